This is an optimization exercise on Yosys and OpenROAD, whose aim is small area, a short achievable clock period and few clock cycles per item, not a production implementation. At most, simulation tests tie the RTL to the original design; equivalence was not proved. The runs stand in the order in which they began. Some may have run side by side, so a run need not build on the results above it, and the first need not be the original design. The series may have gaps, and a smaller design here may also do less where the tests do not look. Function not checked in runs 1 and 2: the RTL went through the layout flow alone. No activity file was given, so power comes from the tool's default toggle rates.

**design/flow/run.sh**
```bash
#!/bin/bash
# synth_recipe.tcl (not shown) runs the flow's synth.tcl, then flattens the netlist and writes it again
# the make line also repeats each setting of config.mk as NAME=value (left out here)
make -C /OpenROAD-flow-scripts/flow DESIGN_CONFIG=/design/flow/config.mk WORK_HOME=/design/flow/orfs CLKGATE_MAP_FILE= SYNTH_SCRIPT=/design/flow/synth_recipe.tcl finish
```
**design/flow/config.mk**
```make
export PLATFORM = sky130hd
export DESIGN_NAME = baseband_test_wrapper
export DESIGN_NICKNAME = baseband_test_wrapper
export VERILOG_FILES = /design/flow/design.v
export SDC_FILE = /design/flow/constraint.sdc
export NUM_CORES = 4
export LEC_CHECK = 0
export CAP_MARGIN = 20
export CORE_MARGIN = 2
export CORE_UTILIZATION = 40
export SLEW_MARGIN = 20
```
**design/flow/constraint.sdc**
```tcl
create_clock -name core_clock -period 13.0 [get_ports {clk}]
set_input_delay 2.6000 -clock core_clock [delete_from_list [all_inputs] [get_ports {clk}]]
set_output_delay 2.6000 -clock core_clock [all_outputs]
set_load 0.01 [all_outputs]
```
**design/flow/design.v**
```verilog
`timescale 1ns/1ps
module baseband_test_wrapper (
    input  logic        clk,
    input  logic        aresetn,
    input  logic [31:0] s_axil_awaddr,
    input  logic [2:0]  s_axil_awprot,
    input  logic        s_axil_awvalid,
    output logic        s_axil_awready,
    input  logic [31:0] s_axil_wdata,
    input  logic [3:0]  s_axil_wstrb,
    input  logic        s_axil_wvalid,
    output logic        s_axil_wready,
    output logic [1:0]  s_axil_bresp,
    output logic        s_axil_bvalid,
    input  logic        s_axil_bready,
    input  logic [31:0] s_axil_araddr,
    input  logic [2:0]  s_axil_arprot,
    input  logic        s_axil_arvalid,
    output logic        s_axil_arready,
    output logic [31:0] s_axil_rdata,
    output logic [1:0]  s_axil_rresp,
    output logic        s_axil_rvalid,
    input  logic        s_axil_rready,
    input  logic [31:0] s_axis_tdata,
    input  logic        s_axis_tvalid,
    output logic        s_axis_tready,
    output logic [31:0] m_axi_awaddr,
    output logic [7:0]  m_axi_awlen,
    output logic [2:0]  m_axi_awsize,
    output logic [1:0]  m_axi_awburst,
    output logic        m_axi_awvalid,
    input  logic        m_axi_awready,
    output logic [31:0] m_axi_wdata,
    output logic [3:0]  m_axi_wstrb,
    output logic        m_axi_wlast,
    output logic        m_axi_wvalid,
    input  logic        m_axi_wready,
    input  logic [1:0]  m_axi_bresp,
    input  logic        m_axi_bvalid,
    output logic        m_axi_bready
);
    localparam int AWD = 7;    
    logic        bvalid_q;
    logic        rvalid_q;
    logic        rpend_q;
    logic [8:0]  raddr_q;
    logic [31:0] rdata_q;
    logic        dma_en_q, al_en_q;
    logic [31:0] base_q, len_q, cyc_q, max_q;
    logic [31:0] cnt_q;
    logic        run_q;           
    logic [63:0] left_q;          
    logic [5:0]  pend_q;          
    logic [5:0]  step_q;          
    logic        tready_q;
    logic [4:0]  infl_q;          
    logic        awvalid_q;
    logic [2:0]  awcnt_q;         
    logic [29:0] awaddr_q;
    logic [31:0] awleft_q;        
    logic        wvalid_q, skv_q;
    logic [31:0] wdata_q, skd_q;
    logic        busy;
    logic        lite_rdy;
    logic        wr_fire, rd_fire;
    logic        start;
    logic        fire;
    logic        aw_pop, w_pop;
    logic        mul_shift;
    logic        mul_bit;
    logic [63:0] add_a, add_b, add_s;
    logic        add_c;
    logic        ovf;
    logic [5:0]  pend_n;
    logic [2:0]  awcnt_n;
    logic [1:0]  wcnt_n;
    logic [4:0]  infl_n;
    logic        ok_n;
    logic [31:0] rd_mux;
    logic        unused_bits;
    assign unused_bits = ^{s_axil_awaddr[31:9], s_axil_awprot,
                           s_axil_wstrb, s_axil_araddr,
                           s_axil_arprot, m_axi_bresp};
    assign busy      = (step_q != 6'd34);
    assign lite_rdy  = ~bvalid_q & ~busy;
    assign s_axil_awready = lite_rdy;
    assign s_axil_wready  = lite_rdy;
    assign wr_fire   = lite_rdy & s_axil_awvalid & s_axil_wvalid;
    assign s_axil_bvalid  = bvalid_q;
    assign s_axil_bresp   = 2'b00;
    assign s_axil_arready = ~rpend_q & ~rvalid_q;
    assign rd_fire   = s_axil_arvalid & ~rpend_q & ~rvalid_q;
    assign s_axil_rvalid  = rvalid_q;
    assign s_axil_rdata   = rdata_q;
    assign s_axil_rresp   = 2'b00;
    assign start = wr_fire & ~s_axil_awaddr[8] &
                   (s_axil_awaddr[7:0] == 8'h20) & dma_en_q;
    assign s_axis_tready = tready_q;
    assign fire          = s_axis_tvalid & tready_q;
    assign m_axi_awaddr  = {awaddr_q, base_q[1:0]};
    assign m_axi_awlen   = 8'd0;
    assign m_axi_awsize  = 3'd2;
    assign m_axi_awburst = 2'b01;
    assign m_axi_awvalid = awvalid_q;
    assign m_axi_wdata   = wdata_q;
    assign m_axi_wstrb   = 4'hF;
    assign m_axi_wlast   = 1'b1;
    assign m_axi_wvalid  = wvalid_q;
    assign m_axi_bready  = 1'b1;
    assign aw_pop = awvalid_q & m_axi_awready;
    assign w_pop  = wvalid_q & m_axi_wready;
    assign mul_shift = (step_q < 6'd32);
    assign mul_bit   = step_q[5] | cyc_q[~step_q[4:0]];
    always_comb begin
        if (busy && step_q != 6'd33) begin
            add_a = mul_shift ? {left_q[62:0], 1'b0} : left_q;
            add_b = {32'd0, mul_bit ? len_q : 32'd0};
            add_c = mul_bit;
        end else begin
            add_a = left_q;
            add_b = {58'h3FF_FFFF_FFFF_FFFF, ~pend_q};
            add_c = 1'b1;
        end
    end
    assign add_s = add_a + add_b + {63'd0, add_c};
    assign ovf = (&len_q) & (&cyc_q);
    assign awcnt_n = awcnt_q + {2'b0, fire} - {2'b0, aw_pop};
    assign wcnt_n  = {1'b0, wvalid_q} + {1'b0, skv_q} + {1'b0, fire}
                     - {1'b0, w_pop};
    assign infl_n  = infl_q + {4'd0, fire} - {4'd0, m_axi_bvalid};
    assign pend_n  = pend_q + {5'd0, fire};
    always_comb begin
        if (busy && step_q != 6'd33) begin
            ok_n = ~ovf & ((|len_q[31:6]) | (pend_n <= len_q[5:0]));
        end else begin
            ok_n = fire ? (add_s > 64'd1) : (add_s != 64'd0);
        end
    end
    always_comb begin
        rd_mux = 32'd0;
        if (!raddr_q[8]) begin
            case (raddr_q[7:0])
                8'h00:   rd_mux = {31'd0, dma_en_q};
                8'h10:   rd_mux = base_q;
                8'h14:   rd_mux = len_q;
                8'h18:   rd_mux = cyc_q;
                8'h20:   rd_mux = left_q[31:0];
                8'h24:   rd_mux = left_q[63:32];
                default: rd_mux = 32'd0;
            endcase
        end else begin
            case (raddr_q[7:0])
                8'h00:   rd_mux = {31'd0, al_en_q};
                8'h04:   rd_mux = cnt_q;
                8'h0C:   rd_mux = max_q;
                default: rd_mux = 32'd0;
            endcase
        end
    end
    always_ff @(posedge clk) begin
        if (!aresetn) begin
            bvalid_q  <= 1'b0;
            rvalid_q  <= 1'b0;
            rpend_q   <= 1'b0;
            raddr_q   <= 9'd0;
            rdata_q   <= 32'd0;
            dma_en_q  <= 1'b0;
            al_en_q   <= 1'b0;
            base_q    <= 32'd0;
            len_q     <= 32'd0;
            cyc_q     <= 32'd0;
            max_q     <= 32'd0;
            cnt_q     <= 32'd0;
            run_q     <= 1'b0;
            left_q    <= 64'd0;
            pend_q    <= 6'd0;
            step_q    <= 6'd34;
            tready_q  <= 1'b0;
            infl_q    <= 5'd0;
            awvalid_q <= 1'b0;
            awcnt_q   <= 3'd0;
            awaddr_q  <= 30'd0;
            awleft_q  <= 32'd0;
            wvalid_q  <= 1'b0;
            skv_q     <= 1'b0;
            wdata_q   <= 32'd0;
            skd_q     <= 32'd0;
        end else begin
            if (wr_fire) begin
                bvalid_q <= 1'b1;
                if (!s_axil_awaddr[8]) begin
                    case (s_axil_awaddr[7:0])
                        8'h00: begin
                            dma_en_q <= s_axil_wdata[0];
                            if (!s_axil_wdata[0]) run_q <= 1'b0;
                        end
                        8'h10: base_q <= s_axil_wdata;
                        8'h14: len_q  <= s_axil_wdata;
                        8'h18: cyc_q  <= s_axil_wdata;
                        default: ;
                    endcase
                end else begin
                    case (s_axil_awaddr[7:0])
                        8'h00: al_en_q <= s_axil_wdata[0];
                        8'h0C: max_q   <= s_axil_wdata;
                        default: ;
                    endcase
                end
            end else if (s_axil_bready) begin
                bvalid_q <= 1'b0;
            end
            if (rd_fire) begin
                rpend_q <= 1'b1;
                raddr_q <= s_axil_araddr[8:0];
            end
            if (rpend_q && !busy) begin
                rpend_q  <= 1'b0;
                rvalid_q <= 1'b1;
                rdata_q  <= rd_mux;
            end else if (rvalid_q && s_axil_rready) begin
                rvalid_q <= 1'b0;
            end
            if (fire) cnt_q <= cnt_q + 32'd1;
            if (start) begin
                run_q  <= 1'b1;
                left_q <= 64'd0;
                pend_q <= 6'd0;
                step_q <= 6'd0;
            end else begin
                left_q <= add_s;
                if (busy && step_q != 6'd33) begin
                    pend_q <= pend_n;
                end else begin
                    pend_q <= {5'd0, fire};
                end
                if (busy) step_q <= step_q + 6'd1;
            end
            tready_q <= (start | (run_q & ~(wr_fire & ~s_axil_awaddr[8] &
                                           (s_axil_awaddr[7:0] == 8'h00) &
                                           ~s_axil_wdata[0]))) &
                        dma_en_q & al_en_q &
                        (start ? ~ovf : ok_n) &
                        (awcnt_n < AWD[2:0]) & (wcnt_n < 2'd2) & ~infl_q[4];
            infl_q <= infl_n;
            awcnt_q   <= awcnt_n;
            awvalid_q <= (awcnt_n != 3'd0);
            if (start) begin
                awaddr_q <= base_q[31:2];
                awleft_q <= len_q;
            end else if (aw_pop) begin
                if (awleft_q == 32'd0) begin
                    awaddr_q <= base_q[31:2];
                    awleft_q <= len_q;
                end else begin
                    awaddr_q <= awaddr_q + 30'd1;
                    awleft_q <= awleft_q - 32'd1;
                end
            end
            if (!wvalid_q || w_pop) begin
                if (skv_q) begin
                    wdata_q <= skd_q;
                    skv_q   <= fire;
                    if (fire) skd_q <= s_axis_tdata;
                end else begin
                    wvalid_q <= fire;
                    if (fire) wdata_q <= s_axis_tdata;
                end
            end else if (fire) begin
                skv_q <= 1'b1;
                skd_q <= s_axis_tdata;
            end
        end
    end
endmodule
```
==> results of run 1 <==
-- routing by layer --
layer	vias up	track usage	part of all wire
met2	925	0.4079	0.44
met5	-	0	0
met1	11741	0.3780	0.45
li1	12002	-	-
met3	140	0.05492	0.084
met4	0	0.07218	0.024
-- Yosys cell counts (7+ instances only) --
| library cell | instances |
|---|---|
| mux4_2 | 8 |
| nor4_1 | 37 |
| o21a_1 | 11 |
| o211ai_1 | 18 |
| buf_1 | 23 |
| and3_1 | 34 |
| nand2_1 | 524 |
| nand3_1 | 72 |
| nand3b_1 | 9 |
| dfxtp_1 | 421 |
| or3_1 | 23 |
| a31oi_1 | 22 |
| ha_1 | 54 |
| o31ai_1 | 14 |
| nand2b_1 | 11 |
| nand4_1 | 64 |
| a21o_1 | 16 |
| clkbuf_1 | 196 |
| inv_1 | 55 |
| and4_1 | 7 |
| o22ai_1 | 15 |
| and2_1 | 40 |
| mux2i_1 | 82 |
| nor3b_1 | 21 |
| a211oi_1 | 97 |
| buf_4 | 28 |
| or4_1 | 7 |
| buf_2 | 18 |
| nor3_1 | 68 |
| o21ai_0 | 138 |
| xor2_1 | 48 |
| a2bb2oi_1 | 9 |
| xnor2_1 | 50 |
| a21oi_1 | 435 |
| a22oi_1 | 41 |
| nor2b_1 | 41 |
| a211o_1 | 7 |
| mux2_2 | 78 |
| nor2_1 | 397 |
-- placed cells by master, fill, tap and decap left out, drive strengths merged, types with 54 or more instances in the layout --
| master | count |
|---|---|
| dfxtp | 421 |
| nand2 | 524 |
| clkdlybuf4s50 | 196 |
| clkbuf | 70 |
| nor2 | 398 |
| o21ai | 146 |
| a211oi | 98 |
| a21oi | 435 |
| nor3 | 69 |
| inv | 59 |
| nand3 | 74 |
| mux2i | 82 |
| ha | 54 |
| nand4 | 64 |
| mux2 | 78 |
-- power groups by stage --
stage	registers (mW)	logic [mW]	clock network [mW]
final	1.72	4.55	1.48
after global routing	1.74	4.97	1.55
after CTS	1.71	4.45	1.50
after detailed placement	1.73	4.43	0
after global placement	1.73	4.42	0
after floorplan	1.60	3.40	0
-- worst max-delay path by stage --
stage,depth (start not counted),slack (ns),end,start
floorplan,25,7.38,tready_q,step_q[0]
global placement,19,6.05,tready_q,step_q[0]
detailed placement,20,6.06,tready_q,step_q[0]
CTS,20,6.05,tready_q,step_q[0]
global route,20,5.60,tready_q,step_q[0]
finish,19,5.74,tready_q,step_q[0]
-- through the flow --
stage	utilization	total power, mW	worst slack [ns]	cells	cell area [um^2]
after global routing	0.4720	8.256	5.595	4285	29240
after floorplan	-	5.001	7.379	3387	25270
after CTS	0.4720	7.658	6.047	4285	29240
after detailed placement	0.4440	6.165	6.056	4191	27500
after global placement	0.4440	6.150	6.052	4191	27500
final	0.4720	7.747	5.745	4285	29240
-- state kept, by name (all words and copies together), names as in the netlist, 3 cells and up --
| register | cells |
|---|---|
| pend_q | 6 |
| wdata_q | 32 |
| infl_q | 5 |
| skd_q | 32 |
| awaddr_q | 30 |
| raddr_q | 9 |
| step_q | 6 |
| base_q | 32 |
| left_q | 64 |
| cyc_q | 32 |
| cnt_q | 32 |
| max_q | 32 |
| awleft_q | 32 |
| awcnt_q | 3 |
| len_q | 32 |
| rdata_q | 32 |
-- layout make-up --
type / count / area [um^2] / share of cell area
clock buffer: 70 / 1456 / 0.04982
clock inverter: 24 / 277.8 / 0.009501
inverter: 56 / 217.7 / 0.007447
multi-input combinational: 2643 / 15550 / 0.5320
sequential: 421 / 8436 / 0.2885
tap: 837 / 1047 / 0.03582
timing repair buffer: 234 / 2247 / 0.07686
-- critical path: stages, from the launching register on --
cell and delay (ns):
dfxtp_1 0.88, mux4_2 0.61, mux4_1 0.58, nor2_1 0.11, o21ai_0 0.17, inv_1 0.12
buf_4 0.32, a211oi_1 0.13, ha_1 0.39, a21o_1 0.20, a31oi_1 0.43, nand2_1 0.22
a311oi_1 0.57, o221ai_1 0.26, a2111oi_0 0.63, nand4_1 0.24, nor4_1 0.54, nand4_1 0.18
nor4_1 0.36, a31oi_1 0.17
-- cell families (layout without fill, tap and decap cells) --
| logic type | after synthesis | after routing |
|---|---|---|
| buffers and inverters | 323 | 384 |
| xor gates and xnor gates | 98 | 98 |
| and+or+nand+nor | 1385 | 1385 |
| DFF | 421 | 421 |
| muxes | 170 | 170 |
| adders and majority gates | 58 | 58 |
| other | 2 | 23 |
| AOI/OAI and AO/OA | 909 | 909 |
==> out/metrics.cfg, run 1 <==
[outcome]
outcome=complete, no violations

[cells_and_area]
layout.nets=3615
antenna_cells=0
fill_cells=6281
layout-drive-gt1-share=0.07454
area_growth_pct=16.08

[grt]
grt.total_usage=0.2662
antenna_found_initial=0
grt_pass1_vias=22703
grt_pass1_wl_mm=136.1
grt_max_degree=140
overflow=0

[cts]
post_cts_buffers=0
htree_levels=2
tritoncts=done
clk_latency_ns=0.62
path_clk_slew_ns=0.06
post_cts_resized=0
clock-sinks=421
holdBufCountCts=0
numCtsBuffers=50
cts_buffer_depth=3
root_buffer=clkbuf_16

[timing]
relSlewSlack=0.2900
drv_slew=0
rsz0062_at_grt=false
tightest_slew_ns=1.055
max_freq_mhz=137.8
setup_viol=0
tns_ns=0
hold_viol=0
fin_skew_ns=0.02001
finalCriticalPeriod_ns=7.255
hold_ws_ns=0.4489
fin_crit_sh=0.5581

[worst_setup_path]
r2r_cells=19
r2r-end=tready_q
cp_max_fo=32
critPathLaunchType=flip-flop
timing.rr.start=step_q[0]
critical_path_class=flip-flop to flip-flop
worst_ep_required_time_ns=13.47
reg2reg_slack_ns=5.74
worst_ep_arrival_time_ns=7.73
worstSetupEndpointType=flip-flop

[drt]
drc=0
drt-initial-drc-count=2585
post_drt_via_cell_ratio=5.789
postRouteAntennaNets=0
wl_per_cell_um=20.85
dr.pass1.iters=5
routed_wl_mm=89.35
dr_total_vias=24808

[synth]
synth-compound-area-share=0.2186
synthAdderAreaFrac=0.03000
ys_seq_area_frac=0.3346
synth_area_leader_cell=dfxtp_1
synth-seq-cells=421
synthArstFlopShare=0
muxShareOfSynthArea=0.07670
yosys.area_share.simple=0.2519
syn_inst=3366
synth_top_area_share=0.3346
synth.avg_cell_area_um2=7.483
synth-xor-area-share=0.03408
ys.flop_type=dfxtp_1
yosys_warnings=1
synth_edf_count=0
synth_cell_type_count=94
synth.area.top_cells=dfxtp_1 33%, a21oi_1 8.6%, nand2_1 7.8%
syn_area_mm2=0.02519
synth_comb_area_leader=simple AND/OR/NAND/NOR gates

[run]
cap_violations=0

[hold_path]
hold_path_end=max_q[28]
min_from=max_q[28]
hold_class=flip-flop to flip-flop
whs_path_depth=2

[die]
core_mm2=0.06194
io_pins=278
die_x_um=254.9
die_area_mm2=0.06499
start_util=0.4066
rows=91
die_h_um=254.9

[power]
p_comb_frac=0.587
leakagePower_nw=10.16
switching_share=0.4892
p_switching_mw=3.790
intPower_mw=3.957
clkPwrFrac=0.191
powerDensity_mw_per_mm2=265.0
vdd_drop_max_uv=321.5
seq_power_share=0.221

[placement]
io_buffer_count=196
place.gp.congestion=0.9640
hpwl_mm=64.00

==> run 2: changes to the inputs <==
--- a/design/flow/design.v
+++ b/design/flow/design.v
@@ -49,9 +49,11 @@
     logic [31:0] base_q, len_q, cyc_q, max_q;
     logic [31:0] cnt_q;
     logic        run_q;           
-    logic [63:0] left_q;          
+    logic [65:0] left_q;          
     logic [5:0]  pend_q;          
+    logic        busy_q;          
     logic [5:0]  step_q;          
+    logic        kc_q;            
     logic        tready_q;
     logic [4:0]  infl_q;          
     logic        awvalid_q;
@@ -60,36 +62,34 @@
     logic [31:0] awleft_q;        
     logic        wvalid_q, skv_q;
     logic [31:0] wdata_q, skd_q;
-    logic        busy;
     logic        lite_rdy;
     logic        wr_fire, rd_fire;
     logic        start;
     logic        fire;
     logic        aw_pop, w_pop;
-    logic        mul_shift;
-    logic        mul_bit;
-    logic [63:0] add_a, add_b, add_s;
-    logic        add_c;
+    logic        last_step;
+    logic        cbit, kbit;
+    logic [33:0] msum;
     logic        ovf;
-    logic [5:0]  pend_n;
+    logic        pnz;
+    logic [5:0]  pend_1;
+    logic        ok_bound, ok_exact;
     logic [2:0]  awcnt_n;
     logic [1:0]  wcnt_n;
-    logic [4:0]  infl_n;
-    logic        ok_n;
+    logic        room;
     logic [31:0] rd_mux;
     logic        unused_bits;
     assign unused_bits = ^{s_axil_awaddr[31:9], s_axil_awprot,
-                           s_axil_wstrb, s_axil_araddr,
+                           s_axil_wstrb, s_axil_araddr[31:9],
                            s_axil_arprot, m_axi_bresp};
-    assign busy      = (step_q != 6'd34);
-    assign lite_rdy  = ~bvalid_q & ~busy;
+    assign lite_rdy       = ~bvalid_q & ~busy_q;
     assign s_axil_awready = lite_rdy;
     assign s_axil_wready  = lite_rdy;
-    assign wr_fire   = lite_rdy & s_axil_awvalid & s_axil_wvalid;
+    assign wr_fire        = lite_rdy & s_axil_awvalid & s_axil_wvalid;
     assign s_axil_bvalid  = bvalid_q;
     assign s_axil_bresp   = 2'b00;
-    assign s_axil_arready = ~rpend_q & ~rvalid_q;
-    assign rd_fire   = s_axil_arvalid & ~rpend_q & ~rvalid_q;
+    assign s_axil_arready = ~rpend_q & ~rvalid_q & ~busy_q;
+    assign rd_fire        = s_axil_arvalid & s_axil_arready;
     assign s_axil_rvalid  = rvalid_q;
     assign s_axil_rdata   = rdata_q;
     assign s_axil_rresp   = 2'b00;
@@ -109,33 +109,23 @@
     assign m_axi_bready  = 1'b1;
     assign aw_pop = awvalid_q & m_axi_awready;
     assign w_pop  = wvalid_q & m_axi_wready;
-    assign mul_shift = (step_q < 6'd32);
-    assign mul_bit   = step_q[5] | cyc_q[~step_q[4:0]];
-    always_comb begin
-        if (busy && step_q != 6'd33) begin
-            add_a = mul_shift ? {left_q[62:0], 1'b0} : left_q;
-            add_b = {32'd0, mul_bit ? len_q : 32'd0};
-            add_c = mul_bit;
-        end else begin
-            add_a = left_q;
-            add_b = {58'h3FF_FFFF_FFFF_FFFF, ~pend_q};
-            add_c = 1'b1;
-        end
-    end
-    assign add_s = add_a + add_b + {63'd0, add_c};
+    assign last_step = step_q[5];
+    assign cbit      = cyc_q[0] & ~last_step;
+    assign kbit      = cbit ^ kc_q;
+    assign msum      = {1'b0, left_q[65:33]} +
+                       {2'b0, (kbit ? len_q : 32'd0)} + {33'd0, kbit};
     assign ovf = (&len_q) & (&cyc_q);
+    assign pnz    = (pend_q != 6'd0);
+    assign pend_1 = pend_q + 6'd1;
+    assign ok_bound = ~ovf & ((|len_q[31:6]) |
+                              (fire ? (pend_1 <= len_q[5:0])
+                                    : (pend_q <= len_q[5:0])));
+    assign ok_exact = (|left_q[63:6]) |
+                      (fire ? (left_q[5:0] > pend_1) : (left_q[5:0] > pend_q));
     assign awcnt_n = awcnt_q + {2'b0, fire} - {2'b0, aw_pop};
     assign wcnt_n  = {1'b0, wvalid_q} + {1'b0, skv_q} + {1'b0, fire}
                      - {1'b0, w_pop};
-    assign infl_n  = infl_q + {4'd0, fire} - {4'd0, m_axi_bvalid};
-    assign pend_n  = pend_q + {5'd0, fire};
-    always_comb begin
-        if (busy && step_q != 6'd33) begin
-            ok_n = ~ovf & ((|len_q[31:6]) | (pend_n <= len_q[5:0]));
-        end else begin
-            ok_n = fire ? (add_s > 64'd1) : (add_s != 64'd0);
-        end
-    end
+    assign room    = (awcnt_n < AWD[2:0]) & (wcnt_n < 2'd2) & ~infl_q[4];
     always_comb begin
         rd_mux = 32'd0;
         if (!raddr_q[8]) begin
@@ -158,12 +148,31 @@
         end
     end
     always_ff @(posedge clk) begin
+        if (rd_fire) raddr_q <= s_axil_araddr[8:0];
+        if (rpend_q && (!pnz || tready_q)) rdata_q <= rd_mux;
+        if (start) begin
+            awaddr_q <= base_q[31:2];
+            awleft_q <= len_q;
+        end else if (aw_pop) begin
+            if (awleft_q == 32'd0) begin
+                awaddr_q <= base_q[31:2];
+                awleft_q <= len_q;
+            end else begin
+                awaddr_q <= awaddr_q + 30'd1;
+                awleft_q <= awleft_q - 32'd1;
+            end
+        end
+        if (!wvalid_q || w_pop) begin
+            if (skv_q)     wdata_q <= skd_q;
+            else if (fire) wdata_q <= s_axis_tdata;
+        end
+        if (fire) skd_q <= s_axis_tdata;
+    end
+    always_ff @(posedge clk) begin
         if (!aresetn) begin
             bvalid_q  <= 1'b0;
             rvalid_q  <= 1'b0;
             rpend_q   <= 1'b0;
-            raddr_q   <= 9'd0;
-            rdata_q   <= 32'd0;
             dma_en_q  <= 1'b0;
             al_en_q   <= 1'b0;
             base_q    <= 32'd0;
@@ -172,19 +181,17 @@
             max_q     <= 32'd0;
             cnt_q     <= 32'd0;
             run_q     <= 1'b0;
-            left_q    <= 64'd0;
+            left_q    <= 66'd0;
             pend_q    <= 6'd0;
-            step_q    <= 6'd34;
+            busy_q    <= 1'b0;
+            step_q    <= 6'd0;
+            kc_q      <= 1'b0;
             tready_q  <= 1'b0;
             infl_q    <= 5'd0;
             awvalid_q <= 1'b0;
             awcnt_q   <= 3'd0;
-            awaddr_q  <= 30'd0;
-            awleft_q  <= 32'd0;
             wvalid_q  <= 1'b0;
             skv_q     <= 1'b0;
-            wdata_q   <= 32'd0;
-            skd_q     <= 32'd0;
         end else begin
             if (wr_fire) begin
                 bvalid_q <= 1'b1;
@@ -211,63 +218,45 @@
             end
             if (rd_fire) begin
                 rpend_q <= 1'b1;
-                raddr_q <= s_axil_araddr[8:0];
-            end
-            if (rpend_q && !busy) begin
+            end else if (rpend_q && (!pnz || tready_q)) begin
                 rpend_q  <= 1'b0;
                 rvalid_q <= 1'b1;
-                rdata_q  <= rd_mux;
             end else if (rvalid_q && s_axil_rready) begin
                 rvalid_q <= 1'b0;
             end
             if (fire) cnt_q <= cnt_q + 32'd1;
             if (start) begin
                 run_q  <= 1'b1;
-                left_q <= 64'd0;
+                left_q <= 66'd0;
                 pend_q <= 6'd0;
+                busy_q <= 1'b1;
                 step_q <= 6'd0;
+                kc_q   <= 1'b1;
+            end else if (busy_q) begin
+                left_q <= {msum, left_q[32:1]};
+                pend_q <= pend_q + {5'd0, fire};
+                kc_q   <= cbit & kc_q;
+                if (!last_step) cyc_q <= {cyc_q[0], cyc_q[31:1]};
+                step_q <= step_q + 6'd1;
+                if (step_q == 6'd32) busy_q <= 1'b0;
             end else begin
-                left_q <= add_s;
-                if (busy && step_q != 6'd33) begin
-                    pend_q <= pend_n;
-                end else begin
-                    pend_q <= {5'd0, fire};
-                end
-                if (busy) step_q <= step_q + 6'd1;
-            end
-            tready_q <= (start | (run_q & ~(wr_fire & ~s_axil_awaddr[8] &
-                                           (s_axil_awaddr[7:0] == 8'h00) &
-                                           ~s_axil_wdata[0]))) &
-                        dma_en_q & al_en_q &
-                        (start ? ~ovf : ok_n) &
-                        (awcnt_n < AWD[2:0]) & (wcnt_n < 2'd2) & ~infl_q[4];
-            infl_q <= infl_n;
+                left_q <= left_q - {65'd0, pnz};
+                pend_q <= pend_q + {5'd0, fire} - {5'd0, pnz};
+            end
+            tready_q <= start ? (al_en_q & ~ovf & room)
+                              : (run_q & dma_en_q & al_en_q & room &
+                                 (busy_q ? ok_bound : ok_exact));
+            infl_q <= infl_q + {4'd0, fire} - {4'd0, m_axi_bvalid};
             awcnt_q   <= awcnt_n;
             awvalid_q <= (awcnt_n != 3'd0);
-            if (start) begin
-                awaddr_q <= base_q[31:2];
-                awleft_q <= len_q;
-            end else if (aw_pop) begin
-                if (awleft_q == 32'd0) begin
-                    awaddr_q <= base_q[31:2];
-                    awleft_q <= len_q;
-                end else begin
-                    awaddr_q <= awaddr_q + 30'd1;
-                    awleft_q <= awleft_q - 32'd1;
-                end
-            end
             if (!wvalid_q || w_pop) begin
                 if (skv_q) begin
-                    wdata_q <= skd_q;
-                    skv_q   <= fire;
-                    if (fire) skd_q <= s_axis_tdata;
+                    skv_q <= fire;
                 end else begin
                     wvalid_q <= fire;
-                    if (fire) wdata_q <= s_axis_tdata;
                 end
             end else if (fire) begin
                 skv_q <= 1'b1;
-                skd_q <= s_axis_tdata;
             end
         end
     end
==> run 2 against run 1 <==
Effect of this change:
- still clean
- fmax rose by 23%
- register-to-register slack improved by 2.2 ns
- setup slack better by 1.4 ns
- global-route usage down 3.9 points
- via count down 23%
- area after synthesis down 8.8%
- clock skew decreased by 0.0072 ns
- clock power decreased by 14%
- synthesized cell count is 26% lower
- sequential share of layout area up 8.9 points
- cell area shrank 7.8%
- count of clock-buffer cells in the layout down 2
==> out/metrics.cfg, run 2 <==
[hold_path]
hold_class=flip-flop to flip-flop

[drt]
routed_wl_mm=69.23  ; -23%
wl_met3_mm=4.475  ; -41%
drc=0  ; unchanged
routed-wl-met2_mm=32.57  ; -17%
dr.pass1.iters=8  ; +3
postRouteAntennaNets=0  ; unchanged
post_drt_via_cell_ratio=5.597  ; -3.3%
wl_per_cell_um=20.30  ; -2.6%
top_layer_used=met4
dr_total_vias=19086  ; -23%
wl_met1_mm=30.33  ; -25%
drt-initial-drc-count=1552  ; -40%

[worst_setup_path]
worst_ep_required_time_ns=13.33  ; -0.14 ns
critPathMaxStageDelay_ns=0.82  ; -0.06 ns
worstSetupEndpointType=flip-flop
crit_path_end=awaddr_q[1]
timing.rr.start=cyc_q[0]
critical_path_class=input pin to flip-flop
critPathLaunchType=input pin
cp_max_fo=99  ; +210%
reg2reg_slack_ns=7.96  ; +2.22 ns
startpoint=s_axil_wvalid
crit_chain=clkdlybuf4s50_1 -> nand3_1 -> nor4_1 -> nand4_1 -> o21ai_4 -> buf_4 -> mux2_2
worst_ep_arrival_time_ns=6.21  ; -1.52 ns
r2r_cells=15  ; -4
r2r-end=left_q[58]
crit_slowest_cell=buf_4

[timing]
setup_viol=0  ; unchanged
hold_ws_ns=0.4656  ; +0.01675 ns
rsz0062_at_grt=false
worst_slack_ns=7.121  ; +1.377 ns
hold_viol=0  ; unchanged
drv_slew=0  ; unchanged
tightest_slew_ns=1.078  ; +0.02282 ns
fin_crit_sh=0.4522  ; -0.1059
max_freq_mhz=170.1  ; +23%
fin_skew_ns=0.01276  ; -0.007250 ns
tns_ns=0  ; unchanged
relSlewSlack=0.2813  ; -0.008727
finalCriticalPeriod_ns=5.879  ; -1.377 ns

[placement]
place.gp.congestion=0.8786  ; -8.9%
pre_cts_slack_ns=6.494  ; +0.4380 ns
io_buffer_count=196  ; unchanged
postPlaceCellArea_mm2=0.02545  ; -7.5%
hpwl_mm=49.46  ; -23%

[cts]
clock-sinks=425  ; +0.95%
numCtsBuffers=47  ; -6.0%
clk_latency_ns=0.58  ; -0.04 ns
htree_levels=2  ; unchanged
post_cts_buffers=0  ; unchanged
post_cts_resized=0  ; unchanged
holdBufCountCts=0  ; unchanged
path_clk_slew_ns=0.06  ; about the same
tritoncts=done
cts_buffer_depth=3  ; unchanged
root_buffer=clkbuf_16

[synth]
synth_cell_type_count=78  ; -17%
syn_inst=2486  ; -26%
ys_seq_area_frac=0.4434  ; +0.1088
yosys_warnings=1  ; unchanged
syn_area_mm2=0.02296  ; -8.8%
synth-seq-cells=425  ; +0.95%
synth_top_area_share=0.2250  ; -0.1097
synth_edf_count=167  ; +167
synth.area.top_cells=dfxtp_1 22%, edfxtp_1 22%, nand2_1 6.5%
synthArstFlopShare=0  ; unchanged
synth_area_leader_cell=dfxtp_1
ys.flop_type=dfxtp_1
synth.avg_cell_area_um2=9.236  ; +23%
synthTopCellsByCount=398 x nand2_1, 258 x dfxtp_1, 167 x edfxtp_1, 164 x nor2_1, 113 x clkbuf_1
yosysMostFrequentCell=nand2_1

[cells_and_area]
area_growth_pct=17.45
final_common_cell=nand2_1
antenna_cells=0  ; unchanged
final_cell_area_mm2=0.02697  ; -7.8%
top_register=left_q
final_cell_mix=396 x nand2_1, 257 x dfxtp_1, 195 x clkdlybuf4s50_1, 167 x edfxtp_1, 160 x nor2_1
layout-drive-gt1-share=0.06029  ; -0.01425
layout.nets=2848  ; -21%
largest_reg_flops=66  ; +3.1%

[die]
rows=87  ; -4.4%
start_util=0.4056  ; -0.001019
core_mm2=0.05660  ; -8.6%
die_h_um=243.6  ; -4.5%
io_pins=278  ; unchanged
die_x_um=243.6  ; -4.5%
die_area_mm2=0.05933  ; -8.7%

[power]
powerDensity_mw_per_mm2=166.8  ; -37%
power_mw=4.498  ; -42%
p_comb_frac=0.317  ; -0.270
intPower_mw=2.903  ; -27%
seq_power_share=0.398  ; +0.177
leakagePower_nw=9.865  ; -2.9%
vdd_drop_max_uv=122.2  ; -62%
p_switching_mw=1.595  ; -58%
switching_share=0.3545  ; -0.1346
clkPwrFrac=0.286  ; +0.095

[run]
cap_violations=0  ; unchanged

[grt]
grt_pass1_vias=18266  ; -20%
grt.total_usage=0.2276  ; -0.03866
overflow=0  ; unchanged
grt_max_degree=100  ; -29%
grt_pass1_wl_mm=107.2  ; -21%
antenna_found_initial=0  ; unchanged

[outcome]
outcome=complete, no violations

## run 2: cell count changes after synthesis, sizes merged, moves of 38 or more
cell | previous run | this run
dfxtp | 421 | 258
a21oi | 435 | 90
mux2 | 78 | 35
a21boi | 6 | 112
clkbuf | 196 | 113
nand3 | 74 | 36
mux2i | 82 | 37
nand2 | 524 | 399
nor2 | 398 | 164
edfxtp | 0 | 167
o21ai | 146 | 108
a211oi | 98 | 22
xnor2 | 50 | 112
## run 2: metrics by stage
stage,cells,utilization
2_1_floorplan,2507,-
3_3_place_gp,3320,0.4496
3_5_place_dp,3320,0.4496
4_1_cts,3408,0.4754
5_1_grt,3410,0.4764
6_report,3410,0.4764
## run 2: final cells by class
class                           count  area, um^2
Clock buffer                       68        1316
Clock inverter                     20       142.6
Fill cell                        5356       29640
Inverter                           70       262.8
Multi-Input combinational cell   1851       11940
Sequential cell                   425       10180
Tap cell                          756       945.9
Timing Repair Buffer              220        2172
## run 2: worst min path at each step
stage / from / end / depth (start not counted) / slack (ns)
finish: max_q[15] / max_q[15] / 2 / 0.47
global route: max_q[18] / max_q[18] / 2 / 0.49
CTS: max_q[6] / max_q[6] / 2 / 0.47
detailed placement: max_q[6] / max_q[6] / 2 / 0.46
global placement: max_q[1] / max_q[1] / 2 / 0.45
floorplan: max_q[10] / max_q[10] / 2 / 0.44
## run 2: power by group through the flow
| stage | Clock, mW | Sequential [mW] | Combinational [mW] |
|---|---|---|---|
| 6_report | 1.28 | 1.79 | 1.43 |
| 5_1_grt | 1.36 | 1.81 | 1.59 |
| 4_1_cts | 1.31 | 1.78 | 1.41 |
| 3_5_place_dp | 0 | 1.81 | 1.39 |
| 3_3_place_gp | 0 | 1.81 | 1.36 |
| 2_1_floorplan | 0 | 1.73 | 1.03 |
## run 2: logic make-up (layout without fill, tap and decap cells)
family	Yosys count	after routing	share of synthesized area
other	2	23	0.0003271
adder cells (fa/ha/maj)	82	82	0.04599
AND/OR/NAND/NOR	935	935	0.1973
buffers and inverters	231	378	0.04272
multiplexers	72	72	0.03330
flip-flops	425	425	0.4434
XOR/XNOR	186	186	0.07095
AO/OA/AOI/OAI	553	553	0.1660
## run 2: critical path: cells and delay by family
| kind | cells | cell delay (ns) |
|---|---|---|
| AOI/OAI and AO/OA | 1 | 0.44 |
| and+or+nand+nor | 3 | 1.35 |
| buffers and inverters | 2 | 1.29 |
| muxes | 1 | 0.42 |
## run 2: routing by layer
layer / vias to the layer above / track usage
met4: 0 / 0.06761
met2: 614 / 0.3827
met1: 9246 / 0.3029
met3: 102 / 0.03371
met5: - / 0
li1: 9124 / -
==> run 3: changes to the inputs <==
==> design/flow/design.v (replaced) <==
`timescale 1ns/1ps
module baseband_test_wrapper (
    input  logic        clk,
    input  logic        aresetn,
    input  logic [31:0] s_axil_awaddr,
    input  logic [2:0]  s_axil_awprot,
    input  logic        s_axil_awvalid,
    output logic        s_axil_awready,
    input  logic [31:0] s_axil_wdata,
    input  logic [3:0]  s_axil_wstrb,
    input  logic        s_axil_wvalid,
    output logic        s_axil_wready,
    output logic [1:0]  s_axil_bresp,
    output logic        s_axil_bvalid,
    input  logic        s_axil_bready,
    input  logic [31:0] s_axil_araddr,
    input  logic [2:0]  s_axil_arprot,
    input  logic        s_axil_arvalid,
    output logic        s_axil_arready,
    output logic [31:0] s_axil_rdata,
    output logic [1:0]  s_axil_rresp,
    output logic        s_axil_rvalid,
    input  logic        s_axil_rready,
    input  logic [31:0] s_axis_tdata,
    input  logic        s_axis_tvalid,
    output logic        s_axis_tready,
    output logic [31:0] m_axi_awaddr,
    output logic [7:0]  m_axi_awlen,
    output logic [2:0]  m_axi_awsize,
    output logic [1:0]  m_axi_awburst,
    output logic        m_axi_awvalid,
    input  logic        m_axi_awready,
    output logic [31:0] m_axi_wdata,
    output logic [3:0]  m_axi_wstrb,
    output logic        m_axi_wlast,
    output logic        m_axi_wvalid,
    input  logic        m_axi_wready,
    input  logic [1:0]  m_axi_bresp,
    input  logic        m_axi_bvalid,
    output logic        m_axi_bready
);
    localparam int AWD = 7;    
    logic        wseen_q;
    logic        awrdy_q;         
    logic        ws_en_q, ws_base_q, ws_len_q, ws_cyc_q, ws_start_q;
    logic        ws_al_q, ws_max_q;
    logic        bvalid_q;
    logic        arrdy_q;
    logic        rpend_q;
    logic [8:0]  raddr_q;
    logic        rvalid_q;
    logic [31:0] rdata_q;
    logic        dma_en_q, al_en_q;
    logic [31:0] base_q, len_q, cyc_q, max_q;
    logic [31:0] cnt_q;
    logic        run_q;           
    logic [65:0] left_q;          
    logic [5:0]  pend_q;          
    logic        fire_q;          
    logic        busy_q;          
    logic [5:0]  step_q;          
    logic        kc_q;            
    logic        kbit_q;          
    logic        tready_q;
    logic [4:0]  infl_q;          
    logic        awvalid_q;
    logic [2:0]  awcnt_q;         
    logic [29:0] awaddr_q;
    logic [31:0] awleft_q;        
    logic        awwrap_q;        
    logic        wvalid_q, skv_q;
    logic [31:0] wdata_q, skd_q;
    logic        rst_q;           
    logic        start;
    logic        fire;
    logic        aw_pop, w_pop;
    logic        last_step;
    logic        cbit, cbit1;
    logic        ok_b0, ok_b1, ok_e0, ok_e1;
    logic [33:0] msum;
    logic        ovf;
    logic [5:0]  pendf;
    logic        ok_bound, ok_exact;
    logic        aw_up, aw_dn;
    logic [2:0]  awcnt_n;
    logic        awroom, wroom, room;
    logic        rd_ok;
    logic [31:0] rd_mux;
    logic        unused_bits;
    assign unused_bits = ^{s_axil_awaddr[31:9], s_axil_awprot,
                           s_axil_wstrb, s_axil_araddr[31:9],
                           s_axil_arprot, m_axi_bresp};
    assign s_axil_awready = awrdy_q;
    assign s_axil_wready  = awrdy_q;
    assign s_axil_bvalid  = bvalid_q;
    assign s_axil_bresp   = 2'b00;
    assign s_axil_arready = arrdy_q;
    assign s_axil_rvalid  = rvalid_q;
    assign s_axil_rdata   = rdata_q;
    assign s_axil_rresp   = 2'b00;
    assign start = wseen_q & ws_start_q & dma_en_q;
    assign s_axis_tready = tready_q;
    assign fire          = s_axis_tvalid & tready_q;
    assign m_axi_awaddr  = {awaddr_q, base_q[1:0]};
    assign m_axi_awlen   = 8'd0;
    assign m_axi_awsize  = 3'd2;
    assign m_axi_awburst = 2'b01;
    assign m_axi_awvalid = awvalid_q;
    assign m_axi_wdata   = wdata_q;
    assign m_axi_wstrb   = 4'hF;
    assign m_axi_wlast   = 1'b1;
    assign m_axi_wvalid  = wvalid_q;
    assign m_axi_bready  = 1'b1;
    assign aw_pop = awvalid_q & m_axi_awready;
    assign w_pop  = wvalid_q & m_axi_wready;
    assign last_step = step_q[5];
    assign cbit      = cyc_q[0] & ~last_step;
    assign cbit1     = cyc_q[1] & (step_q != 6'd31) & ~last_step;
    assign msum      = {1'b0, left_q[65:33]} +
                       {2'b0, (kbit_q ? len_q : 32'd0)} + {33'd0, kbit_q};
    assign ovf = (&len_q) & (&cyc_q);
    assign pendf = pend_q + {5'd0, fire_q};
    assign ok_b1    = ~ovf & ((|len_q[31:6]) | (pendf < len_q[5:0]));
    assign ok_b0    = ~ovf & ((|len_q[31:6]) | (pendf <= len_q[5:0]));
    assign ok_e1    = (|left_q[63:6]) | (left_q[5:0] > pendf + 6'd1);
    assign ok_e0    = (|left_q[63:6]) | (left_q[5:0] > pendf);
    assign ok_bound = (fire & ok_b1) | (~fire & ok_b0);
    assign ok_exact = (fire & ok_e1) | (~fire & ok_e0);
    assign aw_up   = fire & ~aw_pop;
    assign aw_dn   = aw_pop & ~fire;
    assign awcnt_n = ({3{aw_up}} & (awcnt_q + 3'd1)) |
                     ({3{aw_dn}} & (awcnt_q - 3'd1)) |
                     ({3{~aw_up & ~aw_dn}} & awcnt_q);
    assign awroom  = (aw_up & (awcnt_q < AWD[2:0] - 3'd1)) | aw_dn |
                     (~aw_up & (awcnt_q < AWD[2:0]));
    assign wroom   = (fire & ~w_pop & ~wvalid_q) | (~fire & w_pop) |
                     (~(fire & ~w_pop) & ~skv_q);
    assign room    = awroom & wroom & ~infl_q[4];
    assign rd_ok = rpend_q & ((pendf == 6'd0) | tready_q);
    always_comb begin
        rd_mux = 32'd0;
        if (!raddr_q[8]) begin
            case (raddr_q[7:0])
                8'h00:   rd_mux = {31'd0, dma_en_q};
                8'h10:   rd_mux = base_q;
                8'h14:   rd_mux = len_q;
                8'h18:   rd_mux = cyc_q;
                8'h20:   rd_mux = left_q[31:0];
                8'h24:   rd_mux = left_q[63:32];
                default: rd_mux = 32'd0;
            endcase
        end else begin
            case (raddr_q[7:0])
                8'h00:   rd_mux = {31'd0, al_en_q};
                8'h04:   rd_mux = cnt_q;
                8'h0C:   rd_mux = max_q;
                default: rd_mux = 32'd0;
            endcase
        end
    end
    always_ff @(posedge clk) begin
        if (s_axil_arvalid && arrdy_q) raddr_q <= s_axil_araddr[8:0];
        if (rd_ok) rdata_q <= rd_mux;
        if (!wseen_q) begin
            ws_en_q    <= (s_axil_awaddr[8:0] == 9'h000);
            ws_base_q  <= (s_axil_awaddr[8:0] == 9'h010);
            ws_len_q   <= (s_axil_awaddr[8:0] == 9'h014);
            ws_cyc_q   <= (s_axil_awaddr[8:0] == 9'h018);
            ws_start_q <= (s_axil_awaddr[8:0] == 9'h020);
            ws_al_q    <= (s_axil_awaddr[8:0] == 9'h100);
            ws_max_q   <= (s_axil_awaddr[8:0] == 9'h10C);
        end
        if (start) begin
            awaddr_q <= base_q[31:2];
            awleft_q <= len_q;
            awwrap_q <= (len_q == 32'd0);
        end else if (aw_pop) begin
            awaddr_q <= awwrap_q ? base_q[31:2] : awaddr_q + 30'd1;
            awleft_q <= awwrap_q ? len_q : awleft_q - 32'd1;
            awwrap_q <= awwrap_q ? (len_q == 32'd0) : (awleft_q == 32'd1);
        end
        if (!wvalid_q || w_pop) begin
            if (skv_q)     wdata_q <= skd_q;
            else if (fire) wdata_q <= s_axis_tdata;
        end
        if (fire) skd_q <= s_axis_tdata;
    end
    always_ff @(posedge clk) begin
        rst_q <= ~aresetn;
        if (rst_q) begin
            wseen_q   <= 1'b0;
            awrdy_q   <= 1'b0;
            bvalid_q  <= 1'b0;
            arrdy_q   <= 1'b0;
            rpend_q   <= 1'b0;
            rvalid_q  <= 1'b0;
            dma_en_q  <= 1'b0;
            al_en_q   <= 1'b0;
            base_q    <= 32'd0;
            len_q     <= 32'd0;
            cyc_q     <= 32'd0;
            max_q     <= 32'd0;
            cnt_q     <= 32'd0;
            run_q     <= 1'b0;
            left_q    <= 66'd0;
            pend_q    <= 6'd0;
            fire_q    <= 1'b0;
            busy_q    <= 1'b0;
            step_q    <= 6'd0;
            kc_q      <= 1'b0;
            kbit_q    <= 1'b0;
            tready_q  <= 1'b0;
            infl_q    <= 5'd0;
            awvalid_q <= 1'b0;
            awcnt_q   <= 3'd0;
            wvalid_q  <= 1'b0;
            skv_q     <= 1'b0;
        end else begin
            if (wseen_q) begin
                wseen_q  <= 1'b0;
                awrdy_q  <= 1'b0;
                bvalid_q <= 1'b1;
                if (ws_en_q) begin
                    dma_en_q <= s_axil_wdata[0];
                    if (!s_axil_wdata[0]) run_q <= 1'b0;
                end
                if (ws_base_q) base_q  <= s_axil_wdata;
                if (ws_len_q)  len_q   <= s_axil_wdata;
                if (ws_cyc_q)  cyc_q   <= s_axil_wdata;
                if (ws_al_q)   al_en_q <= s_axil_wdata[0];
                if (ws_max_q)  max_q   <= s_axil_wdata;
            end else begin
                if (s_axil_bready) bvalid_q <= 1'b0;
                if (s_axil_awvalid && s_axil_wvalid && !bvalid_q && !busy_q) begin
                    wseen_q <= 1'b1;
                    awrdy_q <= 1'b1;
                end
            end
            arrdy_q <= ~arrdy_q & ~rpend_q & ~rvalid_q & ~busy_q &
                       s_axil_arvalid;
            if (s_axil_arvalid && arrdy_q) begin
                rpend_q <= 1'b1;
            end else if (rd_ok) begin
                rpend_q  <= 1'b0;
                rvalid_q <= 1'b1;
            end else if (rvalid_q && s_axil_rready) begin
                rvalid_q <= 1'b0;
            end
            fire_q <= fire;
            if (fire_q) cnt_q <= cnt_q + 32'd1;
            if (start) begin
                run_q  <= 1'b1;
                left_q <= 66'd0;
                pend_q <= 6'd0;
                busy_q <= 1'b1;
                step_q <= 6'd0;
                kc_q   <= 1'b1;
                kbit_q <= ~cyc_q[0];
            end else if (busy_q) begin
                left_q <= {msum, left_q[32:1]};
                pend_q <= pendf;
                kc_q   <= cbit & kc_q;
                kbit_q <= cbit1 ^ (cbit & kc_q);
                if (!last_step) cyc_q <= {cyc_q[0], cyc_q[31:1]};
                step_q <= step_q + 6'd1;
                if (step_q == 6'd32) busy_q <= 1'b0;
            end else if (pendf != 6'd0) begin
                left_q <= left_q - 66'd1;
                pend_q <= pendf - 6'd1;
            end
            tready_q <= start ? (al_en_q & ~ovf)
                              : (run_q & dma_en_q & al_en_q & room &
                                 (busy_q ? ok_bound : ok_exact));
            infl_q <= infl_q + {4'd0, fire_q} - {4'd0, m_axi_bvalid};
            awcnt_q   <= awcnt_n;
            awvalid_q <= aw_up | (aw_dn & (awcnt_q != 3'd1)) |
                         (~aw_dn & (awcnt_q != 3'd0));
            if (!wvalid_q || w_pop) begin
                if (skv_q) begin
                    skv_q <= fire;
                end else begin
                    wvalid_q <= fire;
                end
            end else if (fire) begin
                skv_q <= 1'b1;
            end
        end
        if (!aresetn) begin
            wseen_q   <= 1'b0;
            awrdy_q   <= 1'b0;
            bvalid_q  <= 1'b0;
            arrdy_q   <= 1'b0;
            rvalid_q  <= 1'b0;
            tready_q  <= 1'b0;
            awvalid_q <= 1'b0;
            wvalid_q  <= 1'b0;
        end
    end
endmodule
==> run 3 against run 2 <==
Effect of this change:
- still clean on timing, DRC and antenna
- clock skew rose by 0.017 ns
- non-clock buffer count increased by 5
- cell area increased by 1.6%
- first-iteration DRC count increased by 40%
- via count is 5.4% higher
- clock power is 9% higher
- count of clock-buffer cells in the layout grew 10
- die area is 1.6% higher
- hold slack worse by 0.013 ns
==> out/metrics.cfg, run 3 <==
[grt]
antenna_found_initial=0  ; unchanged
grt_max_degree=92  ; -8.0%
grt_pass1_vias=19137  ; +4.8%
grt_pass1_wl_mm=111.6  ; +4.1%
grt.total_usage=0.2345  ; +0.006933
overflow=0  ; unchanged

[worst_setup_path]
critical_path_class=flip-flop to output port
startpoint=awaddr_q[11]
critical_path_buf_inv_count=1  ; -1
worst_ep_arrival_time_ns=1.64  ; -4.57 ns
cpLargestDelayFamily=buffers and inverters
cp_max_fo=6  ; -94%
critPathLaunchType=flip-flop
timing.rr.start=kbit_q
crit_chain=clkdlybuf4s50_1
worst_ep_required_time_ns=10.40  ; -2.93 ns
critPathMaxStageDelay_ns=0.57  ; -0.25 ns
worstSetupEndpointType=output port
crit_slowest_cell=clkdlybuf4s50_1

[timing]
fin_skew_ns=0.02986  ; +0.01710 ns
fin_crit_sh=0.3260  ; -0.1262
setup_viol=0  ; unchanged
hold_viol=0  ; unchanged
worst_slack_ns=8.761  ; +1.640 ns
finalCriticalPeriod_ns=4.239  ; -1.640 ns
drv_slew=0  ; unchanged
max_freq_mhz=235.9  ; +39%
relSlewSlack=0.2934  ; +0.01215
tns_ns=0  ; unchanged
rsz0062_at_grt=false
tightest_slew_ns=1.060  ; -0.01822 ns

[drt]
routed_wl_mm=72.62  ; +4.9%
wl_per_cell_um=20.55  ; +1.2%
drc=0  ; unchanged
dr.pass1.iters=8  ; unchanged
dr_total_vias=20113  ; +5.4%
post_drt_via_cell_ratio=5.693  ; +1.7%
postRouteAntennaNets=0  ; unchanged
drt-initial-drc-count=2177  ; +40%

[cts]
cts_buffer_depth=3  ; unchanged
clk_latency_ns=0.62  ; +0.04 ns
holdBufCountCts=0  ; unchanged
path_clk_slew_ns=0.06  ; about the same
root_buffer=clkbuf_16
clock-sinks=439  ; +3.3%
numCtsBuffers=49  ; +4.3%
tritoncts=done
htree_levels=2  ; unchanged
post_cts_buffers=0  ; unchanged
post_cts_resized=0  ; unchanged

[die]
die_h_um=245.6  ; +0.81%
die_x_um=245.6  ; +0.81%
die_area_mm2=0.06030  ; +1.6%
core_mm2=0.05770  ; +1.9%
io_pins=278  ; unchanged
rows=88  ; +1.1%
start_util=0.4046  ; -0.001056

[synth]
ys.flop_type=dfxtp_1
yosys_warnings=1  ; unchanged
ys_seq_area_frac=0.4516  ; +0.008189
syn_area_mm2=0.02334  ; +1.7%
syn_inst=2611  ; +5.0%
synthTopCellsByCount=352 x nand2_1, 275 x nor2_1, 264 x dfxtp_1, 247 x a21oi_1, 175 x edfxtp_1
synthArstFlopShare=0  ; unchanged
synth_edf_count=175  ; +4.8%
yosysMostFrequentCell=nand2_1
synth-seq-cells=439  ; +3.3%
synth_area_leader_cell=dfxtp_1
synth_top_area_share=0.2264  ; +0.001468
synth.area.top_cells=dfxtp_1 23%, edfxtp_1 23%, nand2_1 5.7%
synth_cell_type_count=79  ; +1.3%
synth.avg_cell_area_um2=8.940  ; -3.2%

[power]
powerDensity_mw_per_mm2=162.9  ; -2.4%
leakagePower_nw=9.683  ; -1.8%
vdd_drop_max_uv=146.7  ; +20%

[cells_and_area]
layout-drive-gt1-share=0.06322  ; +0.002936
final_cells=3533  ; +3.6%
fill_cells=5601  ; +4.6%
layout.nets=2954  ; +3.7%
antenna_cells=0  ; unchanged
largest_reg_flops=66  ; unchanged
final_cell_mix=350 x nand2_1, 271 x nor2_1, 262 x dfxtp_1, 247 x a21oi_1, 196 x clkdlybuf4s50_1
fin_util=0.4746  ; -0.001744
area_growth_pct=17.33
top_register=left_q
final_common_cell=nand2_1

[placement]
place.gp.congestion=0.9104  ; +3.6%
io_buffer_count=196  ; unchanged
pre_cts_slack_ns=8.116  ; +1.622 ns
hpwl_mm=52.42  ; +6.0%
place_inst=3441  ; +3.6%

[outcome]
outcome=complete, no violations

[run]
cap_violations=0  ; unchanged

[hold_path]
hold_class=flip-flop to flip-flop
min_from=max_q[7]

-- run 3: area by class of cell --
cell class	instances	area (um^2)	area share
Multi-Input combinational cell	1934	11830	0.4321
Clock buffer	78	1385	0.05058
Timing Repair Buffer	225	2187	0.07986
Clock inverter	14	181.4	0.006625
Sequential cell	439	10550	0.3852
Tap cell	765	957.2	0.03495
Inverter	78	292.8	0.01069
-- run 3: path summary, 6_finish.rpt --
kind | end | slack, ns | depth (start not counted)
max reg2reg | left_q[58] | 8.87 | 12
min | max_q[7] | 0.45 | 2
max | m_axi_awaddr[13] | 8.76 | 1
min reg2reg | max_q[7] | 0.45 | 2
-- run 3: power breakdown --
part	leakage (nW)	internal [mW]	total, mW	switching, mW
clock	0.753	0.793	1.39	0.593
combinational	5.23	0.528	1.33	0.805
sequential	3.70	1.53	1.74	0.210
total	9.68	2.85	4.46	1.61
-- run 3: cell families (layout without fill, tap and decap cells) --
kind of cell               after synthesis  in the layout  synth area share
and+or+nand+nor                       1027           1027            0.2077
muxes                                   46             46           0.02160
other                                    2             23         0.0003217
DFF                                    439            439            0.4516
xor gates and xnor gates               183            183           0.06867
adders and majority gates               76             76           0.04170
buffers and inverters                  259            395           0.04798
AOI/OAI and AO/OA                      579            579            0.1604
-- run 3: stage by stage --
step                cell area, um^2  hold WS (ns)  total power, mW
floorplan                     23420        0.4360            2.652
global placement              25800        0.4411            3.046
detailed placement            25820        0.4460            3.070
CTS                           27380        0.4538            4.453
global route                  27390        0.4708            4.665
finish                        27390        0.4524            4.460
-- run 3: metal layers --
| layer | share of wire | routed length, um | up-vias | track usage |
|---|---|---|---|---|
| met3 | 0.072 | 5230 | 120 | 0.03230 |
| met2 | 0.46 | 33250 | 726 | 0.3730 |
| li1 | - | - | 9621 | - |
| met1 | 0.44 | 31950 | 9646 | 0.3272 |
| met4 | 0.030 | 2190 | 0 | 0.07861 |
| met5 | 0 | 0 | - | 0 |
Testbench counts for the RTL of run 3, summed over its fixed seeds: cycles 8,104, items 5,657.
==> run 4: changes to the inputs <==
--- a/design/flow/design.v
+++ b/design/flow/design.v
@@ -47,7 +47,7 @@
     logic        bvalid_q;
     logic        arrdy_q;
     logic        rpend_q;
-    logic [8:0]  raddr_q;
+    logic [8:0]  rsel_q;          
     logic        rvalid_q;
     logic [31:0] rdata_q;
     logic        dma_en_q, al_en_q;
@@ -58,7 +58,6 @@
     logic [5:0]  pend_q;          
     logic        fire_q;          
     logic        busy_q;          
-    logic [5:0]  step_q;          
     logic        kc_q;            
     logic        kbit_q;          
     logic        tready_q;
@@ -80,11 +79,12 @@
     logic [33:0] msum;
     logic        ovf;
     logic [5:0]  pendf;
-    logic        ok_bound, ok_exact;
+    logic        pnz;    logic        ok_bound, ok_exact;
     logic        aw_up, aw_dn;
     logic [2:0]  awcnt_n;
     logic        awroom, wroom, room;
     logic        rd_ok;
+    logic [31:0] cfg_d;
     logic [31:0] rd_mux;
     logic        unused_bits;
     assign unused_bits = ^{s_axil_awaddr[31:9], s_axil_awprot,
@@ -113,13 +113,14 @@
     assign m_axi_bready  = 1'b1;
     assign aw_pop = awvalid_q & m_axi_awready;
     assign w_pop  = wvalid_q & m_axi_wready;
-    assign last_step = step_q[5];
+    assign last_step = left_q[0];
     assign cbit      = cyc_q[0] & ~last_step;
-    assign cbit1     = cyc_q[1] & (step_q != 6'd31) & ~last_step;
+    assign cbit1     = cyc_q[1] & ~left_q[1] & ~last_step;
     assign msum      = {1'b0, left_q[65:33]} +
                        {2'b0, (kbit_q ? len_q : 32'd0)} + {33'd0, kbit_q};
     assign ovf = (&len_q) & (&cyc_q);
     assign pendf = pend_q + {5'd0, fire_q};
+    assign pnz   = (|pend_q) | fire_q;
     assign ok_b1    = ~ovf & ((|len_q[31:6]) | (pendf < len_q[5:0]));
     assign ok_b0    = ~ovf & ((|len_q[31:6]) | (pendf <= len_q[5:0]));
     assign ok_e1    = (|left_q[63:6]) | (left_q[5:0] > pendf + 6'd1);
@@ -136,30 +137,39 @@
     assign wroom   = (fire & ~w_pop & ~wvalid_q) | (~fire & w_pop) |
                      (~(fire & ~w_pop) & ~skv_q);
     assign room    = awroom & wroom & ~infl_q[4];
-    assign rd_ok = rpend_q & ((pendf == 6'd0) | tready_q);
-    always_comb begin
-        rd_mux = 32'd0;
-        if (!raddr_q[8]) begin
-            case (raddr_q[7:0])
-                8'h00:   rd_mux = {31'd0, dma_en_q};
-                8'h10:   rd_mux = base_q;
-                8'h14:   rd_mux = len_q;
-                8'h18:   rd_mux = cyc_q;
-                8'h20:   rd_mux = left_q[31:0];
-                8'h24:   rd_mux = left_q[63:32];
-                default: rd_mux = 32'd0;
-            endcase
-        end else begin
-            case (raddr_q[7:0])
-                8'h00:   rd_mux = {31'd0, al_en_q};
-                8'h04:   rd_mux = cnt_q;
-                8'h0C:   rd_mux = max_q;
-                default: rd_mux = 32'd0;
-            endcase
-        end
-    end
-    always_ff @(posedge clk) begin
-        if (s_axil_arvalid && arrdy_q) raddr_q <= s_axil_araddr[8:0];
+    assign rd_ok = rpend_q & (~pnz | tready_q);
+    assign rd_mux = ({32{rsel_q[0]}} & {31'd0, dma_en_q}) |
+                    ({32{rsel_q[1]}} & base_q) |
+                    ({32{rsel_q[2]}} & len_q) |
+                    ({32{rsel_q[3]}} & cyc_q) |
+                    ({32{rsel_q[4]}} & left_q[31:0]) |
+                    ({32{rsel_q[5]}} & left_q[63:32]) |
+                    ({32{rsel_q[6]}} & {31'd0, al_en_q}) |
+                    ({32{rsel_q[7]}} & cnt_q) |
+                    ({32{rsel_q[8]}} & max_q);
+    assign cfg_d = s_axil_wdata & {32{~rst_q}};
+    always_ff @(posedge clk) begin
+        if (rst_q || (wseen_q && ws_base_q)) base_q <= cfg_d;
+        if (rst_q || (wseen_q && ws_len_q))  len_q  <= cfg_d;
+        if (rst_q || (wseen_q && ws_max_q))  max_q  <= cfg_d;
+        if (rst_q || (wseen_q && ws_cyc_q))  cyc_q  <= cfg_d;
+        else if (busy_q && !rst_q && !last_step) cyc_q <= {cyc_q[0], cyc_q[31:1]};
+    end
+    always_ff @(posedge clk) begin
+        if (rst_q || fire_q) cnt_q <= (cnt_q + 32'd1) & {32{~rst_q}};
+    end
+    always_ff @(posedge clk) begin
+        if (s_axil_arvalid && arrdy_q) begin
+            rsel_q[0] <= (s_axil_araddr[8:0] == 9'h000);
+            rsel_q[1] <= (s_axil_araddr[8:0] == 9'h010);
+            rsel_q[2] <= (s_axil_araddr[8:0] == 9'h014);
+            rsel_q[3] <= (s_axil_araddr[8:0] == 9'h018);
+            rsel_q[4] <= (s_axil_araddr[8:0] == 9'h020);
+            rsel_q[5] <= (s_axil_araddr[8:0] == 9'h024);
+            rsel_q[6] <= (s_axil_araddr[8:0] == 9'h100);
+            rsel_q[7] <= (s_axil_araddr[8:0] == 9'h104);
+            rsel_q[8] <= (s_axil_araddr[8:0] == 9'h10C);
+        end
         if (rd_ok) rdata_q <= rd_mux;
         if (!wseen_q) begin
             ws_en_q    <= (s_axil_awaddr[8:0] == 9'h000);
@@ -179,11 +189,8 @@
             awleft_q <= awwrap_q ? len_q : awleft_q - 32'd1;
             awwrap_q <= awwrap_q ? (len_q == 32'd0) : (awleft_q == 32'd1);
         end
-        if (!wvalid_q || w_pop) begin
-            if (skv_q)     wdata_q <= skd_q;
-            else if (fire) wdata_q <= s_axis_tdata;
-        end
-        if (fire) skd_q <= s_axis_tdata;
+        if (!wvalid_q || w_pop) wdata_q <= skv_q ? skd_q : s_axis_tdata;
+        if (!skv_q) skd_q <= s_axis_tdata;
     end
     always_ff @(posedge clk) begin
         rst_q <= ~aresetn;
@@ -196,17 +203,11 @@
             rvalid_q  <= 1'b0;
             dma_en_q  <= 1'b0;
             al_en_q   <= 1'b0;
-            base_q    <= 32'd0;
-            len_q     <= 32'd0;
-            cyc_q     <= 32'd0;
-            max_q     <= 32'd0;
-            cnt_q     <= 32'd0;
             run_q     <= 1'b0;
             left_q    <= 66'd0;
             pend_q    <= 6'd0;
             fire_q    <= 1'b0;
             busy_q    <= 1'b0;
-            step_q    <= 6'd0;
             kc_q      <= 1'b0;
             kbit_q    <= 1'b0;
             tready_q  <= 1'b0;
@@ -224,11 +225,7 @@
                     dma_en_q <= s_axil_wdata[0];
                     if (!s_axil_wdata[0]) run_q <= 1'b0;
                 end
-                if (ws_base_q) base_q  <= s_axil_wdata;
-                if (ws_len_q)  len_q   <= s_axil_wdata;
-                if (ws_cyc_q)  cyc_q   <= s_axil_wdata;
                 if (ws_al_q)   al_en_q <= s_axil_wdata[0];
-                if (ws_max_q)  max_q   <= s_axil_wdata;
             end else begin
                 if (s_axil_bready) bvalid_q <= 1'b0;
                 if (s_axil_awvalid && s_axil_wvalid && !bvalid_q && !busy_q) begin
@@ -247,13 +244,11 @@
                 rvalid_q <= 1'b0;
             end
             fire_q <= fire;
-            if (fire_q) cnt_q <= cnt_q + 32'd1;
             if (start) begin
                 run_q  <= 1'b1;
-                left_q <= 66'd0;
+                left_q <= {33'd0, 1'b1, 32'd0};
                 pend_q <= 6'd0;
                 busy_q <= 1'b1;
-                step_q <= 6'd0;
                 kc_q   <= 1'b1;
                 kbit_q <= ~cyc_q[0];
             end else if (busy_q) begin
@@ -261,12 +256,10 @@
                 pend_q <= pendf;
                 kc_q   <= cbit & kc_q;
                 kbit_q <= cbit1 ^ (cbit & kc_q);
-                if (!last_step) cyc_q <= {cyc_q[0], cyc_q[31:1]};
-                step_q <= step_q + 6'd1;
-                if (step_q == 6'd32) busy_q <= 1'b0;
-            end else if (pendf != 6'd0) begin
+                if (last_step) busy_q <= 1'b0;
+            end else if (pnz) begin
                 left_q <= left_q - 66'd1;
-                pend_q <= pendf - 6'd1;
+                if (!fire_q) pend_q <= pend_q - 6'd1;
             end
             tready_q <= start ? (al_en_q & ~ovf)
                               : (run_q & dma_en_q & al_en_q & room &
==> design/flow/flow/run.sh (new file) <==
#!/bin/bash
# The standard layout (standard synthesis unchanged), with two changes to how
# the layout is made: ports get sky130 buf_1 buffers instead of the resizer's
# default pick, and setup repair works towards a tighter target margin. The
# clock period and constraints are the standard flow's own. make's full output (all yosys
# and openroad steps) goes to make.log; ORFS keeps per-step logs in orfs/logs.
set -euo pipefail
bash standard.sh "BUFFER_PORTS_ARGS=-buffer_cell sky130_fd_sc_hd__buf_1" \
    "SETUP_SLACK_MARGIN=9.2" finish > make.log 2>&1
==> design/flow/standard.sh (new file) <==
#!/bin/bash
# synth_recipe.tcl (not shown) runs the flow's synth.tcl, then flattens the netlist and writes it again
# the make line also repeats each setting of config.mk as NAME=value (left out here)
make -C /OpenROAD-flow-scripts/flow DESIGN_CONFIG=/design/flow/config.mk WORK_HOME=/design/flow/orfs CLKGATE_MAP_FILE= SYNTH_SCRIPT=/design/flow/synth_recipe.tcl "${@:-finish}"
--- a/design/flow/config.mk
+++ b/design/flow/config.mk
@@ -8,4 +8,6 @@
 export CAP_MARGIN = 20
 export CORE_MARGIN = 2
 export CORE_UTILIZATION = 40
+export CTS_CLUSTER_DIAMETER = 100
+export CTS_CLUSTER_SIZE = 25
 export SLEW_MARGIN = 20
removed: design/flow/run.sh
==> run 4 against run 3 <==
Effect of this change:
- hold slack better by 0.028 ns
- clock skew up 0.0037 ns
- global-route usage down 0.21 points
- synthesized cell count shrank 17%
- setup slack better by 0.46 ns
- combinational power fell by 8%
- cell area shrank 9.5%
- power down 13%
- highest routed layer unchanged
==> out/metrics.cfg, run 4 <==
[outcome]
outcome=complete, no violations

[grt]
antenna_found_initial=1  ; +1
grt.total_usage=0.2324  ; -0.002089
grt_max_degree=88  ; -4.3%
overflow=0  ; unchanged
grt_pass1_wl_mm=102.4  ; -8.2%
grt_pass1_vias=17071  ; -11%

[worst_setup_path]
worst_ep_required_time_ns=10.40  ; about the same
cp_max_fo=2  ; -4
critPathLaunchType=flip-flop
worstSetupEndpointType=output port
critPathMaxStageDelay_ns=0.45  ; -0.12 ns
critical_path_buf_inv_count=1  ; unchanged
worst_ep_arrival_time_ns=1.18  ; -0.46 ns
cpLargestDelayFamily=flip-flops
reg2reg_slack_ns=9.27  ; +0.40 ns
critical_path_class=flip-flop to output port
crit_chain=clkbuf_2
crit_slowest_cell=edfxtp_1

[drt]
drt-initial-drc-count=1748  ; -20%
dr_total_vias=17718  ; -12%
postRouteAntennaNets=0  ; unchanged
post_drt_via_cell_ratio=5.701  ; +0.14%
drc=0  ; unchanged
routed_wl_mm=68.26  ; -6.0%
wl_per_cell_um=21.96  ; +6.8%
dr.pass1.iters=8  ; unchanged

[cells_and_area]
largest_reg_flops=66  ; unchanged
layout.nets=2567  ; -13%
area_growth_pct=10.78
final_common_cell=edfxtp_1
final_cells=3108  ; -12%
layout-drive-gt1-share=0.07249  ; +0.009266
final_cell_mix=303 x edfxtp_1, 231 x nand2_1, 201 x nor2_1, 190 x buf_1, 126 x dfxtp_1
fin_util=0.4487  ; -0.02592
top_register=left_q

[timing]
tightest_slew_ns=0.9473  ; -0.1125 ns
fin_crit_sh=0.2904  ; -0.03559
relSlewSlack=0.3661  ; +0.07267
drv_slew=0  ; unchanged
tns_ns=0  ; unchanged
hold_viol=0  ; unchanged
rsz0062_at_grt=true
finalCriticalPeriod_ns=3.776  ; -0.4627 ns
setup_viol=0  ; unchanged
fin_skew_ns=0.03358  ; +0.003718 ns
max_freq_mhz=264.8  ; +12%

[power]
p_switching_mw=1.457  ; -9.4%
leakagePower_nw=9.047  ; -6.6%
vdd_drop_max_uv=99.71  ; -32%
switching_share=0.3749  ; +0.01421
seq_power_share=0.475  ; +0.085
intPower_mw=2.430  ; -15%
p_comb_frac=0.317  ; +0.018
powerDensity_mw_per_mm2=156.9  ; -3.6%
clkPwrFrac=0.208  ; -0.103

[cts]
tritoncts=done
path_clk_slew_ns=0.11  ; +0.05 ns
root_buffer=clkbuf_16
cts_buffer_depth=3  ; unchanged
clk_latency_ns=0.58  ; -0.04 ns
htree_levels=1  ; -1
clock-sinks=433  ; -1.4%
numCtsBuffers=22  ; -55%
holdBufCountCts=0  ; unchanged

[synth]
synth_edf_count=303  ; +73%
syn_inst=2171  ; -17%
synth_area_leader_cell=edfxtp_1
yosysMostFrequentCell=edfxtp_1
synth-seq-cells=433  ; -1.4%
ys_seq_area_frac=0.5233  ; +0.07174
synth_cell_type_count=75  ; -5.1%
yosys_warnings=1  ; unchanged
synthArstFlopShare=0  ; unchanged
synthTopCellsByCount=303 x edfxtp_1, 233 x nand2_1, 201 x nor2_1, 130 x dfxtp_1, 124 x a21oi_1
ys.flop_type=edfxtp_1
synth.avg_cell_area_um2=10.30  ; +15%
synth.area.top_cells=edfxtp_1 41%, dfxtp_1 12%, xor2_1 4.0%
synth_top_area_share=0.4069  ; +0.1805
syn_area_mm2=0.02236  ; -4.2%

[die]
core_mm2=0.05520  ; -4.3%
rows=86  ; -2.3%
io_pins=278  ; unchanged
die_x_um=240.4  ; -2.1%
die_h_um=240.4  ; -2.1%
start_util=0.4051  ; +0.0005143
die_area_mm2=0.05781  ; -4.1%

[placement]
io_buffer_count=196  ; unchanged
place.gp.congestion=0.9099  ; about the same
place_inst=3034  ; -12%
hpwl_mm=48.43  ; -7.6%

[run]
cap_violations=0  ; unchanged

[hold_path]
hold_class=flip-flop to flip-flop

[run 4: per-stage QoR]
step / cell area [um^2] / total power [mW] / setup WS [ns] / hold slack [ns]
6_report: 24770 / 3.887 / 9.224 / 0.4800
5_1_grt: 24770 / 4.118 / 9.132 / 0.4981
4_1_cts: 24650 / 3.883 / 9.188 / 0.4834
3_5_place_dp: 23770 / 3.071 / 8.469 / 0.4600
3_3_place_gp: 23770 / 3.047 / 8.503 / 0.4510
2_1_floorplan: 22480 / 2.683 / 9.147 / 0.4447
[run 4: per-layer routing]
metal  GRT usage  share of wire  vias up
met5           0              0        -
met4     0.08997          0.040        0
met2      0.3802           0.47      738
met3     0.03467          0.074      107
li1            -              -     8235
met1      0.3104           0.42     8638
[run 4: cells by family after synthesis]
logic type                 Yosys count  share of synthesized area
AOI/OAI and AO/OA                  421                     0.1219
xor gates and xnor gates           179                    0.07011
adders and majority gates           74                    0.04230
buffers and inverters              175                    0.03464
DFF                                433                     0.5233
muxes                               40                    0.01975
other                                2                  0.0003359
and+or+nand+nor                    847                     0.1876
[run 4: cell type report]
cell class	instances	area, um^2
antenna	1	2.502
timing repair buffer	254	1182
inverter	48	180.2
sequential	433	11710
clock inverter	3	47.55
clock buffer	37	628.1
multi-input combinational	1584	10080
tap	748	935.9
fill	5263	30430
[run 4: worst register-to-register path: stages (launching register included)]
cell       delay [ns]
dfxtp_4          0.42
buf_6            0.19
and2_1           0.17
fa_1             0.43
a21oi_2          0.24
nor3b_1          0.11
o21ai_1          0.30
a211oi_1         0.19
o2111ai_2        0.50
a211oi_1         0.16
or3b_2           0.54
xnor2_1          0.17
a211oi_1         0.22
[run 4: power by group through the flow]
stage                     Combinational [mW]  Sequential (mW)  Clock [mW]
final                                   1.23             1.84       0.810
after global routing                    1.38             1.86       0.878
after CTS                               1.22             1.84       0.830
after detailed placement                1.20             1.87           0
after global placement                  1.18             1.87           0
after floorplan                        0.913             1.77           0
[run 4: what timing repair did]
action | CTS | global route
resized for setup | 11 | 13
setup buffers | 23 | 10
endpoints found under the setup margin | 39 | 27
pin swaps | 2 | 4
hold endpoints to repair | 0 | 0
[run 4: path summary, 6_finish.rpt]
| check | startpoint | cells past startpoint | end |
|---|---|---|---|
| min | skd_q[7] | 1 | skd_q[7] |
| min reg2reg | skd_q[7] | 1 | skd_q[7] |
| max reg2reg | kbit_q | 12 | left_q[57] |
| max | awaddr_q[10] | 1 | m_axi_awaddr[12] |
Testbench counts for the RTL of run 4, summed over its fixed seeds: cycles 8,104, items 5,657.
==> run 5: changes to the inputs <==
--- a/design/flow/design.v
+++ b/design/flow/design.v
@@ -53,6 +53,8 @@
     logic        dma_en_q, al_en_q;
     logic [31:0] base_q, len_q, cyc_q, max_q;
     logic [31:0] cnt_q;
+    logic [2:0]  cnt_cq;          
+    logic [31:0] cnt_c;
     logic        run_q;           
     logic [65:0] left_q;          
     logic [5:0]  pend_q;          
@@ -137,7 +139,7 @@
     assign wroom   = (fire & ~w_pop & ~wvalid_q) | (~fire & w_pop) |
                      (~(fire & ~w_pop) & ~skv_q);
     assign room    = awroom & wroom & ~infl_q[4];
-    assign rd_ok = rpend_q & (~pnz | tready_q);
+    assign rd_ok = rpend_q & ((~pnz & ~|cnt_cq) | tready_q);
     assign rd_mux = ({32{rsel_q[0]}} & {31'd0, dma_en_q}) |
                     ({32{rsel_q[1]}} & base_q) |
                     ({32{rsel_q[2]}} & len_q) |
@@ -155,8 +157,22 @@
         if (rst_q || (wseen_q && ws_cyc_q))  cyc_q  <= cfg_d;
         else if (busy_q && !rst_q && !last_step) cyc_q <= {cyc_q[0], cyc_q[31:1]};
     end
+    always_comb begin
+        for (int sg = 0; sg < 4; sg++) begin
+            cnt_c[8*sg] = (sg == 0) ? fire_q : cnt_cq[sg-1];
+            for (int i = 1; i < 8; i++)
+                cnt_c[8*sg+i] = cnt_c[8*sg+i-1] & cnt_q[8*sg+i-1];
+        end
+    end
     always_ff @(posedge clk) begin
-        if (rst_q || fire_q) cnt_q <= (cnt_q + 32'd1) & {32{~rst_q}};
+        if (rst_q) begin
+            cnt_q  <= 32'd0;
+            cnt_cq <= 3'd0;
+        end else begin
+            cnt_q  <= cnt_q ^ cnt_c;
+            cnt_cq <= {cnt_c[23] & cnt_q[23], cnt_c[15] & cnt_q[15],
+                       cnt_c[7] & cnt_q[7]};
+        end
     end
     always_ff @(posedge clk) begin
         if (s_axil_arvalid && arrdy_q) begin
==> run 5 against run 4 <==
Effect of this change:
- critical endpoint is now m_axi_awaddr[21]
- still clean
- setup slack worse by 0.044 ns
- sequential share of layout area down 0.32 points
- fmax down 1.2%
- non-clock buffer count up 9
- hold slack worse by 0.0010 ns
- count of clock-buffer cells in the layout down 2
- clock power up 5.2%
- combinational power about the same
- register-to-register slack worse by 0.08 ns
- largest power group unchanged
- die area down 1.9%
==> out/metrics.cfg, run 5 <==
[cts]
path_clk_slew_ns=0.10  ; about the same
clk_latency_ns=0.60  ; +0.02 ns
numCtsBuffers=23  ; +4.5%
tritoncts=done
holdBufCountCts=0  ; unchanged
cts_buffer_depth=3  ; unchanged
root_buffer=clkbuf_16
htree_levels=1  ; unchanged
clock-sinks=436  ; +0.69%

[cells_and_area]
layout.nets=2548  ; -0.74%
final_cell_mix=271 x edfxtp_1, 222 x nand2_1, 176 x buf_1, 168 x nor2_1, 160 x dfxtp_1
layout-drive-gt1-share=0.08005  ; +0.007564
final_common_cell=edfxtp_1
antenna_cells=0  ; -1
top_register=left_q
area_growth_pct=11.18
fin_util=0.4513  ; +0.002569
largest_reg_flops=66  ; unchanged
final_cells=3007  ; -3.2%

[power]
clkPwrFrac=0.222  ; +0.014
seq_power_share=0.465  ; -0.010
intPower_mw=2.441  ; +0.48%
p_comb_frac=0.313  ; -0.004
powerDensity_mw_per_mm2=157.4  ; +0.28%
p_switching_mw=1.396  ; -4.2%
leakagePower_nw=9.248  ; +2.2%
switching_share=0.3637  ; -0.01122
vdd_drop_max_uv=150.9  ; +51%

[timing]
hold_viol=0  ; unchanged
max_freq_mhz=261.8  ; -1.2%
fin_skew_ns=0.03599  ; +0.002416 ns
rsz0062_at_grt=true
tightest_slew_ns=1.020  ; +0.07253 ns
setup_viol=0  ; unchanged
fin_crit_sh=0.2938  ; +0.003392
drv_slew=0  ; unchanged
tns_ns=0  ; unchanged
relSlewSlack=0.3176  ; -0.04853
hold_ws_ns=0.4790  ; -0.001013 ns
finalCriticalPeriod_ns=3.820  ; +0.04409 ns

[die]
rows=85  ; -1.2%
io_pins=278  ; unchanged
core_mm2=0.05403  ; -2.1%
die_h_um=238.2  ; -0.95%
start_util=0.4059  ; +0.0008559
die_area_mm2=0.05672  ; -1.9%
die_x_um=238.2  ; -0.95%

[synth]
synth.avg_cell_area_um2=10.40  ; +0.96%
synth_top_area_share=0.3711  ; -0.03585
ys.flop_type=edfxtp_1
synthTopCellsByCount=271 x edfxtp_1, 224 x nand2_1, 168 x nor2_1, 165 x dfxtp_1, 120 x a21oi_1
synth.area.top_cells=edfxtp_1 37%, dfxtp_1 15%, ha_1 5.7%
ys_seq_area_frac=0.5217  ; -0.001626
yosys_warnings=1  ; unchanged
synth_edf_count=271  ; -11%
synth_cell_type_count=79  ; +5.3%
synth-seq-cells=436  ; +0.69%
syn_inst=2109  ; -2.9%
yosysMostFrequentCell=edfxtp_1
synthArstFlopShare=0  ; unchanged
syn_area_mm2=0.02193  ; -1.9%
synth_area_leader_cell=edfxtp_1

[grt]
antenna_found_initial=0  ; -1
overflow=0  ; unchanged
grt_pass1_wl_mm=99.28  ; -3.1%
grt_max_degree=82  ; -6.8%
grt_pass1_vias=16633  ; -2.6%
grt.total_usage=0.2265  ; -0.005964

[worst_setup_path]
critPathLaunchType=flip-flop
critical_path_buf_inv_count=1  ; unchanged
critical_path_class=flip-flop to output port
worst_ep_required_time_ns=10.40  ; about the same
crit_slowest_cell=edfxtp_1
reg2reg_slack_ns=9.19  ; -0.08 ns
cpLargestDelayFamily=flip-flops
worst_ep_arrival_time_ns=1.22  ; +0.04 ns
critPathMaxStageDelay_ns=0.46  ; about the same
worstSetupEndpointType=output port
cp_max_fo=4  ; +2
crit_chain=clkbuf_2

[drt]
drt-initial-drc-count=1327  ; -24%
dr.pass1.iters=6  ; -2
wl_per_cell_um=21.89  ; -0.31%
post_drt_via_cell_ratio=5.720  ; +0.34%
dr_total_vias=17201  ; -2.9%
postRouteAntennaNets=0  ; unchanged
routed_wl_mm=65.83  ; -3.6%
drc=0  ; unchanged

[placement]
io_buffer_count=196  ; unchanged
hpwl_mm=46.03  ; -5.0%
place.gp.congestion=0.9345  ; +2.7%
place_inst=2922  ; -3.7%

[run]
cap_violations=0  ; unchanged

[hold_path]
hold_class=flip-flop to flip-flop

[outcome]
outcome=complete, no violations

## run 5: path summary, 6_finish.rpt
path | endpoint | cells after the start | from
min reg2reg | skd_q[25] | 1 | skd_q[25]
min | skd_q[25] | 1 | skd_q[25]
max reg2reg | left_q[58] | 12 | len_q[0]
max | m_axi_awaddr[21] | 1 | awaddr_q[19]
## run 5: cells by family (layout without fill, tap and decap cells)
group / after synthesis / in the layout / share of synthesized area
compound gates: 414 / 414 / 0.1228
mux: 40 / 40 / 0.02020
simple gates: 780 / 780 / 0.1763
fa+ha+maj: 104 / 104 / 0.06025
buf+inv: 173 / 354 / 0.03452
other cells: 2 / 23 / 0.0003424
flops: 436 / 436 / 0.5217
xor+xnor: 160 / 160 / 0.06390
## run 5: per-layer routing
metal	part of all wire	wire, um	global-route usage	vias to the layer above
li1	-	-	-	8031
met1	0.43	28250	0.3088	8416
met2	0.47	30630	0.3723	654
met3	0.075	4948	0.03262	100
met4	0.030	1998	0.07140	0
met5	0	0	0	-
## run 5: cell type report
type | count | area [um^2]
Clock buffer | 35 | 620.6
Inverter | 49 | 183.9
Multi-Input combinational cell | 1521 | 9883
Clock inverter | 7 | 107.6
Sequential cell | 436 | 11450
Tap cell | 696 | 870.8
Fill cell | 5111 | 29640
Timing Repair Buffer | 263 | 1264
## run 5: metrics by stage
| step | worst slack, ns | cell area (um^2) | power [mW] |
|---|---|---|---|
| finish | 9.180 | 24380 | 3.837 |
| global placement | 8.742 | 23290 | 2.948 |
| global route | 9.084 | 24380 | 4.036 |
| detailed placement | 8.769 | 23290 | 2.971 |
| CTS | 9.121 | 24210 | 3.814 |
| floorplan | 9.147 | 22060 | 2.588 |
## run 5: what timing repair did
action                     4_1_cts  5_1_grt
pin swaps                        0        1
setup buffers                   25       18
resized for setup                3       23
setup endpoints to repair       34       34
## run 5: power by group through the flow
stage	Combinational, mW	Clock, mW	Sequential, mW
6_report	1.20	0.852	1.78
3_3_place_gp	1.14	0	1.80
5_1_grt	1.32	0.912	1.80
3_5_place_dp	1.16	0	1.81
4_1_cts	1.17	0.866	1.78
2_1_floorplan	0.857	0	1.73
Testbench counts for the RTL of run 5, summed over its fixed seeds: cycles 8,104, items 5,657.
==> run 6: changes to the inputs <==
--- a/design/flow/design.v
+++ b/design/flow/design.v
@@ -40,10 +40,9 @@
     output logic        m_axi_bready
 );
     localparam int AWD = 7;    
-    logic        wseen_q;
     logic        awrdy_q;         
-    logic        ws_en_q, ws_base_q, ws_len_q, ws_cyc_q, ws_start_q;
-    logic        ws_al_q, ws_max_q;
+    logic        wr_fire;
+    logic        ws_en, ws_base, ws_len, ws_cyc, ws_start, ws_al, ws_max;
     logic        bvalid_q;
     logic        arrdy_q;
     logic        rpend_q;
@@ -100,7 +99,15 @@
     assign s_axil_rvalid  = rvalid_q;
     assign s_axil_rdata   = rdata_q;
     assign s_axil_rresp   = 2'b00;
-    assign start = wseen_q & ws_start_q & dma_en_q;
+    assign wr_fire  = awrdy_q & s_axil_awvalid & s_axil_wvalid;
+    assign ws_en    = wr_fire & (s_axil_awaddr[8:0] == 9'h000);
+    assign ws_base  = wr_fire & (s_axil_awaddr[8:0] == 9'h010);
+    assign ws_len   = wr_fire & (s_axil_awaddr[8:0] == 9'h014);
+    assign ws_cyc   = wr_fire & (s_axil_awaddr[8:0] == 9'h018);
+    assign ws_start = wr_fire & (s_axil_awaddr[8:0] == 9'h020);
+    assign ws_al    = wr_fire & (s_axil_awaddr[8:0] == 9'h100);
+    assign ws_max   = wr_fire & (s_axil_awaddr[8:0] == 9'h10C);
+    assign start    = ws_start & dma_en_q;
     assign s_axis_tready = tready_q;
     assign fire          = s_axis_tvalid & tready_q;
     assign m_axi_awaddr  = {awaddr_q, base_q[1:0]};
@@ -151,10 +158,10 @@
                     ({32{rsel_q[8]}} & max_q);
     assign cfg_d = s_axil_wdata & {32{~rst_q}};
     always_ff @(posedge clk) begin
-        if (rst_q || (wseen_q && ws_base_q)) base_q <= cfg_d;
-        if (rst_q || (wseen_q && ws_len_q))  len_q  <= cfg_d;
-        if (rst_q || (wseen_q && ws_max_q))  max_q  <= cfg_d;
-        if (rst_q || (wseen_q && ws_cyc_q))  cyc_q  <= cfg_d;
+        if (rst_q || ws_base) base_q <= cfg_d;
+        if (rst_q || ws_len)  len_q  <= cfg_d;
+        if (rst_q || ws_max)  max_q  <= cfg_d;
+        if (rst_q || ws_cyc)  cyc_q  <= cfg_d;
         else if (busy_q && !rst_q && !last_step) cyc_q <= {cyc_q[0], cyc_q[31:1]};
     end
     always_comb begin
@@ -187,15 +194,6 @@
             rsel_q[8] <= (s_axil_araddr[8:0] == 9'h10C);
         end
         if (rd_ok) rdata_q <= rd_mux;
-        if (!wseen_q) begin
-            ws_en_q    <= (s_axil_awaddr[8:0] == 9'h000);
-            ws_base_q  <= (s_axil_awaddr[8:0] == 9'h010);
-            ws_len_q   <= (s_axil_awaddr[8:0] == 9'h014);
-            ws_cyc_q   <= (s_axil_awaddr[8:0] == 9'h018);
-            ws_start_q <= (s_axil_awaddr[8:0] == 9'h020);
-            ws_al_q    <= (s_axil_awaddr[8:0] == 9'h100);
-            ws_max_q   <= (s_axil_awaddr[8:0] == 9'h10C);
-        end
         if (start) begin
             awaddr_q <= base_q[31:2];
             awleft_q <= len_q;
@@ -211,7 +209,6 @@
     always_ff @(posedge clk) begin
         rst_q <= ~aresetn;
         if (rst_q) begin
-            wseen_q   <= 1'b0;
             awrdy_q   <= 1'b0;
             bvalid_q  <= 1'b0;
             arrdy_q   <= 1'b0;
@@ -233,22 +230,18 @@
             wvalid_q  <= 1'b0;
             skv_q     <= 1'b0;
         end else begin
-            if (wseen_q) begin
-                wseen_q  <= 1'b0;
-                awrdy_q  <= 1'b0;
+            if (wr_fire) begin
                 bvalid_q <= 1'b1;
-                if (ws_en_q) begin
+                if (ws_en) begin
                     dma_en_q <= s_axil_wdata[0];
                     if (!s_axil_wdata[0]) run_q <= 1'b0;
                 end
-                if (ws_al_q)   al_en_q <= s_axil_wdata[0];
-            end else begin
-                if (s_axil_bready) bvalid_q <= 1'b0;
-                if (s_axil_awvalid && s_axil_wvalid && !bvalid_q && !busy_q) begin
-                    wseen_q <= 1'b1;
-                    awrdy_q <= 1'b1;
-                end
+                if (ws_al) al_en_q <= s_axil_wdata[0];
+            end else if (s_axil_bready) begin
+                bvalid_q <= 1'b0;
             end
+            awrdy_q <= ~wr_fire & (~bvalid_q | s_axil_bready) &
+                       ~(busy_q & ~last_step);
             arrdy_q <= ~arrdy_q & ~rpend_q & ~rvalid_q & ~busy_q &
                        s_axil_arvalid;
             if (s_axil_arvalid && arrdy_q) begin
@@ -279,7 +272,8 @@
             end
             tready_q <= start ? (al_en_q & ~ovf)
                               : (run_q & dma_en_q & al_en_q & room &
-                                 (busy_q ? ok_bound : ok_exact));
+                                 (busy_q ? ok_bound : ok_exact) &
+                                 ~((ws_en | ws_al) & ~s_axil_wdata[0]));
             infl_q <= infl_q + {4'd0, fire_q} - {4'd0, m_axi_bvalid};
             awcnt_q   <= awcnt_n;
             awvalid_q <= aw_up | (aw_dn & (awcnt_q != 3'd1)) |
@@ -295,7 +289,6 @@
             end
         end
         if (!aresetn) begin
-            wseen_q   <= 1'b0;
             awrdy_q   <= 1'b0;
             bvalid_q  <= 1'b0;
             arrdy_q   <= 1'b0;
--- a/design/flow/config.mk
+++ b/design/flow/config.mk
@@ -7,7 +7,7 @@
 export LEC_CHECK = 0
 export CAP_MARGIN = 20
 export CORE_MARGIN = 2
-export CORE_UTILIZATION = 40
+export CORE_UTILIZATION = 60
 export CTS_CLUSTER_DIAMETER = 100
 export CTS_CLUSTER_SIZE = 25
 export SLEW_MARGIN = 20
==> run 6 against run 5 <==
Effect of this change:
- power decreased by 19%
- non-clock buffer count increased by 54
- wire length rose by 13%
- synthesized cell count is 0.52% lower
- die area decreased by 33%
- sequential share of layout area shrank 3.0 points
- area after synthesis shrank 0.81%
- global-route usage up 13 points
- cell count fell by 6.1%
- via count is 8.0% higher
- cell area rose by 4.6%
==> out/metrics.cfg, run 6 <==
[cells_and_area]
top_register=left_q
final_cell_area_mm2=0.02549  ; +4.6%
fill_cells=2642  ; -48%
final_cell_mix=264 x edfxtp_1, 187 x nand2_1, 187 x buf_1, 163 x nor2_1, 160 x dfxtp_1
final_common_cell=edfxtp_1
largest_reg_flops=66  ; unchanged
antenna_cells=0  ; unchanged
layout.nets=2603  ; +2.2%
layout-drive-gt1-share=0.1294  ; +0.04939
area_growth_pct=17.19

[worst_setup_path]
crit_cells=8  ; +7
worst_ep_arrival_time_ns=4.27  ; +3.05 ns
critPathLaunchType=input pin
crit_slowest_cell=or3b_4
r2r_cells=14  ; +2
worstSetupEndpointType=flip-flop
critical_path_class=input pin to flip-flop
cpLargestDelayFamily=simple AND/OR/NAND/NOR gates
critPathMaxStageDelay_ns=0.54  ; +0.08 ns
worst_ep_required_time_ns=13.27  ; +2.87 ns
cp_max_fo=8  ; +4
crit_chain=buf_1 -> nand3_2 -> or3_4 -> nand4bb_4 -> buf_6 -> or3b_4 -> nand2_2 -> a21oi_1
critical_path_buf_inv_count=2  ; +1

[synth]
synth_edf_count=264  ; -2.6%
synth_cell_type_count=82  ; +3.8%
yosys_warnings=1  ; unchanged
ys_seq_area_frac=0.5154  ; -0.006322
synth-seq-cells=428  ; -1.8%
ys.flop_type=edfxtp_1
yosysMostFrequentCell=edfxtp_1
syn_area_mm2=0.02175  ; -0.81%
synthArstFlopShare=0  ; unchanged
synth_area_leader_cell=edfxtp_1
synth.area.top_cells=edfxtp_1 36%, dfxtp_1 15%, ha_1 5.8%
synth_top_area_share=0.3644  ; -0.006632
synth.avg_cell_area_um2=10.37  ; -0.29%
synthTopCellsByCount=264 x edfxtp_1, 224 x nand2_1, 167 x nor2_1, 164 x dfxtp_1, 104 x a21oi_1
syn_inst=2098  ; -0.52%

[timing]
tns_ns=0  ; unchanged
setup_viol=0  ; unchanged
rsz0062_at_grt=true
fin_crit_sh=0.3076  ; +0.01379
tightest_slew_ns=1.159  ; +0.1395 ns
max_freq_mhz=250.1  ; -4.5%
relSlewSlack=0.2262  ; -0.09134
hold_viol=0  ; unchanged
fin_skew_ns=0.03453  ; -0.001460 ns
finalCriticalPeriod_ns=3.999  ; +0.1793 ns
drv_slew=0  ; unchanged

[die]
start_util=0.6101  ; +0.2042
io_pins=278  ; unchanged
core_mm2=0.03566  ; -34%
die_area_mm2=0.03780  ; -33%
rows=69  ; -19%
die_x_um=194.4  ; -18%
die_h_um=194.4  ; -18%

[cts]
cts_buffer_depth=3  ; unchanged
root_buffer=clkbuf_16
path_clk_slew_ns=0.10  ; about the same
htree_levels=1  ; unchanged
clk_latency_ns=0.57  ; -0.03 ns
tritoncts=done
clock-sinks=428  ; -1.8%
holdBufCountCts=0  ; unchanged
numCtsBuffers=21  ; -8.7%

[hold_path]
hold_class=flip-flop to flip-flop
whs_path_depth=1  ; unchanged

[drt]
drc=0  ; unchanged
dr.pass1.iters=18  ; +12
drt-initial-drc-count=2778  ; +110%
routed_wl_mm=74.54  ; +13%
postRouteAntennaNets=0  ; unchanged
dr_total_vias=18583  ; +8.0%
wl_per_cell_um=26.39  ; +21%
post_drt_via_cell_ratio=6.578  ; +15%

[power]
switching_share=0.3178  ; -0.04591
clkPwrFrac=0.249  ; +0.027
intPower_mw=2.127  ; -13%
powerDensity_mw_per_mm2=122.3  ; -22%
p_switching_uw=991.0  ; -29%
vdd_drop_max_uv=98.99  ; -34%
p_comb_frac=0.239  ; -0.074
seq_power_share=0.512  ; +0.047
leakagePower_nw=9.761  ; +5.6%

[grt]
grt.total_usage=0.3561  ; +0.1296
grt_pass1_wl_mm=102.6  ; +3.3%
grt_max_degree=66  ; -20%
antenna_found_initial=2  ; +2
grt_pass1_vias=16922  ; +1.7%
overflow=0  ; unchanged

[placement]
io_buffer_count=196  ; unchanged
place.gp.congestion=0.9245  ; -1.1%
hpwl_mm=44.67  ; -2.9%
postPlaceCellArea_mm2=0.02289  ; -1.8%

[run]
cap_violations=0  ; unchanged

[outcome]
outcome=complete, no violations

[run 6: changes by cell type after synthesis, sizes merged, moves of 5 or more]
cell / change
edfxtp: -7
xnor2: -11
clkbuf: -5
buf: +5
a21oi: -16
or3: +9
a211oi: +7
nor3: -9
o21ai: +9
nand4: +7
and4: -5
a31oi: -6
a311oi: +5
and2: -6
[run 6: cell families (layout without fill, tap and decap cells)]
family / count (synthesis) / after routing / share of synthesized area
AOI/OAI and AO/OA: 419 / 419 / 0.1285
xor gates and xnor gates: 153 / 153 / 0.06160
adders and majority gates: 104 / 104 / 0.06074
buffers and inverters: 175 / 406 / 0.03520
DFF: 428 / 428 / 0.5154
muxes: 40 / 40 / 0.02030
other: 2 / 23 / 0.0003452
and+or+nand+nor: 777 / 791 / 0.1780
[run 6: power by group through the flow]
stage / combinational, mW / clock, mW / sequential, mW
final: 0.745 / 0.776 / 1.60
after global routing: 0.804 / 0.823 / 1.60
after CTS: 0.697 / 0.778 / 1.59
after detailed placement: 0.670 / 0 / 1.62
after global placement: 0.655 / 0 / 1.62
after floorplan: 0.504 / 0 / 1.58
[run 6: layout make-up]
cell class | count | area, um^2 | share of cell area
repair buffers | 317 | 2406 | 0.09439
well taps | 461 | 576.8 | 0.02263
multi-input cells | 1530 | 10460 | 0.4105
clock inverters | 3 | 33.78 | 0.001325
inverters | 51 | 191.4 | 0.007510
flip-flops and latches | 428 | 11220 | 0.4402
clock buffers | 35 | 599.3 | 0.02351
[run 6: path summary, 6_finish.rpt]
kind / start / to / slack (ns)
setup reg to reg: kbit_q / left_q[64] / 9.27
setup / recovery: s_axil_wvalid / cyc_q[13] / 9.00
hold / removal: skd_q[30] / skd_q[30] / 0.48
hold reg to reg: skd_q[30] / skd_q[30] / 0.48
[run 6: worst register-to-register path: stages (launching register included)]
cell and delay, ns:
dfxtp_4 0.42, buf_4 0.23, inv_1 0.21, fa_1 0.24, inv_1 0.06, fa_1 0.42, nand3_1 0.15, a21oi_1 0.13
o21ai_1 0.35, nand4_1 0.26, a41oi_2 0.39, o211ai_1 0.21, a31oi_1 0.28, nor2_1 0.08, a311oi_2 0.22
[run 6: metal layers]
layer | global-route usage | vias to the layer above | routed length [um] | part of all wire
met5 | 0.006386 | - | 140 | 0.0019
met4 | 0.1291 | 6 | 3149 | 0.042
met3 | 0.05744 | 186 | 9620 | 0.13
met2 | 0.5446 | 1206 | 32520 | 0.44
met1 | 0.5143 | 9000 | 29110 | 0.39
li1 | - | 8185 | - | -
[run 6: through the flow]
step	util	cells	setup slack [ns]	power [mW]	hold WS [ns]
final	0.7150	2825	9.001	3.118	0.4816
after global routing	0.7150	2825	8.976	3.228	0.4904
after CTS	0.6853	2764	9.002	3.067	0.4676
after detailed placement	0.6419	2675	7.498	2.292	0.4490
after global placement	0.6419	2675	7.600	2.275	0.4453
after floorplan	-	2119	8.416	2.088	0.4461
[run 6: timing repair]
action,in CTS,in global routing
cloned,16,26
gates resized for setup,69,121
setup buffers,35,35
endpoints found under the setup margin,311,321
pin swaps,55,35
Testbench counts for the RTL of run 6, summed over its fixed seeds: cycles 7,983, items 5,657.
==> run 7: changes to the inputs <==
--- a/design/flow/config.mk
+++ b/design/flow/config.mk
@@ -7,7 +7,7 @@
 export LEC_CHECK = 0
 export CAP_MARGIN = 20
 export CORE_MARGIN = 2
-export CORE_UTILIZATION = 60
+export CORE_UTILIZATION = 40
 export CTS_CLUSTER_DIAMETER = 100
 export CTS_CLUSTER_SIZE = 25
 export SLEW_MARGIN = 20
==> run 7 against run 6 <==
Effect of this change:
- power is 2.0% higher
- non-clock buffer count is 8 higher
- largest cell class unchanged
- hold slack worse by 0.0056 ns
- combinational power is 9.5% higher
- clock power is 0.6% lower
- clock skew is 0.0027 ns higher
- die area is 49% higher
- highest routed layer is now met4
- count of clock-buffer cells in the layout stayed put
- area after synthesis stayed put
==> out/metrics.cfg, run 7 <==
[synth]
synthTopCellsByCount=264 x edfxtp_1, 224 x nand2_1, 167 x nor2_1, 164 x dfxtp_1, 104 x a21oi_1
synthArstFlopShare=0  ; unchanged
synth_area_leader_cell=edfxtp_1
synth_cell_type_count=82  ; unchanged
synth_top_area_share=0.3644  ; unchanged
ys.flop_type=edfxtp_1
synth.avg_cell_area_um2=10.37  ; unchanged
yosysMostFrequentCell=edfxtp_1
synth-seq-cells=428  ; unchanged
yosys_warnings=1  ; unchanged
syn_area_mm2=0.02175  ; unchanged
syn_inst=2098  ; unchanged
synth_edf_count=264  ; unchanged
synth.area.top_cells=edfxtp_1 36%, dfxtp_1 15%, ha_1 5.8%
ys_seq_area_frac=0.5154  ; unchanged

[grt]
grt_pass1_wl_mm=112.2  ; +9.3%
grt_util_met3=0.03426  ; -0.02318
use_met2=0.4068  ; -0.1378
antenna_found_initial=0  ; -2
grt.total_usage=0.2648  ; -0.09130
met1_usage=0.3677  ; -0.1466
grt_pass1_vias=17555  ; +3.7%
busiest_layer=met2
overflow=0  ; unchanged
grt_max_degree=70  ; +6.1%

[cts]
tritoncts=done
clk_latency_ns=0.59  ; +0.02 ns
holdBufCountCts=0  ; unchanged
cts_buffer_depth=3  ; unchanged
clock-sinks=428  ; unchanged
htree_levels=1  ; unchanged
numCtsBuffers=21  ; unchanged
path_clk_slew_ns=0.10  ; about the same
root_buffer=clkbuf_16

[drt]
postRouteAntennaNets=0  ; unchanged
dr.pass1.iters=8  ; -10
wl_per_cell_um=26.43  ; +0.15%
routed_wl_mm=81.23  ; +9.0%
drc=0  ; unchanged
post_drt_via_cell_ratio=6.039  ; -8.2%
drt-initial-drc-count=1995  ; -28%
dr_total_vias=18565  ; -0.097%

[die]
start_util=0.4042  ; -0.2059
die_x_um=237.2  ; +22%
rows=85  ; +23%
io_pins=278  ; unchanged
die_area_mm2=0.05626  ; +49%
core_mm2=0.05381  ; +51%
die_h_um=237.2  ; +22%

[placement]
hpwl_mm=47.15  ; +5.5%
io_buffer_count=196  ; unchanged
place.gp.congestion=0.9131  ; -1.2%
postPlaceCellArea_mm2=0.02319  ; +1.3%

[timing]
rsz0062_at_grt=true
tns_ns=0  ; unchanged
hold_ws_ns=0.4760  ; -0.005584 ns
tightest_slew_ns=1.185  ; +0.02544 ns
drv_slew=0  ; unchanged
relSlewSlack=0.2028  ; -0.02339
fin_skew_ns=0.03723  ; +0.002701 ns
fin_crit_sh=0.3126  ; +0.004971
finalCriticalPeriod_ns=4.064  ; +0.06462 ns
setup_viol=0  ; unchanged
max_freq_mhz=246.1  ; -1.6%
hold_viol=0  ; unchanged

[cells_and_area]
final_cell_area_mm2=0.02654  ; +4.1%
fin_util=0.4932  ; -0.2217
largest_reg_flops=66  ; unchanged
layout.nets=2618  ; +0.58%
area_growth_pct=22.01
antenna_cells=0  ; unchanged
multi_input_area_mm2=0.01113  ; +6.4%
top_register=left_q
final_cell_mix=264 x edfxtp_1, 185 x buf_1, 181 x nand2_1, 159 x dfxtp_1, 145 x nor2_1
final_common_cell=edfxtp_1
layout-drive-gt1-share=0.1808  ; +0.05138
seqCellArea_mm2=0.01122  ; about the same
fill_cells=4907  ; +86%

[power]
leakagePower_nw=10.05  ; +3.0%
power_mw=3.182  ; +2.0%
powerDensity_mw_per_mm2=119.9  ; -2.0%
vdd_drop_max_uv=97.49  ; -1.5%

[worst_setup_path]
worst_ep_arrival_time_ns=4.35  ; +0.08 ns
cp_max_fo=8  ; unchanged
worstSetupEndpointType=flip-flop
worst_ep_required_time_ns=13.28  ; about the same
critical_path_class=input pin to flip-flop
critPathLaunchType=input pin

[run]
cap_violations=0  ; unchanged

[hold_path]
hold_class=flip-flop to flip-flop

[outcome]
outcome=complete, no violations

[run 7: cell count changes in the layout (fill, tap and decap cells not counted), moves of 7 or more]
cell       previous run  this run
clkbuf_16            35        27
nor2_1              163       145
o21ai_1              36         8
o21ai_0              63        42
a211oi_2              2        23
nand2_4               6        19
buf_12               13        26
o21ai_2               1        50
nand2_2              30        22
nor2_4                3        21
a211oi_1             32        11
nand2b_4              3        10
[run 7: kinds of logic after synthesis]
group / Yosys count / share of synthesized area
AO/OA/AOI/OAI: 419 / 0.1285
XOR/XNOR: 153 / 0.06160
adder cells (fa/ha/maj): 104 / 0.06074
buffers and inverters: 175 / 0.03520
flip-flops: 428 / 0.5154
multiplexers: 40 / 0.02030
other: 2 / 0.0003452
AND/OR/NAND/NOR: 777 / 0.1780
[run 7: worst max-delay path: stages]
cell and delay [ns]:
buf_1 0.09, nand3_2 0.08, or3_4 0.37, nand4bb_4 0.22, buf_12 0.17, nor3b_4 0.21, buf_6 0.13, buf_12 0.10
or3_4 0.17, clkbuf_16 0.19
[run 7: layout make-up]
type                    instances  share of cell area
repair buffers                325             0.09475
clock inverters                 2            0.001226
well taps                     696             0.03281
inverters                      51            0.007213
clock buffers                  35             0.02178
flip-flops and latches        428              0.4227
multi-input cells            1537              0.4195
[run 7: repair_timing]
item,CTS,global route
setup buffers,52,35
pin swaps,49,100
gates resized for setup,80,290
gates cloned,23,16
setup endpoints to repair,314,371
[run 7: final timing paths]
path                      start    endpoint  slack (ns)  depth (start not counted)
setup / recovery  s_axil_wvalid   cyc_q[22]        8.94                         10
hold / removal         rvalid_q     arrdy_q        0.48                          1
setup reg to reg       len_q[0]  left_q[64]        9.14                         13
hold reg to reg        rvalid_q     arrdy_q        0.48                          1
[run 7: per-stage QoR]
stage / std cells / worst slack, ns
after floorplan: 2119 / 8.416
after global placement: 2911 / 7.665
after detailed placement: 2911 / 7.502
after CTS: 3023 / 8.996
after global routing: 3074 / 8.919
final: 3074 / 8.936
[run 7: metal layers]
layer / up-vias / wire, um
met3: 215 / 8439
met1: 9099 / 32530
li1: 8206 / -
met2: 1045 / 35660
met5: - / 0
met4: 0 / 4600
[run 7: where the power goes]
group | leakage (nW) | total, mW | internal, mW | switching, mW
logic | 5.82 | 0.816 | 0.323 | 0.493
registers | 3.94 | 1.59 | 1.51 | 0.0861
clock network | 0.289 | 0.771 | 0.313 | 0.458
total | 10.1 | 3.18 | 2.14 | 1.04
==> run 8: changes to the inputs <==
--- a/design/flow/design.v
+++ b/design/flow/design.v
@@ -40,9 +40,10 @@
     output logic        m_axi_bready
 );
     localparam int AWD = 7;    
+    logic        wseen_q;
     logic        awrdy_q;         
-    logic        wr_fire;
-    logic        ws_en, ws_base, ws_len, ws_cyc, ws_start, ws_al, ws_max;
+    logic        ws_en_q, ws_base_q, ws_len_q, ws_cyc_q, ws_start_q;
+    logic        ws_al_q, ws_max_q;
     logic        bvalid_q;
     logic        arrdy_q;
     logic        rpend_q;
@@ -99,15 +100,7 @@
     assign s_axil_rvalid  = rvalid_q;
     assign s_axil_rdata   = rdata_q;
     assign s_axil_rresp   = 2'b00;
-    assign wr_fire  = awrdy_q & s_axil_awvalid & s_axil_wvalid;
-    assign ws_en    = wr_fire & (s_axil_awaddr[8:0] == 9'h000);
-    assign ws_base  = wr_fire & (s_axil_awaddr[8:0] == 9'h010);
-    assign ws_len   = wr_fire & (s_axil_awaddr[8:0] == 9'h014);
-    assign ws_cyc   = wr_fire & (s_axil_awaddr[8:0] == 9'h018);
-    assign ws_start = wr_fire & (s_axil_awaddr[8:0] == 9'h020);
-    assign ws_al    = wr_fire & (s_axil_awaddr[8:0] == 9'h100);
-    assign ws_max   = wr_fire & (s_axil_awaddr[8:0] == 9'h10C);
-    assign start    = ws_start & dma_en_q;
+    assign start = wseen_q & ws_start_q & dma_en_q;
     assign s_axis_tready = tready_q;
     assign fire          = s_axis_tvalid & tready_q;
     assign m_axi_awaddr  = {awaddr_q, base_q[1:0]};
@@ -158,10 +151,10 @@
                     ({32{rsel_q[8]}} & max_q);
     assign cfg_d = s_axil_wdata & {32{~rst_q}};
     always_ff @(posedge clk) begin
-        if (rst_q || ws_base) base_q <= cfg_d;
-        if (rst_q || ws_len)  len_q  <= cfg_d;
-        if (rst_q || ws_max)  max_q  <= cfg_d;
-        if (rst_q || ws_cyc)  cyc_q  <= cfg_d;
+        if (rst_q || (wseen_q && ws_base_q)) base_q <= cfg_d;
+        if (rst_q || (wseen_q && ws_len_q))  len_q  <= cfg_d;
+        if (rst_q || (wseen_q && ws_max_q))  max_q  <= cfg_d;
+        if (rst_q || (wseen_q && ws_cyc_q))  cyc_q  <= cfg_d;
         else if (busy_q && !rst_q && !last_step) cyc_q <= {cyc_q[0], cyc_q[31:1]};
     end
     always_comb begin
@@ -194,6 +187,15 @@
             rsel_q[8] <= (s_axil_araddr[8:0] == 9'h10C);
         end
         if (rd_ok) rdata_q <= rd_mux;
+        if (!wseen_q) begin
+            ws_en_q    <= (s_axil_awaddr[8:0] == 9'h000);
+            ws_base_q  <= (s_axil_awaddr[8:0] == 9'h010);
+            ws_len_q   <= (s_axil_awaddr[8:0] == 9'h014);
+            ws_cyc_q   <= (s_axil_awaddr[8:0] == 9'h018);
+            ws_start_q <= (s_axil_awaddr[8:0] == 9'h020);
+            ws_al_q    <= (s_axil_awaddr[8:0] == 9'h100);
+            ws_max_q   <= (s_axil_awaddr[8:0] == 9'h10C);
+        end
         if (start) begin
             awaddr_q <= base_q[31:2];
             awleft_q <= len_q;
@@ -209,6 +211,7 @@
     always_ff @(posedge clk) begin
         rst_q <= ~aresetn;
         if (rst_q) begin
+            wseen_q   <= 1'b0;
             awrdy_q   <= 1'b0;
             bvalid_q  <= 1'b0;
             arrdy_q   <= 1'b0;
@@ -230,18 +233,22 @@
             wvalid_q  <= 1'b0;
             skv_q     <= 1'b0;
         end else begin
-            if (wr_fire) begin
+            if (wseen_q) begin
+                wseen_q  <= 1'b0;
+                awrdy_q  <= 1'b0;
                 bvalid_q <= 1'b1;
-                if (ws_en) begin
+                if (ws_en_q) begin
                     dma_en_q <= s_axil_wdata[0];
                     if (!s_axil_wdata[0]) run_q <= 1'b0;
                 end
-                if (ws_al) al_en_q <= s_axil_wdata[0];
-            end else if (s_axil_bready) begin
-                bvalid_q <= 1'b0;
+                if (ws_al_q)   al_en_q <= s_axil_wdata[0];
+            end else begin
+                if (s_axil_bready) bvalid_q <= 1'b0;
+                if (s_axil_awvalid && s_axil_wvalid && !bvalid_q && !busy_q) begin
+                    wseen_q <= 1'b1;
+                    awrdy_q <= 1'b1;
+                end
             end
-            awrdy_q <= ~wr_fire & (~bvalid_q | s_axil_bready) &
-                       ~(busy_q & ~last_step);
             arrdy_q <= ~arrdy_q & ~rpend_q & ~rvalid_q & ~busy_q &
                        s_axil_arvalid;
             if (s_axil_arvalid && arrdy_q) begin
@@ -273,7 +280,8 @@
             tready_q <= start ? (al_en_q & ~ovf)
                               : (run_q & dma_en_q & al_en_q & room &
                                  (busy_q ? ok_bound : ok_exact) &
-                                 ~((ws_en | ws_al) & ~s_axil_wdata[0]));
+                                 ~(wseen_q & (ws_en_q | ws_al_q) &
+                                   ~s_axil_wdata[0]));
             infl_q <= infl_q + {4'd0, fire_q} - {4'd0, m_axi_bvalid};
             awcnt_q   <= awcnt_n;
             awvalid_q <= aw_up | (aw_dn & (awcnt_q != 3'd1)) |
@@ -289,6 +297,7 @@
             end
         end
         if (!aresetn) begin
+            wseen_q   <= 1'b0;
             awrdy_q   <= 1'b0;
             bvalid_q  <= 1'b0;
             arrdy_q   <= 1'b0;
==> run 8 against run 7 <==
Effect of this change:
- largest power group unchanged
- highest routed layer is now met5
- utilization down 4.6 points
- sequential share of layout area up 4.2 points
- critical path depth down 9
- combinational power up 36%
- largest cell class unchanged
- still clean
- cell area down 7.2%
==> out/metrics.cfg, run 8 <==
[worst_setup_path]
crit_chain=clkbuf_2
cp_max_fo=2  ; -6
critical_path_class=flip-flop to output port
worst_ep_required_time_ns=10.40  ; -2.88 ns
critPathLaunchType=flip-flop
critical_path_buf_inv_count=1  ; -4
reg2reg_slack_ns=9.45  ; +0.31 ns
worst_ep_arrival_time_ns=1.19  ; -3.16 ns
critPathMaxStageDelay_ns=0.46  ; +0.09 ns
worstSetupEndpointType=output port
crit_slowest_cell=edfxtp_1
cpLargestDelayFamily=flip-flops

[cts]
tritoncts=done
cts_buffer_depth=3  ; unchanged
root_buffer=clkbuf_16
htree_levels=1  ; unchanged
clock-sinks=436  ; +1.9%
path_clk_slew_ns=0.10  ; about the same
numCtsBuffers=22  ; +4.8%
holdBufCountCts=0  ; unchanged
clk_latency_ns=0.58  ; about the same

[timing]
fin_skew_ns=0.02382  ; -0.01341 ns
tns_ns=0  ; unchanged
rsz0062_at_grt=true
hold_viol=0  ; unchanged
fin_crit_sh=0.2915  ; -0.02109
finalCriticalPeriod_ns=3.790  ; -0.2742 ns
relSlewSlack=0.3009  ; +0.09802
setup_viol=0  ; unchanged
max_freq_mhz=263.9  ; +7.2%
drv_slew=0  ; unchanged
tightest_slew_ns=1.049  ; -0.1361 ns

[drt]
post_drt_via_cell_ratio=5.745  ; -4.9%
drc=0  ; unchanged
dr.pass1.iters=9  ; +1
postRouteAntennaNets=0  ; unchanged
routed_wl_mm=69.13  ; -15%
wl_per_cell_um=22.45  ; -15%
drt-initial-drc-count=1864  ; -6.6%
dr_total_vias=17694  ; -4.7%

[synth]
yosys_warnings=1  ; unchanged
ys.flop_type=edfxtp_1
syn_area_mm2=0.02227  ; +2.4%
synth_top_area_share=0.3655  ; +0.001024
synth_area_leader_cell=edfxtp_1
yosysMostFrequentCell=edfxtp_1
synthArstFlopShare=0  ; unchanged
synth.avg_cell_area_um2=10.36  ; -0.11%
ys_seq_area_frac=0.5138  ; -0.001563
synthTopCellsByCount=271 x edfxtp_1, 213 x nand2_1, 177 x nor2_1, 165 x dfxtp_1, 114 x a21oi_1
synth-seq-cells=436  ; +1.9%
synth_edf_count=271  ; +2.7%
synth_cell_type_count=82  ; unchanged
syn_inst=2150  ; +2.5%
synth.area.top_cells=edfxtp_1 37%, dfxtp_1 15%, ha_1 5.6%

[cells_and_area]
area_growth_pct=10.66
top_register=left_q
fill_cells=5412  ; +10%
final_common_cell=edfxtp_1
layout.nets=2569  ; -1.9%
largest_reg_flops=66  ; unchanged
multi_input_area_mm2=0.01021  ; -8.3%
seqCellArea_mm2=0.01145  ; +2.1%
layout-drive-gt1-share=0.07079  ; -0.1100
final_cell_mix=271 x edfxtp_1, 212 x nand2_1, 189 x buf_1, 177 x nor2_1, 161 x dfxtp_1
final_cell_area_mm2=0.02464  ; -7.2%

[placement]
postPlaceCellArea_mm2=0.02367  ; +2.1%
place.gp.congestion=0.9030  ; -1.1%
hpwl_mm=49.87  ; +5.8%
io_buffer_count=196  ; unchanged

[die]
die_x_um=239.9  ; +1.2%
core_mm2=0.05509  ; +2.4%
die_area_mm2=0.05757  ; +2.3%
rows=86  ; +1.2%
io_pins=278  ; unchanged
start_util=0.4042  ; about the same
die_h_um=239.9  ; +1.2%

[grt]
grt_max_degree=116  ; +66%
overflow=0  ; unchanged
antenna_found_initial=3  ; +3
grt_pass1_vias=16667  ; -5.1%
grt.total_usage=0.2333  ; -0.03145
grt_pass1_wl_mm=102.2  ; -8.9%

[power]
p_switching_mw=1.321  ; +27%
vdd_drop_max_uv=134.2  ; +38%
p_comb_frac=0.299  ; +0.043
clkPwrFrac=0.225  ; -0.017
seq_power_share=0.476  ; -0.025
intPower_mw=2.396  ; +12%
powerDensity_mw_per_mm2=150.9  ; +26%
leakagePower_nw=9.021  ; -10%
switching_share=0.3554  ; +0.02924
power_mw=3.718  ; +17%

[outcome]
outcome=complete, no violations

[hold_path]
hold_class=flip-flop to flip-flop

[run]
cap_violations=0  ; unchanged

[run 8: cell count changes after synthesis, sizes merged, moves of 5 or more]
cell,before,now
xnor2,73,91
xor2,80,66
a21oi,104,114
nor2,167,177
and2,30,39
nand2,224,215
and4,0,8
and3,9,16
edfxtp,264,271
nor4,44,37
nand3b,5,11
o21ai,101,96
or3,20,15
[run 8: final cells by class]
type,instances,area share
clock inverter,4,0.002691
antenna,1,0.0001015
multi-input combinational,1558,0.4145
sequential,436,0.4648
timing repair buffer,247,0.04615
tap,748,0.03798
clock buffer,36,0.02620
inverter,50,0.007616
[run 8: cells by family (layout without fill, tap and decap cells)]
| group | count (synthesis) | in the layout | synth area share |
|---|---|---|---|
| buffers and inverters | 177 | 337 | 0.03456 |
| AND/OR/NAND/NOR | 814 | 814 | 0.1873 |
| other | 2 | 24 | 0.0003373 |
| XOR/XNOR | 157 | 157 | 0.06175 |
| flip-flops | 436 | 436 | 0.5138 |
| multiplexers | 39 | 39 | 0.01939 |
| AO/OA/AOI/OAI | 421 | 421 | 0.1236 |
| adder cells (fa/ha/maj) | 104 | 104 | 0.05934 |
[run 8: power groups by stage]
| stage | Combinational [mW] | Sequential, mW | Clock [mW] |
|---|---|---|---|
| after floorplan | 0.842 | 1.71 | 0 |
| after global placement | 1.06 | 1.79 | 0 |
| after detailed placement | 1.09 | 1.80 | 0 |
| after CTS | 1.10 | 1.77 | 0.849 |
| after global routing | 1.24 | 1.78 | 0.890 |
| final | 1.11 | 1.77 | 0.835 |
[run 8: per-stage QoR]
step	setup slack (ns)	hold WS [ns]	util	instances
detailed placement	8.430	0.4580	0.4297	3010
global route	9.188	0.4913	0.4472	3079
global placement	8.497	0.4519	0.4295	3009
floorplan	9.147	0.4447	-	2171
CTS	9.190	0.4841	0.4458	3073
finish	9.210	0.4802	0.4473	3080
[run 8: repair_timing]
item                                    in CTS  in global routing
setup buffers                               23                  6
endpoints found under the setup margin      47                 18
gates resized for setup                      5                 11
[run 8: final timing paths]
check / startpoint / cells after the start / endpoint
setup / recovery: awaddr_q[8] / 1 / m_axi_awaddr[10]
hold / removal: skd_q[10] / 1 / skd_q[10]
setup reg to reg: len_q[6] / 9 / left_q[53]
hold reg to reg: skd_q[10] / 1 / skd_q[10]
[run 8: per-layer routing]
| metal | vias to the layer above | track usage | wire length [um] |
|---|---|---|---|
| met2 | 715 | 0.3918 | 33160 |
| met4 | 4 | 0.07115 | 2281 |
| li1 | 8162 | - | - |
| met1 | 8690 | 0.3154 | 28920 |
| met5 | - | 0 | 23 |
| met3 | 123 | 0.02801 | 4745 |
Testbench counts for the RTL of run 8, summed over its fixed seeds: cycles 8,119, items 5,657.
==> run 9: changes to the inputs <==
--- a/design/flow/design.v
+++ b/design/flow/design.v
@@ -53,8 +53,6 @@
     logic        dma_en_q, al_en_q;
     logic [31:0] base_q, len_q, cyc_q, max_q;
     logic [31:0] cnt_q;
-    logic [2:0]  cnt_cq;          
-    logic [31:0] cnt_c;
     logic        run_q;           
     logic [65:0] left_q;          
     logic [5:0]  pend_q;          
@@ -139,7 +137,7 @@
     assign wroom   = (fire & ~w_pop & ~wvalid_q) | (~fire & w_pop) |
                      (~(fire & ~w_pop) & ~skv_q);
     assign room    = awroom & wroom & ~infl_q[4];
-    assign rd_ok = rpend_q & ((~pnz & ~|cnt_cq) | tready_q);
+    assign rd_ok = rpend_q & (~pnz | tready_q);
     assign rd_mux = ({32{rsel_q[0]}} & {31'd0, dma_en_q}) |
                     ({32{rsel_q[1]}} & base_q) |
                     ({32{rsel_q[2]}} & len_q) |
@@ -157,22 +155,8 @@
         if (rst_q || (wseen_q && ws_cyc_q))  cyc_q  <= cfg_d;
         else if (busy_q && !rst_q && !last_step) cyc_q <= {cyc_q[0], cyc_q[31:1]};
     end
-    always_comb begin
-        for (int sg = 0; sg < 4; sg++) begin
-            cnt_c[8*sg] = (sg == 0) ? fire_q : cnt_cq[sg-1];
-            for (int i = 1; i < 8; i++)
-                cnt_c[8*sg+i] = cnt_c[8*sg+i-1] & cnt_q[8*sg+i-1];
-        end
-    end
     always_ff @(posedge clk) begin
-        if (rst_q) begin
-            cnt_q  <= 32'd0;
-            cnt_cq <= 3'd0;
-        end else begin
-            cnt_q  <= cnt_q ^ cnt_c;
-            cnt_cq <= {cnt_c[23] & cnt_q[23], cnt_c[15] & cnt_q[15],
-                       cnt_c[7] & cnt_q[7]};
-        end
+        if (rst_q || fire_q) cnt_q <= (cnt_q + 32'd1) & {32{~rst_q}};
     end
     always_ff @(posedge clk) begin
         if (s_axil_arvalid && arrdy_q) begin
==> run 9 against run 8 <==
Effect of this change:
- sequential power rose by 5%
- largest power group unchanged
- critical path type unchanged
- still clean on timing, DRC and antenna
- power rose by 4.6%
- via count fell by 1.1%
- cell count rose by 0.42%
- largest cell class unchanged
- utilization rose by 0.052 points
==> out/metrics.cfg, run 9 <==
[drt]
drt-initial-drc-count=1624  ; -13%
drc=0  ; unchanged
dr_total_vias=17508  ; -1.1%
postRouteAntennaNets=0  ; unchanged
wl_per_cell_um=21.66  ; -3.5%
post_drt_via_cell_ratio=5.661  ; -1.5%
dr.pass1.iters=6  ; -3
routed_wl_mm=66.98  ; -3.1%

[placement]
place_inst=3023  ; +0.43%
hpwl_mm=47.21  ; -5.3%
io_buffer_count=196  ; unchanged
pre_cts_slack_ns=8.562  ; +0.1320 ns
place.gp.congestion=0.9332  ; +3.3%

[synth]
ys_seq_area_frac=0.5240  ; +0.01022
synth_top_area_share=0.4075  ; +0.04201
ys.flop_type=edfxtp_1
synth_cell_type_count=77  ; -6.1%
synth.area.top_cells=edfxtp_1 41%, dfxtp_1 12%, xnor2_1 4.0%
synth_edf_count=303  ; +12%
synth_area_leader_cell=edfxtp_1
synthTopCellsByCount=303 x edfxtp_1, 223 x nand2_1, 211 x nor2_1, 130 x dfxtp_1, 128 x a21oi_1
synth.avg_cell_area_um2=10.34  ; -0.18%
synthArstFlopShare=0  ; unchanged
yosysMostFrequentCell=edfxtp_1
synth-seq-cells=433  ; -0.69%
syn_inst=2160  ; +0.47%
yosys_warnings=1  ; unchanged
syn_area_mm2=0.02233  ; +0.28%

[timing]
tightest_slew_ns=1.111  ; +0.06224 ns
rsz0062_at_grt=true
worst_slack_ns=9.206  ; -0.004830 ns
max_freq_mhz=263.5  ; -0.13%
finalCriticalPeriod_ns=3.794  ; +0.004830 ns
fin_skew_ns=0.02833  ; +0.004504 ns
hold_viol=0  ; unchanged
relSlewSlack=0.2594  ; -0.04149
drv_slew=0  ; unchanged
fin_crit_sh=0.2919  ; +0.0003715
setup_viol=0  ; unchanged
hold_ws_ns=0.4681  ; -0.01214 ns
tns_ns=0  ; unchanged

[worst_setup_path]
worst_ep_arrival_time_ns=1.19  ; about the same
worstSetupEndpointType=output port
worst_ep_required_time_ns=10.40  ; about the same
cp_max_fo=2  ; unchanged
cpLargestDelayFamily=flip-flops
critPathMaxStageDelay_ns=0.46  ; about the same
critical_path_buf_inv_count=1  ; unchanged
crit_slowest_cell=edfxtp_1
r2r_cells=12  ; +3
reg2reg_slack_ns=9.38  ; -0.07 ns
r2r-end=left_q[61]
crit_chain=buf_1
critical_path_class=flip-flop to output port
timing.rr.start=kbit_q
critPathLaunchType=flip-flop

[cells_and_area]
final_cell_mix=303 x edfxtp_1, 222 x nand2_1, 211 x nor2_1, 194 x buf_1, 126 x dfxtp_1
antenna_cells=0  ; -1
top_register=left_q
layout.nets=2554  ; -0.58%
area_growth_pct=10.48
final_cells=3093  ; +0.42%
layout-drive-gt1-share=0.06866  ; -0.002128
final_common_cell=edfxtp_1
largest_reg_flops=66  ; unchanged

[power]
power_mw=3.888  ; +4.6%
powerDensity_mw_per_mm2=157.6  ; +4.4%
leakagePower_nw=8.766  ; -2.8%
vdd_drop_max_uv=106.9  ; -20%

[outcome]
outcome=complete, no violations

[grt]
grt_max_degree=116  ; unchanged
grt_pass1_vias=16375  ; -1.8%
antenna_found_initial=1  ; -2
grt.total_usage=0.2250  ; -0.008335
overflow=0  ; unchanged
grt_pass1_wl_mm=99.43  ; -2.7%

[hold_path]
hold_path_end=arrdy_q
whs_path_depth=1  ; unchanged
min_from=arrdy_q
hold_class=flip-flop to flip-flop

[cts]
cts_buffer_depth=3  ; unchanged
numCtsBuffers=21  ; -4.5%
htree_levels=1  ; unchanged
tritoncts=done
clock-sinks=433  ; -0.69%
path_clk_slew_ns=0.11  ; about the same
clk_latency_ns=0.58  ; about the same
root_buffer=clkbuf_16

[run]
cap_violations=0  ; unchanged

[die]
die_x_um=240.3  ; +0.14%
die_area_mm2=0.05773  ; +0.28%
rows=86  ; unchanged
die_h_um=240.3  ; +0.14%
start_util=0.4053  ; +0.001136
io_pins=278  ; unchanged
core_mm2=0.05509  ; unchanged

## run 9: cell types whose count changed after synthesis, sizes merged, moves of 6 or more
cell,delta
ha,-30
nor2,+34
xor2,+12
and2,-8
and4,-6
a21oi,+14
xnor2,+12
dfxtp,-35
inv,+7
nor2b,-34
nor4,+6
nand2,+11
edfxtp,+32
## run 9: metal layers
layer / wire length, um / GRT usage
met2: 31510 / 0.3713
met5: 0 / 0
met4: 1255 / 0.04310
met1: 29110 / 0.3153
met3: 5112 / 0.03330
## run 9: worst max-delay path by stage
stage	start	endpoint	slack, ns	cells past startpoint
6_report	base_q[0]	m_axi_awaddr[0]	9.21	1
5_1_grt	kbit_q	left_q[62]	9.17	14
4_1_cts	base_q[0]	m_axi_awaddr[0]	9.19	1
3_5_place_dp	kbit_q	left_q[62]	8.56	14
3_3_place_gp	kbit_q	left_q[62]	8.64	14
2_1_floorplan	m_axi_bvalid	infl_q[4]	9.15	10
## run 9: power breakdown
part	leakage, nW	internal, mW	switching [mW]
clock network	0.293	0.312	0.452
logic	4.44	0.487	0.784
registers	4.04	1.62	0.235
total	8.77	2.42	1.47
## run 9: cell type report
cell class                 instances  area [um^2]
multi-input combinational       1569        10040
tap                              748        935.9
sequential                       433        11710
fill                            5310        30420
clock buffer                      34        574.3
inverter                          56        210.2
timing repair buffer             249         1164
clock inverter                     4        31.28
## run 9: stage by stage
| stage | instance area (um^2) | util |
|---|---|---|
| after floorplan | 22450 | - |
| after global placement | 23750 | 0.4311 |
| after detailed placement | 23750 | 0.4311 |
| after CTS | 24510 | 0.4450 |
| after global routing | 24670 | 0.4478 |
| final | 24670 | 0.4478 |
## run 9: repair_timing
action	in CTS	in global routing
hold buffers	0	0
gates resized for setup	6	7
endpoints found under the setup margin	38	18
setup buffers	19	11
hold endpoints to repair	0	0
## run 9: kinds of logic (layout without fill, tap and decap cells)
group / Yosys count / after routing / synth area share
AND/OR/NAND/NOR: 814 / 814 / 0.1804
other: 2 / 23 / 0.0003363
buffers and inverters: 179 / 343 / 0.03485
flip-flops: 433 / 433 / 0.5240
XOR/XNOR: 181 / 181 / 0.07099
multiplexers: 40 / 40 / 0.01972
AO/OA/AOI/OAI: 437 / 437 / 0.1273
adder cells (fa/ha/maj): 74 / 74 / 0.04236
Testbench counts for the RTL of run 9, summed over its fixed seeds: cycles 8,119, items 5,657.

port drivers added, routing unchanged:
In the flow no input, the clock included, has a driving cell. The finished layouts below were timed again as built, in two steps. Step 1 assumes that a clkbuf_16 drives the clock port and a buf_2 every other input. Step 2 times the ports against the registers' clock, not the clock port: input delays grow and output delays shrink by t, the midpoint of the rising clock arrivals with the driver on. Three values: ideal, step 1, step 2; two values: the first two.
run | t (ns) | setup slack, ns | worst register clock-pin slew, ns
run 1 | 0.675 | 5.745 / 5.745 / 5.745 | 0.06 / 0.06
run 2 | 0.631 | 7.121 / 7.148 / 6.517 | 0.07 / 0.07
run 3 | 0.662 | 8.761 / 8.700 / 8.134 | 0.07 / 0.07
run 4 | 0.631 | 9.224 / 9.162 / 8.721 | 0.11 / 0.11
run 5 | 0.641 | 9.180 / 9.121 / 8.758 | 0.11 / 0.11
run 6 | 0.618 | 9.001 / 9.034 / 8.416 | 0.11 / 0.11
run 7 | 0.633 | 8.936 / 8.962 / 8.329 | 0.12 / 0.12
run 8 | 0.621 | 9.210 / 9.154 / 8.768 | 0.11 / 0.11
run 9 | 0.619 | 9.206 / 9.151 / 8.789 | 0.11 / 0.11
After both steps setup and hold are still met in every run listed. The setup slack of run 3, which loses most, moves by -0.061 ns with the drivers and by -0.627 ns with both steps.
